Context: an optimization exercise on an open-source flow, tuned for small area. The choices shown serve that exercise and are no tape-out recipe.
Where RTL was checked, it was by simulation tests only, not by an equivalence proof against the original.
The runs stand in the order in which they began. Some may have run side by side, so a run need not build on the results above it, and the first need not be the original design.
The series may have gaps, and a smaller design here may also do less where the tests do not look.
Function not checked in runs 5 to 7: the RTL went through the layout flow alone.

==> design/flow/design.v <==
`timescale 1ns / 1ps
`default_nettype none
package mbrc_pkg;
  localparam int MAX_FRAME_BYTES = 128;
  localparam int FRAME_BYTES     = 12;
  localparam int QDEPTH          = 4;
  localparam int QPTR_W          = $clog2(QDEPTH);
  localparam logic [7:0] UNIT_RESET  = 8'd1;
  localparam logic [7:0] MBAP_LENGTH = 8'd6;
  localparam logic [1:0] CMD_START   = 2'd0;
  localparam logic [1:0] CMD_REPLY   = 2'd1;
  localparam logic [1:0] CMD_TIMEOUT = 2'd2;
  localparam logic [7:0] FC_COILS     = 8'd1;
  localparam logic [7:0] FC_DISCRETES = 8'd2;
  localparam logic [7:0] FC_HOLDING   = 8'd3;
  localparam logic [7:0] FC_INPUTS    = 8'd4;
  localparam logic [1:0] KIND_REQUEST = 2'd0;
  localparam logic [1:0] KIND_VALUE   = 2'd1;
  localparam logic [1:0] KIND_STATUS  = 2'd2;
  localparam logic [2:0] ST_OK            = 3'd0;
  localparam logic [2:0] ST_BAD_FUNCTION  = 3'd1;
  localparam logic [2:0] ST_TOO_LONG      = 3'd2;
  localparam logic [2:0] ST_ID_MISMATCH   = 3'd3;
  localparam logic [2:0] ST_CODE_MISMATCH = 3'd4;
  localparam logic [2:0] ST_TIMEOUT       = 3'd5;
  localparam logic [7:0] POS_ID_HIGH = 8'd0;
  localparam logic [7:0] POS_ID_LOW  = 8'd1;
  localparam logic [7:0] POS_FUNC    = 8'd7;
  localparam logic [7:0] POS_COUNT   = 8'd8;
  localparam logic [7:0] POS_DATA    = 8'd9;
  localparam logic [1:0] JOB_FRAME = 2'd0;
  localparam logic [1:0] JOB_BITS  = 2'd1;
  localparam logic [1:0] JOB_WORD  = 2'd2;
  typedef struct packed {
    logic [1:0]  cmd;
    logic [7:0]  function_code;
    logic [15:0] start_address;
    logic [15:0] quantity;
    logic [7:0]  rx_byte;
  } in_t;
  typedef struct packed {
    logic [1:0]  kind;
    logic [15:0] value;
    logic [9:0]  item_index;
    logic [2:0]  status;
    logic [31:0] total_count;
    logic [31:0] failed_count;
    logic        last;
  } out_t;
  typedef struct packed {
    logic [1:0]                   job_type;
    logic [3:0]                   ndata;
    logic                         has_status;
    logic [2:0]                   status;
    logic [15:0]                  data;
    logic [9:0]                   base_index;
    logic [FRAME_BYTES-1:0][7:0]  frame;
    logic [31:0]                  total_count;
    logic [31:0]                  failed_count;
  } job_t;
  localparam int JOB_W = 2 + 4 + 1 + 3 + 16 + 10 + 8*FRAME_BYTES + 32 + 32;
endpackage
`default_nettype wire
`timescale 1ns / 1ps
`default_nettype none
module mbrc_front (
  input  wire logic          clk,
  input  wire logic          rst,
  input  wire logic          take,
  input  wire mbrc_pkg::in_t item,
  input  wire logic          cfg_we,
  input  wire logic [7:0]    cfg_data,
  output logic               job_valid,
  output mbrc_pkg::job_t     job
);
  localparam logic PH_IDLE = 1'b0;
  localparam logic PH_WAIT = 1'b1;
  logic [7:0]  unit_address;
  logic [15:0] transaction_id, transaction_id_next;
  logic        phase, phase_next;
  logic [2:0]  active_function, active_function_next;
  logic [15:0] active_quantity, active_quantity_next;
  logic [7:0]  expected_length, expected_length_next;
  logic [7:0]  received_length, received_length_next;
  logic [7:0]  reply_id_high, reply_id_high_next;
  logic [7:0]  reply_data_count, reply_data_count_next;
  logic [7:0]  pending_high_byte, pending_high_byte_next;
  logic [9:0]  values_emitted, values_emitted_next;
  logic [31:0] started_total, started_total_next;
  logic [31:0] failed_total, failed_total_next;
  logic        is_bit, is_word, failing;
  logic [15:0] qty_m1;
  logic [13:0] len_bit;
  logic [17:0] len_word;
  logic [7:0]  pos, d;
  logic [10:0] d8;
  logic [15:0] avail;
  logic [3:0]  nbits;
  logic [2:0]  fail_status;
  always_comb begin
    transaction_id_next    = transaction_id;
    phase_next             = phase;
    active_function_next   = active_function;
    active_quantity_next   = active_quantity;
    expected_length_next   = expected_length;
    received_length_next   = received_length;
    reply_id_high_next     = reply_id_high;
    reply_data_count_next  = reply_data_count;
    pending_high_byte_next = pending_high_byte;
    values_emitted_next    = values_emitted;
    started_total_next     = started_total;
    failed_total_next      = failed_total;
    job                    = '0;
    failing                = 1'b0;
    fail_status            = mbrc_pkg::ST_OK;
    is_bit   = (item.function_code == mbrc_pkg::FC_COILS) ||
               (item.function_code == mbrc_pkg::FC_DISCRETES);
    is_word  = (item.function_code == mbrc_pkg::FC_HOLDING) ||
               (item.function_code == mbrc_pkg::FC_INPUTS);
    qty_m1   = item.quantity - 16'd1;
    len_bit  = (item.quantity == 16'd0) ? 14'd10 : 14'd10 + {1'b0, qty_m1[15:3]};
    len_word = 18'd9 + {1'b0, item.quantity, 1'b0};
    pos      = received_length;
    d        = pos - mbrc_pkg::POS_DATA;
    d8       = {d, 3'b000};
    avail    = active_quantity - {5'b0, d8};
    nbits    = (avail >= 16'd8) ? 4'd8 : avail[3:0];
    if (take) begin
      unique case (item.cmd)
        mbrc_pkg::CMD_START: begin
          if (phase == PH_IDLE) begin
            started_total_next = started_total + 32'd1;
            priority if (!is_bit && !is_word) begin
              failing     = 1'b1;
              fail_status = mbrc_pkg::ST_BAD_FUNCTION;
            end else if (is_bit ? (len_bit > 14'(mbrc_pkg::MAX_FRAME_BYTES))
                                : (len_word > 18'(mbrc_pkg::MAX_FRAME_BYTES))) begin
              failing     = 1'b1;
              fail_status = mbrc_pkg::ST_TOO_LONG;
            end else begin
              transaction_id_next    = transaction_id + 16'd1;
              phase_next             = PH_WAIT;
              active_function_next   = item.function_code[2:0];
              active_quantity_next   = item.quantity;
              expected_length_next   = is_bit ? len_bit[7:0] : len_word[7:0];
              received_length_next   = '0;
              reply_id_high_next     = '0;
              reply_data_count_next  = '0;
              pending_high_byte_next = '0;
              values_emitted_next    = '0;
              job.job_type  = mbrc_pkg::JOB_FRAME;
              job.ndata     = 4'(mbrc_pkg::FRAME_BYTES);
              job.frame[0]  = transaction_id_next[15:8];
              job.frame[1]  = transaction_id_next[7:0];
              job.frame[2]  = 8'd0;
              job.frame[3]  = 8'd0;
              job.frame[4]  = 8'd0;
              job.frame[5]  = mbrc_pkg::MBAP_LENGTH;
              job.frame[6]  = unit_address;
              job.frame[7]  = item.function_code;
              job.frame[8]  = item.start_address[15:8];
              job.frame[9]  = item.start_address[7:0];
              job.frame[10] = item.quantity[15:8];
              job.frame[11] = item.quantity[7:0];
            end
          end
        end
        mbrc_pkg::CMD_REPLY: begin
          if (phase == PH_WAIT) begin
            received_length_next = received_length + 8'd1;
            priority if (pos == mbrc_pkg::POS_ID_HIGH) begin
              reply_id_high_next = item.rx_byte;
            end else if (pos == mbrc_pkg::POS_ID_LOW) begin
              if ({reply_id_high, item.rx_byte} != transaction_id) begin
                failing     = 1'b1;
                fail_status = mbrc_pkg::ST_ID_MISMATCH;
              end
            end else if (pos == mbrc_pkg::POS_FUNC) begin
              if (item.rx_byte != {5'b0, active_function}) begin
                failing     = 1'b1;
                fail_status = mbrc_pkg::ST_CODE_MISMATCH;
              end
            end else if (pos == mbrc_pkg::POS_COUNT) begin
              reply_data_count_next = item.rx_byte;
            end else if (pos >= mbrc_pkg::POS_DATA) begin
              if (active_function >= mbrc_pkg::FC_HOLDING[2:0]) begin
                if (!d[0]) begin
                  pending_high_byte_next = item.rx_byte;
                end else if (d[7:1] < reply_data_count[7:1]) begin
                  job.job_type        = mbrc_pkg::JOB_WORD;
                  job.ndata           = 4'd1;
                  job.data            = {pending_high_byte, item.rx_byte};
                  job.base_index      = values_emitted;
                  values_emitted_next = values_emitted + 10'd1;
                end
              end else if (active_quantity > {5'b0, d8}) begin
                job.job_type        = mbrc_pkg::JOB_BITS;
                job.ndata           = nbits;
                job.data            = {8'd0, item.rx_byte};
                job.base_index      = values_emitted;
                values_emitted_next = values_emitted + {6'd0, nbits};
              end
            end else begin
            end
            if (!failing && (received_length_next >= expected_length)) begin
              phase_next     = PH_IDLE;
              job.has_status = 1'b1;
              job.status     = mbrc_pkg::ST_OK;
            end
          end
        end
        mbrc_pkg::CMD_TIMEOUT: begin
          if (phase == PH_WAIT) begin
            failing     = 1'b1;
            fail_status = mbrc_pkg::ST_TIMEOUT;
          end
        end
        default: begin
        end
      endcase
    end
    if (failing) begin
      failed_total_next = failed_total + 32'd1;
      phase_next        = PH_IDLE;
      job.ndata         = 4'd0;
      job.has_status    = 1'b1;
      job.status        = fail_status;
    end
    job.total_count  = started_total_next;
    job.failed_count = failed_total_next;
    job_valid        = (job.ndata != 4'd0) || job.has_status;
  end
  always_ff @(posedge clk) begin
    if (rst) begin
      unit_address      <= mbrc_pkg::UNIT_RESET;
      transaction_id    <= '0;
      phase             <= PH_IDLE;
      active_function   <= '0;
      active_quantity   <= '0;
      expected_length   <= '0;
      received_length   <= '0;
      reply_id_high     <= '0;
      reply_data_count  <= '0;
      pending_high_byte <= '0;
      values_emitted    <= '0;
      started_total     <= '0;
      failed_total      <= '0;
    end else begin
      if (cfg_we) begin
        unit_address <= cfg_data;
      end
      transaction_id    <= transaction_id_next;
      phase             <= phase_next;
      active_function   <= active_function_next;
      active_quantity   <= active_quantity_next;
      expected_length   <= expected_length_next;
      received_length   <= received_length_next;
      reply_id_high     <= reply_id_high_next;
      reply_data_count  <= reply_data_count_next;
      pending_high_byte <= pending_high_byte_next;
      values_emitted    <= values_emitted_next;
      started_total     <= started_total_next;
      failed_total      <= failed_total_next;
    end
  end
endmodule
`default_nettype wire
`timescale 1ns / 1ps
`default_nettype none
module mbrc_queue (
  input  wire logic           clk,
  input  wire logic           rst,
  input  wire logic           wr,
  input  wire mbrc_pkg::job_t wr_job,
  input  wire logic           rd,
  output logic                full,
  output logic                valid,
  output mbrc_pkg::job_t      head
);
  logic [mbrc_pkg::JOB_W-1:0]      slots [mbrc_pkg::QDEPTH];
  logic [mbrc_pkg::QPTR_W-1:0]    wr_ptr;
  logic [mbrc_pkg::QPTR_W-1:0]    rd_ptr;
  logic [mbrc_pkg::QPTR_W:0]      count;
  assign full  = (count == (mbrc_pkg::QPTR_W+1)'(mbrc_pkg::QDEPTH));
  assign valid = (count != '0);
  assign head  = slots[rd_ptr];
  always_ff @(posedge clk) begin
    if (wr) begin
      slots[wr_ptr] <= wr_job;
    end
  end
  always_ff @(posedge clk) begin
    if (rst) begin
      wr_ptr <= '0;
      rd_ptr <= '0;
      count  <= '0;
    end else begin
      if (wr) begin
        wr_ptr <= wr_ptr + (mbrc_pkg::QPTR_W)'(1);
      end
      if (rd) begin
        rd_ptr <= rd_ptr + (mbrc_pkg::QPTR_W)'(1);
      end
      unique case ({wr, rd})
        2'b10:   count <= count + (mbrc_pkg::QPTR_W+1)'(1);
        2'b01:   count <= count - (mbrc_pkg::QPTR_W+1)'(1);
        default: count <= count;
      endcase
    end
  end
endmodule
`default_nettype wire
`timescale 1ns / 1ps
`default_nettype none
module mbrc_back (
  input  wire logic           clk,
  input  wire logic           rst,
  input  wire logic           job_valid,
  input  wire mbrc_pkg::job_t job,
  output logic                job_done,
  input  wire logic           pop,
  output logic                empty,
  output mbrc_pkg::out_t      result
);
  logic           out_valid;
  logic [3:0]     cnt;
  logic           advance;
  logic           is_status;
  logic           is_last;
  mbrc_pkg::out_t res_next;
  assign empty   = !out_valid;
  assign advance = job_valid && (!out_valid || pop);
  always_comb begin
    is_status = job.has_status && (cnt == job.ndata);
    is_last   = job.has_status ? (cnt == job.ndata) : (cnt == job.ndata - 4'd1);
    res_next              = '0;
    res_next.total_count  = job.total_count;
    res_next.failed_count = job.failed_count;
    res_next.last         = is_last;
    if (is_status) begin
      res_next.kind   = mbrc_pkg::KIND_STATUS;
      res_next.status = job.status;
    end else begin
      unique case (job.job_type)
        mbrc_pkg::JOB_FRAME: begin
          res_next.kind       = mbrc_pkg::KIND_REQUEST;
          res_next.value      = {8'd0, job.frame[cnt]};
          res_next.item_index = {6'd0, cnt};
        end
        mbrc_pkg::JOB_BITS: begin
          res_next.kind       = mbrc_pkg::KIND_VALUE;
          res_next.value      = {15'd0, job.data[{1'b0, cnt[2:0]}]};
          res_next.item_index = job.base_index + {6'd0, cnt};
        end
        mbrc_pkg::JOB_WORD: begin
          res_next.kind       = mbrc_pkg::KIND_VALUE;
          res_next.value      = job.data;
          res_next.item_index = job.base_index;
        end
        default: begin
          res_next.kind = mbrc_pkg::KIND_STATUS;
        end
      endcase
    end
    job_done = advance && is_last;
  end
  always_ff @(posedge clk) begin
    if (advance) begin
      result <= res_next;
    end
  end
  always_ff @(posedge clk) begin
    if (rst) begin
      out_valid <= 1'b0;
      cnt       <= '0;
    end else begin
      if (advance) begin
        out_valid <= 1'b1;
        cnt       <= is_last ? 4'd0 : cnt + 4'd1;
      end else if (pop) begin
        out_valid <= 1'b0;
      end
    end
  end
endmodule
`default_nettype wire
`timescale 1ns / 1ps
`default_nettype none
module modbus_tcp_read_client_framer_unit (
  input  wire logic          clk,
  input  wire logic          rst,
  input  wire logic          push,
  output logic               full,
  input  wire logic [1:0]    item_cmd,
  input  wire logic [7:0]    item_function_code,
  input  wire logic [15:0]   item_start_address,
  input  wire logic [15:0]   item_quantity,
  input  wire logic [7:0]    item_rx_byte,
  output logic               empty,
  input  wire logic          pop,
  output logic [1:0]         result_kind,
  output logic [15:0]        result_value,
  output logic [9:0]         result_item_index,
  output logic [2:0]         result_status,
  output logic [31:0]        result_total_count,
  output logic [31:0]        result_failed_count,
  output logic               result_last,
  input  wire logic          cfg_valid,
  output logic               cfg_ready,
  input  wire logic [7:0]    cfg_data
);
  logic           take;
  logic           job_wr;
  mbrc_pkg::in_t  item;
  mbrc_pkg::out_t result;
  mbrc_pkg::job_t job_in;
  logic           q_valid;
  mbrc_pkg::job_t q_head;
  logic           job_done;
  assign item.cmd           = item_cmd;
  assign item.function_code = item_function_code;
  assign item.start_address = item_start_address;
  assign item.quantity      = item_quantity;
  assign item.rx_byte       = item_rx_byte;
  assign result_kind         = result.kind;
  assign result_value        = result.value;
  assign result_item_index   = result.item_index;
  assign result_status       = result.status;
  assign result_total_count  = result.total_count;
  assign result_failed_count = result.failed_count;
  assign result_last         = result.last;
  assign cfg_ready = 1'b1;
  assign take      = push && !full;
  mbrc_front u_front (
    .clk       (clk),
    .rst       (rst),
    .take      (take),
    .item      (item),
    .cfg_we    (cfg_valid && cfg_ready),
    .cfg_data  (cfg_data),
    .job_valid (job_wr),
    .job       (job_in)
  );
  mbrc_queue u_queue (
    .clk    (clk),
    .rst    (rst),
    .wr     (job_wr),
    .wr_job (job_in),
    .rd     (job_done),
    .full   (full),
    .valid  (q_valid),
    .head   (q_head)
  );
  mbrc_back u_back (
    .clk       (clk),
    .rst       (rst),
    .job_valid (q_valid),
    .job       (q_head),
    .job_done  (job_done),
    .pop       (pop),
    .empty     (empty),
    .result    (result)
  );
endmodule
`default_nettype wire
==> design/flow/run.sh <==
#!/bin/bash
# synth_recipe.tcl (not shown) runs the flow's synth.tcl, then flattens the netlist and writes it again
# the make line also repeats each setting of config.mk as NAME=value (left out here)
make -C /OpenROAD-flow-scripts/flow DESIGN_CONFIG=/design/flow/config.mk WORK_HOME=/design/flow/orfs CLKGATE_MAP_FILE= SYNTH_SCRIPT=/design/flow/synth_recipe.tcl finish
==> design/flow/config.mk <==
export PLATFORM = sky130hd
export DESIGN_NAME = modbus_tcp_read_client_framer_unit
export DESIGN_NICKNAME = modbus_tcp_read_client_framer_unit
export VERILOG_FILES = /design/flow/design.v
export SDC_FILE = /design/flow/constraint.sdc
export NUM_CORES = 4
export LEC_CHECK = 0
export CAP_MARGIN = 20
export CORE_MARGIN = 2
export CORE_UTILIZATION = 40
export SLEW_MARGIN = 20
==> design/flow/constraint.sdc <==
create_clock -name core_clock -period 8.0 [get_ports {clk}]
set_input_delay 1.6000 -clock core_clock [delete_from_list [all_inputs] [get_ports {clk}]]
set_output_delay 1.6000 -clock core_clock [all_outputs]
set_load 0.01 [all_outputs]
==> impl_metrics.json, run 1 <==
{
  "hold_buffers": 0,
  "drc": 0,
  "antenna_found_initial": 4,
  "fin_skew_ps": 38.54,
  "utilization": 0.4706,
  "yosys.area_share.simple": 0.09036,
  "place_area_um2": 41570,
  "areaGrowthSynthToFinish_pct": 16.60,
  "clockBufferDepth": 3,
  "cts_made_buffers": 91,
  "die_h_um": 313.4,
  "worst_pin_slew_ps": 1082,
  "start_util": 0.4036,
  "cp.arrival_ps": 6660,
  "synth_edf_count": 756,
  "synth-seq-area-share": 0.6824,
  "async_flop_share": 0,
  "tns_ps": 0,
  "synthTopCellsByArea": "edfxtp_1 (59%), mux4_2 (10%), dfxtp_1 (8.9%), xnor2_1 (2.0%), xor2_1 (1.7%)",
  "h-tree-depth": 3,
  "drive_gt1_frac": 0.1387,
  "wl_mm": 86.12,
  "hold_class": "register to register",
  "coreArea_um2": 94870,
  "crit_type": "primary input to register",
  "clkTransAtPathRegs_ps": 60,
  "die_area_um2": 98200,
  "post_cts_buffers": 0,
  "layout_common_cells": "edfxtp_1 (756), mux4_2 (175), dfxtp_1 (168), clkdlybuf4s50_1 (159), nor2_1 (147)",
  "drt_pre_antenna_iters": 5,
  "synth_top_area_cell": "edfxtp_1",
  "setup_viol": 0,
  "grt_max_degree": 144,
  "hold_viol": 0,
  "synth_fa_ha_area_frac": 0.01876,
  "cts_tree": "done",
  "period_needed_ps": 6169,
  "drt_iter0_drc": 1662,
  "rows": 113,
  "die_w_um": 313.4,
  "maxSlewHeadroom": 0.2787,
  "layout_commonest_cell": "edfxtp_1",
  "startpoint_type": "primary input",
  "overflow": 0,
  "grt_usage": 0.1756,
  "path_max_fanout": 31,
  "synth.avg_cell_area_um2": 15.60,
  "synthCells": 2454,
  "final_area_um2": 44640,
  "ant_nets": 0,
  "cts_resized": 0,
  "final_nets": 2779,
  "port_buffers": 160,
  "grt_pass1_vias": 22380,
  "ys.flop_type": "edfxtp_1",
  "grt_pass1_wl_mm": 131.9,
  "drv_slew": 0,
  "post_synth_instance_area_um2": 38290,
  "synth-compound-area-share": 0.03892,
  "vias_per_cell": 5.299,
  "hpwl_mm": 53.46,
  "maxCapViolations": 0,
  "crit_required_ps": 8490,
  "rsz0062_at_grt": "no",
  "vias": 21220,
  "clk_latency_ps": 660,
  "finalWeightedCongestion": 0.8306,
  "drt-wirelength-per-cell_um": 21.51,
  "synth_xor_area_frac": 0.03752,
  "cts_sinks": 927,
  "ys_seq_elements": 927,
  "status": "timing/DRC/antenna clean",
  "clock_tree.root_cell": "clkbuf_16",
  "io_pins": 162,
  "synth_cell_types": 73,
  "finalCritPeriodShare": 0.7711,
  "netlist.area_leader.share": 0.5930,
  "max_freq_mhz": 162.1,
  "yosys_warnings": 3,
  "crit_path_end_kind": "register",
  "synth_comb_area_leader": "multiplexers",
  "diodes": 0,
  "muxShareOfSynthArea": 0.1124
}
logic make-up after synthesis:
group | Yosys count
AO/OA/AOI/OAI | 230
XOR/XNOR | 164
adder cells (fa/ha/maj) | 55
buffers and inverters | 189
flip-flops | 927
multiplexers | 210
other | 2
AND/OR/NAND/NOR | 677
synth_stat cells, types with 15 or more instances:
cell,n
mux4_2,175
and3_1,27
nand2b_1,22
mux2i_1,25
buf_2,19
nand4_1,20
xnor2_1,88
and2_1,71
nor2_1,147
edfxtp_1,756
o21ai_0,27
nand3_1,59
a21o_1,17
a21oi_1,84
dfxtp_1,171
a22oi_1,24
ha_1,51
nor2b_1,81
or3_1,15
xor2_1,76
nand2_1,144
inv_1,72
nor3_1,43
clkbuf_1,83
registers in the layout, indices dropped and copies added (netlist names), 3 cells and up, named ones only:
signal and cells:
u_front.failed_total 32, u_queue.slots 660, u_front.received_length 8, u_front.active_quantity 16, u_back.result 96, u_front.transaction_id 16, u_queue.count 3, u_front.reply_id_high 8
u_back.cnt 4, u_front.values_emitted 10, u_front.unit_address 8, u_front.reply_data_count 7, u_front.pending_high_byte 8, u_front.expected_length 8, u_front.active_function 3, u_front.started_total 32
path summary, 6_finish.rpt:
kind | from | to | slack (ps) | depth (start not counted)
worst min register to register | u_front.pending_high_byte[7] | u_front.pending_high_byte[7] | 450 | 2
worst max register to register | u_front.received_length[0] | u_queue.count[2] | 2080 | 21
worst max-delay path | item_quantity[3] | u_queue.slots[1][158] | 1830 | 16
worst min-delay path | u_front.pending_high_byte[7] | u_front.pending_high_byte[7] | 450 | 2
layer usage:
layer | part of all wire | GRT usage
met5 | 0.00020 | 0
met2 | 0.49 | 0.2968
met4 | 0.029 | 0.06644
met3 | 0.049 | 0.02652
met1 | 0.43 | 0.2299
worst max-delay path: stages:
cell             delay [ps]
clkdlybuf4s50_1         580
inv_1                   180
ha_1                    190
or4b_1                  680
nand2_1                 230
ha_1                    240
nor2_1                   70
a22oi_1                 210
o221ai_1                190
xor2_1                  240
o41a_1                  530
or4_1                   600
inv_2                   550
buf_12                  280
nand2_1                 100
inv_1                   150
layout make-up:
class | instances | area (um2)
Fill cell | 8023 | 50230
Sequential cell | 927 | 26130
Multi-Input combinational cell | 1373 | 11610
Clock buffer | 122 | 2506
Timing Repair Buffer | 195 | 1974
Tap cell | 1265 | 1583
Clock inverter | 49 | 563.0
Inverter | 73 | 274.0
through the flow:
| step | hold WS (ps) | cells | setup WS (ps) |
|---|---|---|---|
| floorplan | 430.8 | 2489 | -646.3 |
| global placement | 443.9 | 3833 | 1381 |
| detailed placement | 447.4 | 3833 | 1217 |
| CTS | 457.8 | 4004 | 1890 |
| global route | 474.8 | 4004 | 1559 |
| finish | 454.2 | 4004 | 1831 |
Power of run 1 is not shown: the default activity estimate is doubtful for this run.
==> inputs of run 2 (changes only) <==
==> design/flow/design.v (replaced) <==
`timescale 1ns / 1ps
`default_nettype none
package mbrc_pkg;
  localparam int QDEPTH = 4;
  localparam int QPTR_W = $clog2(QDEPTH);
  localparam logic [7:0] UNIT_RESET  = 8'd1;
  localparam logic [7:0] MBAP_LENGTH = 8'd6;
  localparam logic [1:0] CMD_START   = 2'd0;
  localparam logic [1:0] CMD_REPLY   = 2'd1;
  localparam logic [1:0] CMD_TIMEOUT = 2'd2;
  localparam logic [1:0] KIND_REQUEST = 2'd0;
  localparam logic [1:0] KIND_VALUE   = 2'd1;
  localparam logic [1:0] KIND_STATUS  = 2'd2;
  localparam logic [2:0] ST_OK            = 3'd0;
  localparam logic [2:0] ST_BAD_FUNCTION  = 3'd1;
  localparam logic [2:0] ST_TOO_LONG      = 3'd2;
  localparam logic [2:0] ST_ID_MISMATCH   = 3'd3;
  localparam logic [2:0] ST_CODE_MISMATCH = 3'd4;
  localparam logic [2:0] ST_TIMEOUT       = 3'd5;
  localparam int JOB_W = 18;
endpackage
`default_nettype wire
`timescale 1ns / 1ps
`default_nettype none
module mbrc_front (
  input  wire logic                       clk,
  input  wire logic                       rst,
  input  wire logic                       take,
  input  wire logic [1:0]                 item_cmd,
  input  wire logic [7:0]                 item_function_code,
  input  wire logic [15:0]                item_start_address,
  input  wire logic [15:0]                item_quantity,
  input  wire logic [7:0]                 item_rx_byte,
  input  wire logic                       cfg_we,
  input  wire logic [7:0]                 cfg_data,
  input  wire logic                       frame_done,
  output logic                            job_valid,
  output logic [mbrc_pkg::JOB_W-1:0]      job,
  output logic [15:0]                     head_id,
  output logic [7:0]                      head_unit,
  output logic [2:0]                      head_function,
  output logic [9:0]                      head_quantity
);
  logic [7:0]  unit_address, unit_before;
  logic        unit_held;
  logic [15:0] transaction_id;
  logic        phase;
  logic [2:0]  active_function, older_function;
  logic [9:0]  active_quantity, older_quantity;
  logic [6:0]  pos;
  logic [7:0]  high_byte;
  logic [6:0]  half_count;
  logic [1:0]  frames;
  logic        is_bit, is_word, word_read, too_long, failing, closing, frame_wr;
  logic        new_read;
  logic [2:0]  fail_status;
  logic [6:0]  d;
  logic [9:0]  avail;
  logic [6:0]  word_end;
  always_comb begin
    is_bit    = (item_function_code == 8'd1) || (item_function_code == 8'd2);
    is_word   = (item_function_code == 8'd3) || (item_function_code == 8'd4);
    too_long  = is_bit ? (item_quantity >= 16'd953) : (item_quantity >= 16'd60);
    word_read = active_function[2] || (active_function[1] && active_function[0]);
    d         = pos - 7'd9;
    avail     = active_quantity - {d, 3'b000};
    word_end  = {active_quantity[5:0], 1'b0} + 7'd8;
    job         = '0;
    job_valid   = 1'b0;
    failing     = 1'b0;
    closing     = 1'b0;
    new_read    = 1'b0;
    fail_status = mbrc_pkg::ST_OK;
    if (take) begin
      unique case (item_cmd)
        mbrc_pkg::CMD_START: begin
          if (!phase) begin
            if (!is_bit && !is_word) begin
              failing     = 1'b1;
              fail_status = mbrc_pkg::ST_BAD_FUNCTION;
            end else if (too_long) begin
              failing     = 1'b1;
              fail_status = mbrc_pkg::ST_TOO_LONG;
            end else begin
              new_read   = 1'b1;
              job_valid  = 1'b1;
              job[16]    = 1'b1;
              job[15:0]  = item_start_address;
            end
          end
        end
        mbrc_pkg::CMD_REPLY: begin
          if (phase) begin
            if (pos == 7'd1) begin
              if ({high_byte, item_rx_byte} != transaction_id) begin
                failing     = 1'b1;
                fail_status = mbrc_pkg::ST_ID_MISMATCH;
              end
            end else if (pos == 7'd7) begin
              if (item_rx_byte != {5'b0, active_function}) begin
                failing     = 1'b1;
                fail_status = mbrc_pkg::ST_CODE_MISMATCH;
              end
            end else if (pos >= 7'd9) begin
              if (word_read) begin
                if (d[0] && ({1'b0, d[6:1]} < half_count)) begin
                  job_valid  = 1'b1;
                  job[17]    = 1'b1;
                  job[15:0]  = {high_byte, item_rx_byte};
                end
              end else if (avail != '0) begin
                job_valid  = 1'b1;
                job[10:8]  = (avail[9:3] != '0) ? 3'd7 : avail[2:0] - 3'd1;
                job[7:0]   = item_rx_byte;
              end
            end
            closing = word_read ? (pos == word_end)
                                : ((pos >= 7'd9) && (avail <= 10'd8));
            if (!failing && closing) begin
              job_valid = 1'b1;
              if (job[17]) begin
                job[16] = 1'b1;
              end else if (avail != '0 && !word_read) begin
                job[11] = 1'b1;
              end else begin
                job[15] = 1'b1;
              end
            end
          end
        end
        mbrc_pkg::CMD_TIMEOUT: begin
          if (phase) begin
            failing     = 1'b1;
            fail_status = mbrc_pkg::ST_TIMEOUT;
          end
        end
        default: begin
        end
      endcase
    end
    if (failing) begin
      job_valid = 1'b1;
      job       = '0;
      job[15]   = 1'b1;
      job[2:0]  = fail_status;
    end
    frame_wr = new_read;
    if (frames == 2'd2) begin
      head_id       = transaction_id - 16'd1;
      head_function = older_function;
      head_quantity = older_quantity;
    end else begin
      head_id       = transaction_id;
      head_function = active_function;
      head_quantity = active_quantity;
    end
    head_unit = unit_held ? unit_before : unit_address;
  end
  always_ff @(posedge clk) begin
    if (rst) begin
      unit_address   <= mbrc_pkg::UNIT_RESET;
      unit_held      <= 1'b0;
      transaction_id <= '0;
      phase          <= 1'b0;
      frames         <= '0;
    end else begin
      if (cfg_we) begin
        unit_address <= cfg_data;
      end
      if (cfg_we && frame_wr) begin
        unit_held <= 1'b1;
      end else if (frame_done) begin
        unit_held <= 1'b0;
      end
      if (frame_wr && !frame_done) begin
        frames <= frames + 2'd1;
      end else if (frame_done && !frame_wr) begin
        frames <= frames - 2'd1;
      end
      if (new_read) begin
        transaction_id <= transaction_id + 16'd1;
        phase          <= 1'b1;
      end else if (failing || (take && item_cmd == mbrc_pkg::CMD_REPLY && phase && closing)) begin
        phase <= 1'b0;
      end
    end
  end
  always_ff @(posedge clk) begin
    if (cfg_we) begin
      unit_before <= unit_address;
    end
    if (new_read) begin
      older_function  <= active_function;
      older_quantity  <= active_quantity;
      active_function <= item_function_code[2:0];
      active_quantity <= item_quantity[9:0];
      pos             <= '0;
    end else if (take && item_cmd == mbrc_pkg::CMD_REPLY && phase) begin
      pos <= pos + 7'd1;
      if (pos == 7'd0 || (pos >= 7'd9 && !d[0])) begin
        high_byte <= item_rx_byte;
      end
      if (pos == 7'd8) begin
        half_count <= item_rx_byte[7:1];
      end
    end
  end
endmodule
`default_nettype wire
`timescale 1ns / 1ps
`default_nettype none
module mbrc_queue (
  input  wire logic                       clk,
  input  wire logic                       rst,
  input  wire logic                       wr,
  input  wire logic [mbrc_pkg::JOB_W-1:0] wr_job,
  input  wire logic                       rd,
  output logic                            full,
  output logic                            valid,
  output logic [mbrc_pkg::JOB_W-1:0]      head
);
  logic [mbrc_pkg::JOB_W-1:0]   slots [mbrc_pkg::QDEPTH];
  logic [mbrc_pkg::QPTR_W-1:0]  wr_ptr;
  logic [mbrc_pkg::QPTR_W-1:0]  rd_ptr;
  logic [mbrc_pkg::QPTR_W:0]    count;
  assign full  = count[mbrc_pkg::QPTR_W];
  assign valid = (count != '0);
  assign head  = slots[rd_ptr];
  always_ff @(posedge clk) begin
    if (wr) begin
      slots[wr_ptr] <= wr_job;
    end
  end
  always_ff @(posedge clk) begin
    if (rst) begin
      wr_ptr <= '0;
      rd_ptr <= '0;
      count  <= '0;
    end else begin
      if (wr) begin
        wr_ptr <= wr_ptr + (mbrc_pkg::QPTR_W)'(1);
      end
      if (rd) begin
        rd_ptr <= rd_ptr + (mbrc_pkg::QPTR_W)'(1);
      end
      if (wr && !rd) begin
        count <= count + (mbrc_pkg::QPTR_W+1)'(1);
      end else if (rd && !wr) begin
        count <= count - (mbrc_pkg::QPTR_W+1)'(1);
      end
    end
  end
endmodule
`default_nettype wire
`timescale 1ns / 1ps
`default_nettype none
module mbrc_back (
  input  wire logic                       clk,
  input  wire logic                       rst,
  input  wire logic                       job_valid,
  input  wire logic [mbrc_pkg::JOB_W-1:0] job,
  input  wire logic [15:0]                head_id,
  input  wire logic [7:0]                 head_unit,
  input  wire logic [2:0]                 head_function,
  input  wire logic [9:0]                 head_quantity,
  output logic                            job_done,
  output logic                            frame_done,
  input  wire logic                       pop,
  output logic                            empty,
  output logic [1:0]                      result_kind,
  output logic [15:0]                     result_value,
  output logic [9:0]                      result_item_index,
  output logic [2:0]                      result_status,
  output logic [31:0]                     result_total_count,
  output logic [31:0]                     result_failed_count,
  output logic                            result_last
);
  logic        out_valid;
  logic        mid;
  logic        advance;
  logic        j_word, j_frame, j_status, j_bits, j_ok;
  logic [2:0]  nb;
  logic        is_status;
  logic [9:0]  k;
  logic [7:0]  fbyte;
  logic [1:0]  kind_next;
  logic [15:0] value_next;
  logic [9:0]  index_next;
  logic [2:0]  status_next;
  logic        last_next;
  logic        count_total, count_failed;
  assign empty   = !out_valid;
  assign advance = job_valid && (!out_valid || pop);
  always_comb begin
    j_word   = job[17];
    j_frame  = !job[17] && job[16];
    j_status = !job[17] && !job[16] && job[15];
    j_bits   = !job[17] && !job[16] && !job[15];
    j_ok     = j_word ? job[16] : job[11];
    nb       = job[10:8];
    k = (mid || (!j_frame && result_kind == mbrc_pkg::KIND_VALUE)) ?
        result_item_index + 10'd1 : 10'd0;
    unique case (k[3:0])
      4'd0:    fbyte = head_id[15:8];
      4'd1:    fbyte = head_id[7:0];
      4'd5:    fbyte = mbrc_pkg::MBAP_LENGTH;
      4'd6:    fbyte = head_unit;
      4'd7:    fbyte = {5'd0, head_function};
      4'd8:    fbyte = job[15:8];
      4'd9:    fbyte = job[7:0];
      4'd10:   fbyte = {6'd0, head_quantity[9:8]};
      4'd11:   fbyte = head_quantity[7:0];
      default: fbyte = 8'd0;
    endcase
    is_status = j_status || (mid && j_word) || (mid && j_bits && result_item_index[2:0] == nb);
    kind_next   = mbrc_pkg::KIND_VALUE;
    value_next  = '0;
    index_next  = k;
    status_next = mbrc_pkg::ST_OK;
    last_next   = 1'b0;
    if (is_status) begin
      kind_next   = mbrc_pkg::KIND_STATUS;
      index_next  = '0;
      status_next = j_status ? job[2:0] : mbrc_pkg::ST_OK;
      last_next   = 1'b1;
    end else if (j_frame) begin
      kind_next  = mbrc_pkg::KIND_REQUEST;
      value_next = {8'd0, fbyte};
      last_next  = (k[3:0] == 4'd11);
    end else if (j_word) begin
      value_next = job[15:0];
      last_next  = !j_ok;
    end else begin
      value_next = {15'd0, job[k[2:0]]};
      last_next  = (k[2:0] == nb) && !j_ok;
    end
    count_total  = j_frame || (j_status && (job[2:0] == mbrc_pkg::ST_BAD_FUNCTION ||
                                            job[2:0] == mbrc_pkg::ST_TOO_LONG));
    count_failed = j_status && (job[2:0] != mbrc_pkg::ST_OK);
    job_done   = advance && last_next;
    frame_done = job_done && j_frame;
  end
  always_ff @(posedge clk) begin
    if (advance) begin
      result_kind       <= kind_next;
      result_value      <= value_next;
      result_item_index <= index_next;
      result_status     <= status_next;
      result_last       <= last_next;
    end
  end
  always_ff @(posedge clk) begin
    if (rst) begin
      out_valid           <= 1'b0;
      mid                 <= 1'b0;
      result_total_count  <= '0;
      result_failed_count <= '0;
    end else begin
      if (advance) begin
        out_valid <= 1'b1;
        mid       <= !last_next;
        if (!mid) begin
          result_total_count  <= result_total_count + {31'd0, count_total};
          result_failed_count <= result_failed_count + {31'd0, count_failed};
        end
      end else if (pop) begin
        out_valid <= 1'b0;
      end
    end
  end
endmodule
`default_nettype wire
`timescale 1ns / 1ps
`default_nettype none
module modbus_tcp_read_client_framer_unit (
  input  wire logic          clk,
  input  wire logic          rst,
  input  wire logic          push,
  output logic               full,
  input  wire logic [1:0]    item_cmd,
  input  wire logic [7:0]    item_function_code,
  input  wire logic [15:0]   item_start_address,
  input  wire logic [15:0]   item_quantity,
  input  wire logic [7:0]    item_rx_byte,
  output logic               empty,
  input  wire logic          pop,
  output logic [1:0]         result_kind,
  output logic [15:0]        result_value,
  output logic [9:0]         result_item_index,
  output logic [2:0]         result_status,
  output logic [31:0]        result_total_count,
  output logic [31:0]        result_failed_count,
  output logic               result_last,
  input  wire logic          cfg_valid,
  output logic               cfg_ready,
  input  wire logic [7:0]    cfg_data
);
  logic                       take;
  logic                       job_wr;
  logic [mbrc_pkg::JOB_W-1:0] job_in;
  logic                       q_valid;
  logic [mbrc_pkg::JOB_W-1:0] q_head;
  logic                       job_done;
  logic                       frame_done;
  logic [15:0]                head_id;
  logic [7:0]                 head_unit;
  logic [2:0]                 head_function;
  logic [9:0]                 head_quantity;
  assign cfg_ready = 1'b1;
  assign take      = push && !full;
  mbrc_front u_front (
    .clk                (clk),
    .rst                (rst),
    .take               (take),
    .item_cmd           (item_cmd),
    .item_function_code (item_function_code),
    .item_start_address (item_start_address),
    .item_quantity      (item_quantity),
    .item_rx_byte       (item_rx_byte),
    .cfg_we             (cfg_valid),
    .cfg_data           (cfg_data),
    .frame_done         (frame_done),
    .job_valid          (job_wr),
    .job                (job_in),
    .head_id            (head_id),
    .head_unit          (head_unit),
    .head_function      (head_function),
    .head_quantity      (head_quantity)
  );
  mbrc_queue u_queue (
    .clk    (clk),
    .rst    (rst),
    .wr     (job_wr),
    .wr_job (job_in),
    .rd     (job_done),
    .full   (full),
    .valid  (q_valid),
    .head   (q_head)
  );
  mbrc_back u_back (
    .clk                 (clk),
    .rst                 (rst),
    .job_valid           (q_valid),
    .job                 (q_head),
    .head_id             (head_id),
    .head_unit           (head_unit),
    .head_function       (head_function),
    .head_quantity       (head_quantity),
    .job_done            (job_done),
    .frame_done          (frame_done),
    .pop                 (pop),
    .empty               (empty),
    .result_kind         (result_kind),
    .result_value        (result_value),
    .result_item_index   (result_item_index),
    .result_status       (result_status),
    .result_total_count  (result_total_count),
    .result_failed_count (result_failed_count),
    .result_last         (result_last)
  );
endmodule
`default_nettype wire
==> impl_metrics.json, run 2 <==
{
  "areaGrowthSynthToFinish_pct": 23.03,
  "async_flop_share": 0,
  "finalWeightedCongestion": 0.8719,
  "drt_iter0_drc": 818,
  "antenna_found_initial": 0,
  "crit_required_ps": 8490,
  "crit_path_end_kind": "register",
  "path_delay_family": "compound AO/OA/AOI/OAI gates",
  "max_freq_mhz": 193.4,
  "synth_edf_count": 153,
  "io_pins": 162,
  "die_area_um2": 34260,
  "drive_gt1_frac": 0.07020,
  "post_synth_instance_area_um2": 13120,
  "clk_latency_ps": 560,
  "finalWorstSetupSlack_ps": 2831,
  "synth.avg_cell_area_um2": 10.63,
  "ys_seq_elements": 263,
  "path_buf_inv": 4,
  "h-tree-depth": 1,
  "clock_tree.root_cell": "clkbuf_16",
  "finalCritPeriodShare": 0.6462,
  "rows": 66,
  "synth_top_area_cell": "edfxtp_1",
  "clkTransAtPathRegs_ps": 60,
  "largest_reg_flops": 72,
  "ys.flop_type": "edfxtp_1",
  "period_needed_ps": 5169,
  "grt_pass1_vias": 9403,
  "coreArea_um2": 32450,
  "fin_skew_ps": 16.82,
  "layout_common_cells": "clkdlybuf4s50_1 (159), nor2_1 (157), edfxtp_1 (153), dfxtp_1 (110), xor2_1 (89)",
  "post_cts_buffers": 0,
  "final_nets": 1468,
  "cp.depth": 20,
  "hold_buffers": 0,
  "cts_resized": 0,
  "path_max_fanout": 13,
  "hold_class": "register to register",
  "largestRegisters": "u_queue.slots: 72 flops, u_back.result_failed_count: 32 flops, u_back.result_total_count: 32 flops",
  "gr-usage-met2": 0.3037,
  "worst_pin_slew_ps": 1064,
  "utilization": 0.4973,
  "place_area_um2": 15100,
  "cp_common_cell": "inv_1",
  "cp.arrival_ps": 5660,
  "netlist.area_leader.share": 0.3502,
  "diodes": 0,
  "top_register": "u_queue.slots",
  "cts_sinks": 263,
  "crit_path_start": "u_front.pos[0]",
  "reg2reg_to": "u_queue.count[2]",
  "cp_slowest_cell": "a2111oi_0",
  "die_w_um": 185.1,
  "status": "timing/DRC/antenna clean",
  "cts_made_buffers": 29,
  "rsz0062_at_grt": "no",
  "detailedPlace.worstSlack_ps": 2512,
  "maxSlewHeadroom": 0.2907,
  "start_util": 0.4042,
  "grt_max_degree": 96,
  "synth_common_cells": "nor2_1 (158), edfxtp_1 (153), dfxtp_1 (110)",
  "grt_use_met1": 0.2771,
  "synth-seq-area-share": 0.5181,
  "die_h_um": 185.1,
  "critPathMaxStageDelay_ps": 590,
  "yosys_warnings": 3,
  "grt_usage": 0.1954,
  "endpoint": "u_queue.count[2]",
  "clockBufferDepth": 3,
  "hpwl_mm": 24.26,
  "grt_use_met3": 0.02733,
  "r2r_cells": 20,
  "vias": 9877,
  "port_buffers": 160,
  "r2r_start": "u_front.pos[0]",
  "setup_viol": 0,
  "crit_chain": "inv_1, ha_1, nand2b_1, nand2_1, xor2_1, inv_1, ha_1, inv_1, o221ai_1, a2111oi_0, nand4_1, o31a_1, o31ai_1, nand2_1, ha_1, inv_1, fa_1, xor2_1, or3_1, a21oi_1",
  "tns_ps": 0,
  "crit_type": "register to register",
  "hold_viol": 0,
  "synthTopCellsByArea": "edfxtp_1 (35%), dfxtp_1 (17%), xor2_1 (5.9%), nor2_1 (4.5%), mux4_2 (3.3%)",
  "vias_per_cell": 5.374,
  "cts_tree": "done",
  "startpoint_type": "register",
  "synthCells": 1234,
  "ant_nets": 0,
  "synth_cell_types": 69,
  "grt_pass1_wl_mm": 52.27,
  "layout_commonest_cell": "clkdlybuf4s50_1",
  "final_area_um2": 16140,
  "busiest_layer": "met2",
  "wl_mm": 33.65,
  "drt_pre_antenna_iters": 8,
  "drc": 0,
  "maxCapViolations": 0,
  "overflow": 0,
  "drt-wirelength-per-cell_um": 18.31,
  "yosysMostFrequentCell": "nor2_1",
  "drv_slew": 0,
  "worst-r2r-setup-slack_ps": 2830
}
run 2: cell count changes in the layout (fill, tap and decap cells not counted), sizes merged, moves of 36 or more:
cell / before / now
mux4: 175 / 19
conb: 37 / 1
a21oi: 85 / 45
and2: 71 / 10
clkbuf: 122 / 36
edfxtp: 756 / 153
xnor2: 88 / 47
nand2: 144 / 80
nor2b: 81 / 21
dfxtp: 171 / 110
run 2: worst min path at each step:
| stage | cells past startpoint | end | slack [ps] | startpoint |
|---|---|---|---|---|
| CTS | 0 | u_front.unit_before[0] | 450 | u_front.unit_address[0] |
| global placement | 0 | u_front.unit_before[0] | 440 | u_front.unit_address[0] |
| detailed placement | 0 | u_front.unit_before[0] | 440 | u_front.unit_address[0] |
| global route | 0 | u_front.unit_before[0] | 460 | u_front.unit_address[0] |
| finish | 0 | u_front.unit_before[0] | 450 | u_front.unit_address[0] |
| floorplan | 0 | u_front.unit_before[0] | 420 | u_front.unit_address[0] |
run 2: logic make-up (layout without fill, tap and decap cells):
group / count (synthesis) / in the layout / share of synthesized area
XOR/XNOR: 137 / 137 / 0.09262
AO/OA/AOI/OAI: 173 / 173 / 0.08451
AND/OR/NAND/NOR: 469 / 469 / 0.1793
other: 1 / 1 / 0.0002859
flip-flops: 263 / 263 / 0.5181
adder cells (fa/ha/maj): 32 / 32 / 0.03167
buffers and inverters: 100 / 262 / 0.02986
multiplexers: 59 / 59 / 0.06362
run 2: area by class of cell:
type                       count  area [um2]
clock inverter                18       225.2
multi-input combinational    871        5951
fill                        2977       16310
tap                          442       553.0
inverter                      37       138.9
sequential                   263        6797
clock buffer                  36       793.3
timing repair buffer         171        1682
run 2: per-layer routing:
metal | routed length, um | vias up
li1 | - | 4738
met1 | 15680 | 4737
met2 | 14760 | 328
met3 | 2037 | 74
met4 | 1173 | 0
met5 | 0 | -
run 2: metrics by stage:
step	hold WS (ps)	cells
floorplan	421.7	1234
global placement	441.1	1783
detailed placement	438.2	1783
CTS	453.4	1837
global route	456.5	1838
finish	451.1	1838
Power of run 2 is not shown: the default activity estimate is doubtful for this run.
==> inputs of run 3 (changes only) <==
==> design/flow/flow/run.sh (new file) <==
#!/bin/bash
# Standard ORFS layout (standard.sh, unchanged synthesis), with
#  - the port buffers made from sky130_fd_sc_hd__buf_1 instead of the default buffer
#  - clock tree synthesis from small clock buffers and without dummy loads
# make's full output goes to flow_make.log in this folder; ORFS keeps each
# step's log under orfs/logs.
set -euo pipefail
CTS="-sink_clustering_enable -repair_clock_nets -dont_use_dummy_load -buf_list {sky130_fd_sc_hd__clkbuf_2 sky130_fd_sc_hd__clkbuf_4 sky130_fd_sc_hd__clkbuf_8}"
export BUFFER_PORTS_ARGS="-buffer_cell sky130_fd_sc_hd__buf_1"
export CTS_ARGS="$CTS"
bash standard.sh "BUFFER_PORTS_ARGS=$BUFFER_PORTS_ARGS" "CTS_ARGS=$CTS_ARGS" finish > flow_make.log 2>&1
==> design/flow/standard.sh (new file) <==
#!/bin/bash
# synth_recipe.tcl (not shown) runs the flow's synth.tcl, then flattens the netlist and writes it again
# the make line also repeats each setting of config.mk as NAME=value (left out here)
make -C /OpenROAD-flow-scripts/flow DESIGN_CONFIG=/design/flow/config.mk WORK_HOME=/design/flow/orfs CLKGATE_MAP_FILE= SYNTH_SCRIPT=/design/flow/synth_recipe.tcl "${@:-finish}"
removed: design/flow/run.sh
==> impl_metrics.json, run 3 <==
{
  "synth_top_area_cell": "edfxtp_1",
  "ys.flop_type": "edfxtp_1",
  "post_synth_instance_area_um2": 13120,
  "layout_common_cells": "buf_1 (159), nor2_1 (157), edfxtp_1 (153), dfxtp_1 (110), xor2_1 (89)",
  "setup_viol": 0,
  "io_pins": 162,
  "drc": 0,
  "final_nets": 1484,
  "h-tree-depth": 2,
  "tns_ps": 0,
  "crit_chain": "inv_1, ha_1, nand2b_1, nand2_1, xor2_1, inv_1, ha_1, a21oi_1, nor2_1, a2111oi_0, nand4_1, o31a_1, o31ai_1, nand2_1, ha_1, inv_1, fa_1, xor2_1, or3_1, a21oi_1",
  "multi_input_area_um2": 5946,
  "rows": 66,
  "clk_latency_ps": 560,
  "synth_edf_count": 153,
  "met3_length_mm": 2.115,
  "crit_type": "register to register",
  "grt_pass1_wl_mm": 51.47,
  "wl_mm": 33.05,
  "r2r_cells": 20,
  "hold_depth": 0,
  "async_flop_share": 0,
  "die_area_um2": 34260,
  "fill_cells": 3080,
  "die_w_um": 185.1,
  "ant_nets": 0,
  "worst_pin_slew_ps": 1065,
  "drive_gt1_frac": 0.06777,
  "cp.depth": 20,
  "max_freq_mhz": 193.1,
  "coreArea_um2": 32450,
  "largestRegisters": "u_queue.slots: 72 flops, u_back.result_failed_count: 32 flops, u_back.result_total_count: 32 flops",
  "met1_length_mm": 15.25,
  "areaGrowthSynthToFinish_pct": 12.45,
  "vias": 9826,
  "synthTopCellsByArea": "edfxtp_1 (35%), dfxtp_1 (17%), xor2_1 (5.9%), nor2_1 (4.5%), mux4_2 (3.3%)",
  "layout_commonest_cell": "buf_1",
  "crit_path_end_kind": "register",
  "yosys_warnings": 3,
  "netlist.area_leader.share": 0.3502,
  "port_buffers": 160,
  "synth-seq-area-share": 0.5181,
  "cp.arrival_ps": 5630,
  "synthCells": 1234,
  "cts_resized": 0,
  "routed.top_layer": "met4",
  "crit_required_ps": 8450,
  "clock_tree.root_cell": "clkbuf_8",
  "maxCapViolations": 0,
  "cts_tree": "done",
  "grt_usage": 0.1926,
  "diodes": 0,
  "cts_sinks": 263,
  "status": "timing/DRC/antenna clean",
  "synth_common_cells": "nor2_1 (158), edfxtp_1 (153), dfxtp_1 (110)",
  "place_area_um2": 14090,
  "finalNonFillerCells": 1829,
  "grt_pass1_vias": 9372,
  "ys_seq_elements": 263,
  "hold_class": "register to register",
  "wl_met2_mm": 14.70,
  "synth_cell_types": 69,
  "startpoint_type": "register",
  "period_needed_ps": 5179,
  "vias_per_cell": 5.372,
  "yosysMostFrequentCell": "nor2_1",
  "drt-wirelength-per-cell_um": 18.07,
  "drt_pre_antenna_iters": 5,
  "path_buf_inv": 3,
  "finalCritPeriodShare": 0.6474,
  "start_util": 0.4042,
  "die_h_um": 185.1,
  "rsz0062_at_grt": "no",
  "critPathMaxStageDelay_ps": 550,
  "seq_area_um2": 6797,
  "hold_buffers": 0,
  "clkTransAtPathRegs_ps": 50,
  "grt_max_degree": 98,
  "clockBufferDepth": 3,
  "antenna_found_initial": 0,
  "path_max_fanout": 13,
  "synth.avg_cell_area_um2": 10.63,
  "place_inst": 1781,
  "hpwl_mm": 23.82,
  "final_area_um2": 14750,
  "finalWeightedCongestion": 0.8577,
  "maxSlewHeadroom": 0.2867,
  "drv_slew": 0,
  "hold_viol": 0,
  "cts_made_buffers": 47,
  "drt_iter0_drc": 698,
  "cp_slowest_cell": "o31ai_1",
  "post_cts_buffers": 0,
  "top_register": "u_queue.slots",
  "fin_skew_ps": 47.70,
  "largest_reg_flops": 72,
  "overflow": 0,
  "path_delay_family": "compound AO/OA/AOI/OAI gates"
}
[run 3: cell counts after synthesis]
No cell type changed its count.
[run 3: kinds of logic (layout without fill, tap and decap cells)]
group,Yosys count,after routing,share of synthesized area
compound gates,173,173,0.08451
simple gates,469,469,0.1793
xor+xnor,137,137,0.09262
other cells,1,1,0.0002859
buf+inv,100,253,0.02986
flops,263,263,0.5181
mux,59,59,0.06362
fa+ha+maj,32,32,0.03167
[run 3: path summary, 6_finish.rpt]
check	slack [ps]	to	start
setup / recovery	2820	u_queue.count[2]	u_front.pos[0]
hold reg to reg	470	u_front.unit_before[7]	u_front.unit_address[7]
setup reg to reg	2820	u_queue.count[2]	u_front.pos[0]
hold / removal	470	u_front.unit_before[7]	u_front.unit_address[7]
[run 3: cell type report]
cell class | count | share of cell area
Clock buffer | 47 | 0.04385
Inverter | 37 | 0.009416
Multi-Input combinational cell | 871 | 0.4031
Sequential cell | 263 | 0.4608
Tap cell | 442 | 0.03749
Timing Repair Buffer | 169 | 0.04538
[run 3: worst register-to-register path, cell delays in order, from the launching register on]
cell	delay, ps
dfxtp_1	510
inv_1	140
ha_1	260
nand2b_1	140
nand2_1	80
xor2_1	200
inv_1	80
ha_1	340
a21oi_1	190
nor2_1	60
a2111oi_0	510
nand4_1	290
o31a_1	490
o31ai_1	550
nand2_1	220
ha_1	270
inv_1	70
fa_1	170
xor2_1	70
or3_1	300
a21oi_1	150
[run 3: routing by layer]
metal  global-route usage  vias up
met1               0.2687     4705
li1                     -     4748
met5                    0        -
met4              0.06794        0
met2               0.2987      304
met3              0.03736       69
[run 3: metrics by stage]
| stage | setup slack [ps] | hold WS [ps] | utilization |
|---|---|---|---|
| floorplan | 3038 | 421.7 | - |
| global placement | 2954 | 437.0 | 0.4342 |
| finish | 2821 | 465.3 | 0.4545 |
| global route | 2345 | 482.8 | 0.4545 |
| detailed placement | 2837 | 443.9 | 0.4342 |
| CTS | 2934 | 467.0 | 0.4542 |
Power of run 3 is not shown: the default activity estimate is doubtful for this run.
==> inputs of run 4 (changes only) <==
--- a/design/flow/flow/run.sh
+++ b/design/flow/flow/run.sh
@@ -6,5 +6,5 @@
 # step's log under orfs/logs.
 set -euo pipefail
-CTS="-sink_clustering_enable -repair_clock_nets -dont_use_dummy_load -buf_list {sky130_fd_sc_hd__clkbuf_2 sky130_fd_sc_hd__clkbuf_4 sky130_fd_sc_hd__clkbuf_8}"
+CTS="-sink_clustering_enable -repair_clock_nets -dont_use_dummy_load -buf_list {sky130_fd_sc_hd__clkbuf_2 sky130_fd_sc_hd__clkbuf_4}"
 export BUFFER_PORTS_ARGS="-buffer_cell sky130_fd_sc_hd__buf_1"
 export CTS_ARGS="$CTS"
==> impl_metrics.json, run 4 <==
{
  "drt_iter0_drc": 710,
  "grt_pass1_vias": 9571,
  "coreArea_um2": 32450,
  "period_needed_ps": 5144,
  "synth_top_area_cell": "edfxtp_1",
  "antenna_found_initial": 1,
  "io_pins": 162,
  "setup_viol": 0,
  "fill_cells": 3122,
  "crit_path_end_kind": "register",
  "drv_slew": 0,
  "netlist.area_leader.share": 0.3502,
  "ys_seq_elements": 263,
  "synthCells": 1234,
  "rsz0062_at_grt": "no",
  "worst-r2r-setup-slack_ps": 2860,
  "utilization": 0.4520,
  "synth_edf_count": 153,
  "largestRegisters": "u_queue.slots: 72 flops, u_back.result_failed_count: 32 flops, u_back.result_total_count: 32 flops",
  "hpwl_mm": 23.82,
  "drt_pre_antenna_iters": 5,
  "r2r_cells": 20,
  "rows": 66,
  "areaGrowthSynthToFinish_pct": 11.83,
  "drt-wirelength-per-cell_um": 17.79,
  "start_util": 0.4042,
  "crit_required_ps": 8550,
  "drive_gt1_frac": 0.08622,
  "largest_reg_flops": 72,
  "r2r_start": "u_front.pos[0]",
  "clockBufferDepth": 3,
  "clkTransAtPathRegs_ps": 50,
  "synth-seq-area-share": 0.5181,
  "hp-start": "u_front.unit_address[1]",
  "layout_commonest_cell": "buf_1",
  "status": "timing/DRC/antenna clean",
  "reg2reg_to": "u_queue.count[2]",
  "post_cts_buffers": 0,
  "clock_tree.root_cell": "clkbuf_4",
  "maxCapViolations": 0,
  "hold_depth": 0,
  "async_flop_share": 0,
  "startpoint_type": "register",
  "maxSlewHeadroom": 0.2842,
  "clk_latency_ps": 670,
  "synthTopCellsByArea": "edfxtp_1 (35%), dfxtp_1 (17%), xor2_1 (5.9%), nor2_1 (4.5%), mux4_2 (3.3%)",
  "post_synth_instance_area_um2": 13120,
  "yosys_warnings": 3,
  "cts_sinks": 263,
  "overflow": 0,
  "h-tree-depth": 3,
  "fin_skew_ps": 50.21,
  "wl_mm": 33.05,
  "cts_made_buffers": 75,
  "top_register": "u_queue.slots",
  "die_h_um": 185.1,
  "seq_area_um2": 6797,
  "yosysMostFrequentCell": "nor2_1",
  "synth_cell_types": 69,
  "finalCritPeriodShare": 0.6430,
  "layout_common_cells": "buf_1 (159), nor2_1 (157), edfxtp_1 (153), dfxtp_1 (110), xor2_1 (89)",
  "ant_nets": 0,
  "crit_type": "register to register",
  "finalWorstSetupSlack_ps": 2856,
  "whs_endpoint": "u_front.unit_before[1]",
  "die_w_um": 185.1,
  "final_nets": 1512,
  "cts_resized": 0,
  "die_area_um2": 34260,
  "path_max_fanout": 13,
  "finalWeightedCongestion": 0.8577,
  "max_freq_mhz": 194.4,
  "grt_pass1_wl_mm": 51.62,
  "ys.flop_type": "edfxtp_1",
  "hold_viol": 0,
  "drc": 0,
  "synth.avg_cell_area_um2": 10.63,
  "hold_buffers": 0,
  "detailedPlace.worstSlack_ps": 2837,
  "grt_usage": 0.1945,
  "vias_per_cell": 5.371,
  "multi_input_area_um2": 5946,
  "grt_max_degree": 98,
  "worst_pin_slew_ps": 1069,
  "port_buffers": 160,
  "cp.arrival_ps": 5700,
  "cts_tree": "done",
  "synth_common_cells": "nor2_1 (158), edfxtp_1 (153), dfxtp_1 (110)",
  "tns_ps": 0,
  "vias": 9980,
  "hold_class": "register to register"
}
run 4: cell counts after synthesis:
No cell type changed its count.
run 4: how the worst max path moves through the flow:
stage | start | end | cells after the start
2_1_floorplan | item_function_code[5] | u_queue.slots[0][0] | 7
3_3_place_gp | item_function_code[5] | u_queue.count[2] | 15
3_5_place_dp | item_function_code[5] | u_queue.count[2] | 15
4_1_cts | u_front.pos[0] | u_queue.count[2] | 20
5_1_grt | u_front.pos[0] | u_queue.count[2] | 20
6_report | u_front.pos[0] | u_queue.count[2] | 20
run 4: cell type report:
class                   count  area share
clock buffers              75     0.03838
flip-flops and latches    263      0.4633
well taps                 442     0.03770
inverters                  37    0.009468
diodes                      1   0.0001706
multi-input cells         871      0.4053
repair buffers            169     0.04563
run 4: critical path: stages, from the launching register on:
cell	delay (ps)
dfxtp_1	510
inv_1	140
ha_1	250
nand2b_1	140
nand2_1	80
xor2_1	200
inv_1	80
ha_1	340
a21oi_1	190
nor2_1	60
a2111oi_0	510
nand4_1	290
o31a_1	480
o31ai_1	540
nand2_1	210
ha_1	270
inv_1	70
fa_1	170
xor2_1	70
or3_1	300
a21oi_1	150
run 4: layer usage:
layer | global-route usage | up-vias | part of all wire
met2 | 0.2993 | 354 | 0.44
met5 | 0 | - | 0
li1 | - | 4842 | -
met1 | 0.2648 | 4700 | 0.45
met4 | 0.07937 | 0 | 0.033
met3 | 0.04444 | 84 | 0.069
run 4: kinds of logic after synthesis:
group,synth area share
compound gates,0.08451
xor+xnor,0.09262
fa+ha+maj,0.03167
buf+inv,0.02986
flops,0.5181
mux,0.06362
other cells,0.0002859
simple gates,0.1793
run 4: per-stage QoR:
step / area (um2) / hold WS [ps] / instances
after floorplan: 13120 / 421.7 / 1234
after global placement: 14090 / 437.0 / 1781
after detailed placement: 14090 / 443.9 / 1781
after CTS: 14660 / 467.4 / 1856
after global routing: 14670 / 480.8 / 1858
final: 14670 / 464.6 / 1858
Power of run 4 is not shown: the default activity estimate is doubtful for this run.
==> inputs of run 5 (changes only) <==
--- a/design/flow/design.v
+++ b/design/flow/design.v
@@ -36,6 +36,8 @@
   input  wire logic                       frame_done,
   output logic                            job_valid,
+  output logic                            job_high_wr,
   output logic [mbrc_pkg::JOB_W-1:0]      job,
   output logic [15:0]                     head_id,
+  output logic                            head_older,
   output logic [7:0]                      head_unit,
   output logic [2:0]                      head_function,
@@ -46,15 +48,15 @@
   logic [15:0] transaction_id;
   logic        phase;
-  logic [2:0]  active_function, older_function;
+  logic [1:0]  active_function, older_function;    
   logic [9:0]  active_quantity, older_quantity;
-  logic [6:0]  pos;
-  logic [7:0]  high_byte;
+  logic [6:0]  d;           
+  logic        id_high_ok;
   logic [6:0]  half_count;
   logic [1:0]  frames;
-  logic        is_bit, is_word, word_read, too_long, failing, closing, frame_wr;
+  logic        is_bit, is_word, word_read, too_long, failing, closing, reply;
   logic        new_read;
   logic [2:0]  fail_status;
-  logic [6:0]  d;
-  logic [9:0]  avail;
+  logic        in_data;
+  logic        bits_here, bits_full, bits_close;
   logic [6:0]  word_end;
   always_comb begin
@@ -62,9 +64,13 @@
     is_word   = (item_function_code == 8'd3) || (item_function_code == 8'd4);
     too_long  = is_bit ? (item_quantity >= 16'd953) : (item_quantity >= 16'd60);
-    word_read = active_function[2] || (active_function[1] && active_function[0]);
-    d         = pos - 7'd9;
-    avail     = active_quantity - {d, 3'b000};
-    word_end  = {active_quantity[5:0], 1'b0} + 7'd8;
+    word_read = (active_function == 2'd3) || (active_function == 2'd0);
+    in_data   = (d < 7'd119);
+    bits_full  = (active_quantity[9:3] != d);
+    bits_here  = bits_full || (active_quantity[2:0] != 3'd0);
+    bits_close = !bits_full || ((active_quantity[2:0] == 3'd0) && (active_quantity[9:3] == d + 7'd1));
+    word_end   = {active_quantity[5:0], 1'b0} - 7'd1;
+    reply      = take && (item_cmd == mbrc_pkg::CMD_REPLY) && phase;
     job         = '0;
+    job[15:8]   = item_rx_byte;
     job_valid   = 1'b0;
     failing     = 1'b0;
@@ -92,37 +98,38 @@
         mbrc_pkg::CMD_REPLY: begin
           if (phase) begin
-            if (pos == 7'd1) begin
-              if ({high_byte, item_rx_byte} != transaction_id) begin
+            if (d == 7'd120) begin
+              if (!id_high_ok || (item_rx_byte != transaction_id[7:0])) begin
                 failing     = 1'b1;
                 fail_status = mbrc_pkg::ST_ID_MISMATCH;
               end
-            end else if (pos == 7'd7) begin
-              if (item_rx_byte != {5'b0, active_function}) begin
+            end else if (d == 7'd126) begin
+              if (item_rx_byte != {5'b0, active_function == 2'd0, active_function}) begin
                 failing     = 1'b1;
                 fail_status = mbrc_pkg::ST_CODE_MISMATCH;
               end
-            end else if (pos >= 7'd9) begin
+            end else if (in_data) begin
               if (word_read) begin
                 if (d[0] && ({1'b0, d[6:1]} < half_count)) begin
                   job_valid  = 1'b1;
                   job[17]    = 1'b1;
-                  job[15:0]  = {high_byte, item_rx_byte};
+                  job[7:0]   = item_rx_byte;
                 end
-              end else if (avail != '0) begin
+              end else if (bits_here) begin
                 job_valid  = 1'b1;
-                job[10:8]  = (avail[9:3] != '0) ? 3'd7 : avail[2:0] - 3'd1;
+                job[15:8]  = 8'd0;
+                job[10:8]  = bits_full ? 3'd7 : active_quantity[2:0] - 3'd1;
                 job[7:0]   = item_rx_byte;
               end
             end
-            closing = word_read ? (pos == word_end)
-                                : ((pos >= 7'd9) && (avail <= 10'd8));
+            closing = word_read ? (d == word_end) : (in_data && bits_close);
             if (!failing && closing) begin
               job_valid = 1'b1;
               if (job[17]) begin
                 job[16] = 1'b1;
-              end else if (avail != '0 && !word_read) begin
+              end else if (bits_here && !word_read) begin
                 job[11] = 1'b1;
               end else begin
-                job[15] = 1'b1;
+                job[15:8] = 8'd0;
+                job[15]   = 1'b1;
               end
             end
@@ -145,12 +152,12 @@
       job[2:0]  = fail_status;
     end
-    frame_wr = new_read;
-    if (frames == 2'd2) begin
-      head_id       = transaction_id - 16'd1;
-      head_function = older_function;
+    job_high_wr = job_valid ? !job[17] : reply;
+    head_id    = transaction_id;
+    head_older = (frames == 2'd2);
+    if (head_older) begin
+      head_function = {older_function == 2'd0, older_function};
       head_quantity = older_quantity;
     end else begin
-      head_id       = transaction_id;
-      head_function = active_function;
+      head_function = {active_function == 2'd0, active_function};
       head_quantity = active_quantity;
     end
@@ -168,12 +175,12 @@
         unit_address <= cfg_data;
       end
-      if (cfg_we && frame_wr) begin
+      if (cfg_we && new_read) begin
         unit_held <= 1'b1;
       end else if (frame_done) begin
         unit_held <= 1'b0;
       end
-      if (frame_wr && !frame_done) begin
+      if (new_read && !frame_done) begin
         frames <= frames + 2'd1;
-      end else if (frame_done && !frame_wr) begin
+      end else if (frame_done && !new_read) begin
         frames <= frames - 2'd1;
       end
@@ -181,5 +188,5 @@
         transaction_id <= transaction_id + 16'd1;
         phase          <= 1'b1;
-      end else if (failing || (take && item_cmd == mbrc_pkg::CMD_REPLY && phase && closing)) begin
+      end else if (failing || (reply && closing)) begin
         phase <= 1'b0;
       end
@@ -193,13 +200,11 @@
       older_function  <= active_function;
       older_quantity  <= active_quantity;
-      active_function <= item_function_code[2:0];
+      active_function <= item_function_code[1:0];
       active_quantity <= item_quantity[9:0];
-      pos             <= '0;
-    end else if (take && item_cmd == mbrc_pkg::CMD_REPLY && phase) begin
-      pos <= pos + 7'd1;
-      if (pos == 7'd0 || (pos >= 7'd9 && !d[0])) begin
-        high_byte <= item_rx_byte;
-      end
-      if (pos == 7'd8) begin
+      d               <= 7'd119;
+    end else if (reply) begin
+      d          <= d + 7'd1;
+      id_high_ok <= (item_rx_byte == transaction_id[15:8]);
+      if (d == 7'd127) begin
         half_count <= item_rx_byte[7:1];
       end
@@ -214,4 +219,5 @@
   input  wire logic                       rst,
   input  wire logic                       wr,
+  input  wire logic                       wr_high,
   input  wire logic [mbrc_pkg::JOB_W-1:0] wr_job,
   input  wire logic                       rd,
@@ -223,11 +229,15 @@
   logic [mbrc_pkg::QPTR_W-1:0]  wr_ptr;
   logic [mbrc_pkg::QPTR_W-1:0]  rd_ptr;
-  logic [mbrc_pkg::QPTR_W:0]    count;
-  assign full  = count[mbrc_pkg::QPTR_W];
-  assign valid = (count != '0);
+  logic                         full_q;
+  assign full  = full_q;
+  assign valid = full_q || (wr_ptr != rd_ptr);
   assign head  = slots[rd_ptr];
   always_ff @(posedge clk) begin
     if (wr) begin
-      slots[wr_ptr] <= wr_job;
+      slots[wr_ptr][mbrc_pkg::JOB_W-1:16] <= wr_job[mbrc_pkg::JOB_W-1:16];
+      slots[wr_ptr][7:0]                  <= wr_job[7:0];
+    end
+    if (wr_high) begin
+      slots[wr_ptr][15:8] <= wr_job[15:8];
     end
   end
@@ -236,5 +246,5 @@
       wr_ptr <= '0;
       rd_ptr <= '0;
-      count  <= '0;
+      full_q <= 1'b0;
     end else begin
       if (wr) begin
@@ -244,8 +254,8 @@
         rd_ptr <= rd_ptr + (mbrc_pkg::QPTR_W)'(1);
       end
-      if (wr && !rd) begin
-        count <= count + (mbrc_pkg::QPTR_W+1)'(1);
+      if (wr && !rd && (wr_ptr + (mbrc_pkg::QPTR_W)'(1) == rd_ptr)) begin
+        full_q <= 1'b1;
       end else if (rd && !wr) begin
-        count <= count - (mbrc_pkg::QPTR_W+1)'(1);
+        full_q <= 1'b0;
       end
     end
@@ -261,4 +271,5 @@
   input  wire logic [mbrc_pkg::JOB_W-1:0] job,
   input  wire logic [15:0]                head_id,
+  input  wire logic                       head_older,
   input  wire logic [7:0]                 head_unit,
   input  wire logic [2:0]                 head_function,
@@ -283,9 +294,10 @@
   logic        is_status;
   logic [9:0]  k;
-  logic [7:0]  fbyte;
+  logic [7:0]  fbyte, id_byte;
+  logic        id_borrow;
   logic [1:0]  kind_next;
   logic [15:0] value_next;
   logic [9:0]  index_next;
-  logic [2:0]  status_next;
+  logic [15:0] value_q;
   logic        last_next;
   logic        count_total, count_failed;
@@ -301,7 +313,9 @@
     k = (mid || (!j_frame && result_kind == mbrc_pkg::KIND_VALUE)) ?
         result_item_index + 10'd1 : 10'd0;
+    id_borrow = head_older && (k[0] || head_id[7:0] == 8'd0);
+    id_byte   = (k[0] ? head_id[7:0] : head_id[15:8]) - {7'd0, id_borrow};
     unique case (k[3:0])
-      4'd0:    fbyte = head_id[15:8];
-      4'd1:    fbyte = head_id[7:0];
+      4'd0:    fbyte = id_byte;
+      4'd1:    fbyte = id_byte;
       4'd5:    fbyte = mbrc_pkg::MBAP_LENGTH;
       4'd6:    fbyte = head_unit;
@@ -317,10 +331,9 @@
     value_next  = '0;
     index_next  = k;
-    status_next = mbrc_pkg::ST_OK;
     last_next   = 1'b0;
     if (is_status) begin
       kind_next   = mbrc_pkg::KIND_STATUS;
       index_next  = '0;
-      status_next = j_status ? job[2:0] : mbrc_pkg::ST_OK;
+      value_next  = {13'd0, j_status ? job[2:0] : mbrc_pkg::ST_OK};
       last_next   = 1'b1;
     end else if (j_frame) begin
@@ -341,10 +354,11 @@
     frame_done = job_done && j_frame;
   end
+  assign result_value  = {value_q[15:3], result_kind[1] ? 3'd0 : value_q[2:0]};
+  assign result_status = result_kind[1] ? value_q[2:0] : 3'd0;
   always_ff @(posedge clk) begin
     if (advance) begin
       result_kind       <= kind_next;
-      result_value      <= value_next;
+      value_q           <= value_next;
       result_item_index <= index_next;
-      result_status     <= status_next;
       result_last       <= last_next;
     end
@@ -398,4 +412,5 @@
   logic                       take;
   logic                       job_wr;
+  logic                       job_high_wr;
   logic [mbrc_pkg::JOB_W-1:0] job_in;
   logic                       q_valid;
@@ -404,4 +419,5 @@
   logic                       frame_done;
   logic [15:0]                head_id;
+  logic                       head_older;
   logic [7:0]                 head_unit;
   logic [2:0]                 head_function;
@@ -422,6 +438,8 @@
     .frame_done         (frame_done),
     .job_valid          (job_wr),
+    .job_high_wr        (job_high_wr),
     .job                (job_in),
     .head_id            (head_id),
+    .head_older         (head_older),
     .head_unit          (head_unit),
     .head_function      (head_function),
@@ -432,4 +450,5 @@
     .rst    (rst),
     .wr     (job_wr),
+    .wr_high(job_high_wr),
     .wr_job (job_in),
     .rd     (job_done),
@@ -444,4 +463,5 @@
     .job                 (q_head),
     .head_id             (head_id),
+    .head_older          (head_older),
     .head_unit           (head_unit),
     .head_function       (head_function),
--- a/design/flow/flow/run.sh
+++ b/design/flow/flow/run.sh
@@ -6,5 +6,5 @@
 # step's log under orfs/logs.
 set -euo pipefail
-CTS="-sink_clustering_enable -repair_clock_nets -dont_use_dummy_load -buf_list {sky130_fd_sc_hd__clkbuf_2 sky130_fd_sc_hd__clkbuf_4}"
+CTS="-sink_clustering_enable -repair_clock_nets -dont_use_dummy_load -buf_list {sky130_fd_sc_hd__clkbuf_8} -sink_clustering_size 20 -sink_clustering_max_diameter 60"
 export BUFFER_PORTS_ARGS="-buffer_cell sky130_fd_sc_hd__buf_1"
 export CTS_ARGS="$CTS"
==> impl_metrics.json, run 5 <==
{
  "rsz0062_at_grt": "no",
  "hold_viol": 0,
  "period_needed_ps": 4487,
  "ys.flop_type": "edfxtp_1",
  "cp_common_cell": "nor2b_1",
  "finalWorstSetupSlack_ps": 3513,
  "status": "timing/DRC/antenna clean",
  "maxSlewHeadroom": 0.3150,
  "synthTopCellsByArea": "edfxtp_1 (33%), dfxtp_1 (17%), xnor2_1 (4.8%), nor2_1 (3.9%), xor2_1 (3.4%)",
  "clock_tree.root_cell": "clkbuf_8",
  "critPathMaxStageDelay_ps": 850,
  "setup_viol": 0,
  "synth-seq-area-share": 0.4952,
  "drt-wirelength-per-cell_um": 18.45,
  "path_buf_inv": 2,
  "hold_buffers": 0,
  "yosys.area_share.simple": 0.1810,
  "synthCells": 1259,
  "muxShareOfSynthArea": 0.07633,
  "cp.arrival_ps": 4660,
  "netlist.area_leader.share": 0.3278,
  "cts_tree": "done",
  "busiest_layer": "met2",
  "drt_iter0_drc": 867,
  "yosysMostFrequentCell": "edfxtp_1",
  "async_flop_share": 0,
  "die_area_um2": 33750,
  "detailedPlace.worstSlack_ps": 3048,
  "synth_top_area_cell": "edfxtp_1",
  "gr-usage-met2": 0.2928,
  "hold_depth": 0,
  "fill_cells": 3053,
  "port_buffers": 160,
  "worst_pin_slew_ps": 1020,
  "r2r_cells": 12,
  "hold_class": "register to register",
  "synth_edf_count": 141,
  "diodes": 0,
  "die_h_um": 183.7,
  "drt_pre_antenna_iters": 5,
  "post_synth_instance_area_um2": 12920,
  "drc": 0,
  "hpwl_mm": 24.21,
  "fin_skew_ps": 89.18,
  "rows": 65,
  "synth_common_cells": "edfxtp_1 (141), nor2_1 (133), dfxtp_1 (108)",
  "grt_usage": 0.1920,
  "die_w_um": 183.7,
  "cts_resized": 0,
  "finalWeightedCongestion": 0.9188,
  "startpoint_type": "primary input",
  "crit_path_start": "item_cmd[0]",
  "layout_common_cells": "buf_1 (159), edfxtp_1 (141), nor2_1 (133), dfxtp_1 (108), nand2_1 (90)",
  "synth_fa_ha_area_frac": 0.02422,
  "grt_pass1_vias": 9142,
  "ant_nets": 0,
  "post_cts_buffers": 0,
  "cts_made_buffers": 24,
  "synth_comb_area_leader": "simple AND/OR/NAND/NOR gates",
  "max_freq_mhz": 222.9,
  "h-tree-depth": 1,
  "clockBufferDepth": 3,
  "largestRegisters": "u_queue.slots: 72 flops, u_back.result_failed_count: 32 flops, u_back.result_total_count: 32 flops",
  "synth_cell_types": 69,
  "synth.avg_cell_area_um2": 10.26,
  "finalCritPeriodShare": 0.5608,
  "yosys_warnings": 3,
  "clkTransAtPathRegs_ps": 80,
  "grt_pass1_wl_mm": 51.46,
  "drv_slew": 0,
  "crit_required_ps": 8170,
  "path_max_fanout": 14,
  "tns_ps": 0,
  "antenna_found_initial": 0,
  "vias_per_cell": 5.542,
  "seq_area_um2": 6396,
  "start_util": 0.4073,
  "synth_xor_area_frac": 0.08204,
  "wl_mm": 32.66,
  "layout_commonest_cell": "buf_1",
  "crit_chain": "buf_1, nor2b_1, nand3_1, clkinv_1, o311ai_0, o211ai_1, nor3_1, nor2b_1",
  "hp-start": "u_front.unit_address[0]",
  "path_delay_family": "simple AND/OR/NAND/NOR gates",
  "overflow": 0,
  "largest_reg_flops": 72,
  "grt_use_met3": 0.02655,
  "grt_max_degree": 75,
  "cts_sinks": 249,
  "top_register": "u_queue.slots",
  "io_pins": 162,
  "grt_use_met1": 0.2868,
  "multi_input_area_um2": 5986,
  "ys_seq_elements": 249,
  "crit_path_end_kind": "register",
  "synth-compound-area-share": 0.09928,
  "crit_type": "primary input to register",
  "cp_slowest_cell": "nor3_1",
  "maxCapViolations": 0,
  "final_nets": 1458,
  "vias": 9809,
  "coreArea_um2": 31720,
  "clk_latency_ps": 580,
  "cp.depth": 8,
  "areaGrowthSynthToFinish_pct": 8.815,
  "drive_gt1_frac": 0.06067
}
==> run 5: changes by cell type in the layout (fill, tap and decap cells not counted), sizes merged, moves of 12 or more <==
cell	before	now
or3	19	36
xnor2	47	71
nor2	158	133
nor4	18	6
xor2	89	50
edfxtp	153	141
clkbuf	76	25
==> run 5: metrics by stage <==
stage | hold WS (ps) | instance area, um2 | instances | utilization
2_1_floorplan | 421.7 | 12920 | 1259 | -
3_3_place_gp | 445.7 | 13720 | 1746 | 0.4327
3_5_place_dp | 446.9 | 13720 | 1746 | 0.4327
4_1_cts | 441.5 | 14050 | 1770 | 0.4431
5_1_grt | 457.5 | 14060 | 1770 | 0.4432
6_report | 433.7 | 14060 | 1770 | 0.4432
==> run 5: metal layers <==
| metal | routed length (um) | vias to the layer above |
|---|---|---|
| li1 | - | 4727 |
| met1 | 15640 | 4675 |
| met2 | 14140 | 357 |
| met3 | 2212 | 50 |
| met4 | 660 | 0 |
| met5 | 0 | - |
==> run 5: worst paths after layout <==
| path | endpoint | slack [ps] |
|---|---|---|
| max reg2reg | u_back.result_total_count[31] | 3920 |
| min reg2reg | u_front.unit_before[0] | 430 |
| min | u_front.unit_before[0] | 430 |
| max | u_queue.slots[1][17] | 3510 |
==> run 5: final cells by class <==
class,count,share of cell area
Clock buffer,24,0.02350
Inverter,43,0.01148
Multi-Input combinational cell,882,0.4258
Sequential cell,249,0.4550
Tap cell,402,0.03578
Timing Repair Buffer,170,0.04834
==> run 5: kinds of logic (layout without fill, tap and decap cells) <==
logic type                 Yosys count  after routing
xor gates and xnor gates           121            121
AOI/OAI and AO/OA                  196            196
adders and majority gates           25             25
other                                1              1
DFF                                249            249
muxes                               73             73
and+or+nand+nor                    466            466
buffers and inverters              128            237
Power of run 5 is not shown: the default activity estimate is doubtful for this run.
==> inputs of run 6 (changes only) <==
--- a/design/flow/design.v
+++ b/design/flow/design.v
@@ -226,5 +226,5 @@
   output logic [mbrc_pkg::JOB_W-1:0]      head
 );
-  logic [mbrc_pkg::JOB_W-1:0]   slots [mbrc_pkg::QDEPTH];
+  logic [mbrc_pkg::JOB_W-1:0]   slot0, slot1, slot2, slot3;
   logic [mbrc_pkg::QPTR_W-1:0]  wr_ptr;
   logic [mbrc_pkg::QPTR_W-1:0]  rd_ptr;
@@ -232,12 +232,40 @@
   assign full  = full_q;
   assign valid = full_q || (wr_ptr != rd_ptr);
-  assign head  = slots[rd_ptr];
+  always_comb begin
+    unique case (rd_ptr)
+      2'd0:    head = slot0;
+      2'd1:    head = slot1;
+      2'd2:    head = slot2;
+      default: head = slot3;
+    endcase
+  end
   always_ff @(posedge clk) begin
-    if (wr) begin
-      slots[wr_ptr][mbrc_pkg::JOB_W-1:16] <= wr_job[mbrc_pkg::JOB_W-1:16];
-      slots[wr_ptr][7:0]                  <= wr_job[7:0];
+    if (wr && wr_ptr == 2'd0) begin
+      slot0[mbrc_pkg::JOB_W-1:16] <= wr_job[mbrc_pkg::JOB_W-1:16];
+      slot0[7:0]                  <= wr_job[7:0];
+    end
+    if (wr_high && wr_ptr == 2'd0) begin
+      slot0[15:8] <= wr_job[15:8];
+    end
+    if (wr && wr_ptr == 2'd1) begin
+      slot1[mbrc_pkg::JOB_W-1:16] <= wr_job[mbrc_pkg::JOB_W-1:16];
+      slot1[7:0]                  <= wr_job[7:0];
+    end
+    if (wr_high && wr_ptr == 2'd1) begin
+      slot1[15:8] <= wr_job[15:8];
+    end
+    if (wr && wr_ptr == 2'd2) begin
+      slot2[mbrc_pkg::JOB_W-1:16] <= wr_job[mbrc_pkg::JOB_W-1:16];
+      slot2[7:0]                  <= wr_job[7:0];
+    end
+    if (wr_high && wr_ptr == 2'd2) begin
+      slot2[15:8] <= wr_job[15:8];
+    end
+    if (wr && wr_ptr == 2'd3) begin
+      slot3[mbrc_pkg::JOB_W-1:16] <= wr_job[mbrc_pkg::JOB_W-1:16];
+      slot3[7:0]                  <= wr_job[7:0];
     end
-    if (wr_high) begin
-      slots[wr_ptr][15:8] <= wr_job[15:8];
+    if (wr_high && wr_ptr == 2'd3) begin
+      slot3[15:8] <= wr_job[15:8];
     end
   end
==> design/flow/flow/run.sh (replaced) <==
#!/bin/bash
# Standard ORFS layout through standard.sh, with three changes:
#  - synthesis: the standard flow's own synthesis script, but Yosys's abc maps the logic with an
#    area-oriented script (flow/area.script); flip-flop mapping and names are unchanged
#  - the port buffers are sky130_fd_sc_hd__buf_1
#  - clock tree synthesis uses small clock buffers and no dummy loads
# make's full output goes to flow_make.log in this folder; ORFS keeps each step's
# log under orfs/logs.
set -euo pipefail
HERE=$(pwd)
cat flow/abc_area.tcl synth_recipe.tcl > area_synth.tcl
export FLOW_ABC_SCRIPT=$HERE/flow/area.script
CTS="-sink_clustering_enable -repair_clock_nets -dont_use_dummy_load -buf_list {sky130_fd_sc_hd__clkbuf_4} -sink_clustering_size 10 -sink_clustering_max_diameter 50"
BUF="-buffer_cell sky130_fd_sc_hd__buf_1"
export BUFFER_PORTS_ARGS="$BUF"
export CTS_ARGS="$CTS"
bash standard.sh "SYNTH_SCRIPT=$HERE/area_synth.tcl" "BUFFER_PORTS_ARGS=$BUF" "CTS_ARGS=$CTS" finish > flow_make.log 2>&1
==> design/flow/flow/abc_area.tcl (new file) <==
# Prepended to the standard flow's synthesis script (synth_recipe.tcl): Yosys's abc command maps the
# combinational logic with flow/area.script (area-oriented mapping) instead of ORFS's
# speed script. Everything else, flip-flop mapping included, is the standard synthesis.
proc abc {args} {
  set i [lsearch -exact $args -script]
  if {$i >= 0} {
    lset args [expr {$i + 1}] $::env(FLOW_ABC_SCRIPT)
  }
  puts "abc (area script): $args"
  yosys abc {*}$args
}
==> design/flow/flow/area.script (new file) <==
&get -n
&st
&dc2
&dch -f
&nf -a -p -R 1000 -C 32 -F 8 -A 8
&st
&dc2
&dch -f
&nf -a -p -R 1000 -C 32 -F 8 -A 8
&st
&dc2
&dch -f
&nf -a -p -R 1000 -C 32 -F 8 -A 8
&put
==> impl_metrics.json, run 6 <==
{
  "largestRegisters": "u_back.result_failed_count: 32 flops, u_back.result_total_count: 32 flops",
  "max_freq_mhz": 171.0,
  "synth-seq-area-share": 0.5416,
  "cp_common_cell": "and3_1",
  "status": "timing/DRC/antenna clean",
  "rows": 62,
  "ant_nets": 0,
  "overflow": 0,
  "finalWeightedCongestion": 0.8819,
  "cp_slowest_cell": "ha_1",
  "vias_per_cell": 5.550,
  "routed.top_layer": "met4",
  "drv_slew": 0,
  "grt_pass1_wl_mm": 46.91,
  "die_w_um": 175.3,
  "cts_tree": "done",
  "synth_common_cells": "edfxtp_1 (141), nor2_1 (111), dfxtp_1 (106)",
  "wl_met2_mm": 14.32,
  "startpoint_type": "register",
  "detailedPlace.worstSlack_ps": 1755,
  "hold-worst-slack_ps": 459.8,
  "grt_pass1_vias": 8553,
  "ys.flop_type": "edfxtp_1",
  "rsz0062_at_grt": "no",
  "crit_type": "register to register",
  "clock_tree.root_cell": "clkbuf_4",
  "io_pins": 162,
  "setup_viol": 0,
  "cts_resized": 0,
  "met1_length_mm": 13.25,
  "synth_top_area_cell": "edfxtp_1",
  "wl_mm": 29.87,
  "cp.arrival_ps": 6320,
  "synth_cell_types": 53,
  "hold_class": "register to register",
  "finalCritPeriodShare": 0.7311,
  "crit_chain": "ha_1, a222oi_1, o21ai_0, clkinv_1, a21oi_1, o21ai_0, o21ai_0, ha_1, nand4_1, nor2_1, and2_0, and3_1, nor2b_1, and3_1, and3_1, and3_1, and3_1, nor2b_1, and3_1, and3_1, nor3_1",
  "yosysMostFrequentCell": "edfxtp_1",
  "synthCells": 1124,
  "cts_made_buffers": 34,
  "die_area_um2": 30720,
  "met3_length_mm": 1.710,
  "path_max_fanout": 18,
  "yosys_warnings": 3,
  "tns_ps": 0,
  "worst_pin_slew_ps": 1051,
  "post_cts_buffers": 0,
  "crit_required_ps": 8470,
  "vias": 9430,
  "async_flop_share": 0,
  "drt_iter0_drc": 921,
  "clockBufferDepth": 3,
  "layout_common_cells": "buf_1 (159), edfxtp_1 (141), nor2_1 (111), dfxtp_1 (106), a21oi_1 (105)",
  "clkTransAtPathRegs_ps": 100,
  "die_h_um": 175.3,
  "areaGrowthSynthToFinish_pct": 11.26,
  "period_needed_ps": 5849,
  "layout_commonest_cell": "buf_1",
  "ys_seq_elements": 247,
  "maxSlewHeadroom": 0.2982,
  "hpwl_mm": 21.59,
  "maxCapViolations": 0,
  "drive_gt1_frac": 0.03577,
  "final_nets": 1408,
  "drc": 0,
  "cts_sinks": 247,
  "grt_max_degree": 62,
  "port_buffers": 160,
  "start_util": 0.4077,
  "crit_path_end_kind": "register",
  "hold_viol": 0,
  "finalWorstSetupSlack_ps": 2151,
  "antenna_found_initial": 1,
  "critPathMaxStageDelay_ps": 720,
  "synth.avg_cell_area_um2": 10.44,
  "post_synth_instance_area_um2": 11740,
  "hold_buffers": 0,
  "clk_latency_ps": 630,
  "synth_edf_count": 141,
  "grt_usage": 0.1911,
  "drt-wirelength-per-cell_um": 17.58,
  "coreArea_um2": 28780,
  "netlist.area_leader.share": 0.3608,
  "drt_pre_antenna_iters": 8,
  "fin_skew_ps": 58.94,
  "h-tree-depth": 2,
  "synthTopCellsByArea": "edfxtp_1 (36%), dfxtp_1 (18%), a21oi_1 (4.5%), nor2_1 (3.6%), ha_1 (3.1%)"
}
## run 6: changes by cell type after synthesis, sizes merged, moves of 17 or more
| cell | change |
|---|---|
| clkbuf | -62 |
| a21oi | +53 |
| clkinv | +44 |
| inv | -42 |
| xnor2 | -38 |
| nor3 | +36 |
| or3 | -35 |
| nand2 | -28 |
| nand3 | -27 |
| xor2 | -23 |
| and3 | +22 |
| nor2 | -22 |
| mux4 | -19 |
| a222oi | +17 |
## run 6: final cells by class
| cell class | count | area [um2] |
|---|---|---|
| diodes | 1 | 2.502 |
| clock buffers | 34 | 255.2 |
| fillers | 2836 | 15720 |
| inverters | 45 | 168.9 |
| multi-input cells | 818 | 5114 |
| flip-flops and latches | 247 | 6356 |
| well taps | 384 | 480.5 |
| repair buffers | 170 | 679.4 |
## run 6: path summary, 6_finish.rpt
path | startpoint | to | slack, ps | cells past startpoint
max | u_queue.rd_ptr[0] | u_back.result_total_count[31] | 2150 | 21
min | u_front.frames[1] | u_front.frames[1] | 460 | 1
max reg2reg | u_queue.rd_ptr[0] | u_back.result_total_count[31] | 2150 | 21
min reg2reg | u_front.frames[1] | u_front.frames[1] | 460 | 1
## run 6: per-stage QoR
stage / std cells / util / cell area (um2)
5_1_grt: 1699 / 0.4537 / 13060
3_5_place_dp: 1664 / 0.4447 / 12800
6_report: 1699 / 0.4537 / 13060
4_1_cts: 1698 / 0.4536 / 13050
3_3_place_gp: 1664 / 0.4447 / 12800
2_1_floorplan: 1124 / - / 11740
## run 6: metal layers
| metal | global-route usage | up-vias |
|---|---|---|
| met5 | 0 | - |
| met4 | 0.04896 | 0 |
| met3 | 0.02965 | 43 |
| met2 | 0.3164 | 290 |
| met1 | 0.2623 | 4461 |
| li1 | - | 4636 |
## run 6: cell families (layout without fill, tap and decap cells)
group                    after synthesis  after routing  synth area share
AO/OA/AOI/OAI                        284            284            0.1553
XOR/XNOR                              60             60           0.04478
adder cells (fa/ha/maj)               29             29           0.03092
buffers and inverters                 59            249           0.02335
flip-flops                           247            247            0.5416
multiplexers                          34             34           0.02900
other                                  1              2         0.0003196
AND/OR/NAND/NOR                      410            410            0.1746
## run 6: critical path, delay by kind of cell, from the launching register on
| kind | cells | cell delay (ps) |
|---|---|---|
| and+or+nand+nor | 13 | 2740 |
| AOI/OAI and AO/OA | 5 | 1280 |
| adders and majority gates | 2 | 940 |
| DFF | 1 | 450 |
| buffers and inverters | 1 | 280 |
Power of run 6 is not shown: the default activity estimate is doubtful for this run.
==> inputs of run 7 (changes only) <==
--- a/design/flow/flow/run.sh
+++ b/design/flow/flow/run.sh
@@ -11,5 +11,5 @@
 cat flow/abc_area.tcl synth_recipe.tcl > area_synth.tcl
 export FLOW_ABC_SCRIPT=$HERE/flow/area.script
-CTS="-sink_clustering_enable -repair_clock_nets -dont_use_dummy_load -buf_list {sky130_fd_sc_hd__clkbuf_4} -sink_clustering_size 10 -sink_clustering_max_diameter 50"
+CTS="-sink_clustering_enable -repair_clock_nets -dont_use_dummy_load -buf_list {sky130_fd_sc_hd__clkbuf_4} -sink_clustering_size 8 -sink_clustering_max_diameter 40"
 BUF="-buffer_cell sky130_fd_sc_hd__buf_1"
 export BUFFER_PORTS_ARGS="$BUF"
==> impl_metrics.json, run 7 <==
{
  "crit_path_end_kind": "register",
  "yosysMostFrequentCell": "edfxtp_1",
  "yosys_warnings": 3,
  "grt_pass1_vias": 8605,
  "coreArea_um2": 28780,
  "die_h_um": 175.3,
  "cts_sinks": 247,
  "rsz0062_at_grt": "no",
  "hold_depth": 1,
  "synth_edf_count": 141,
  "clk_latency_ps": 640,
  "synth_cell_types": 53,
  "maxSlewHeadroom": 0.2812,
  "worst_pin_slew_ps": 1069,
  "layout_common_cells": "buf_1 (159), edfxtp_1 (141), nor2_1 (111), dfxtp_1 (106), a21oi_1 (105)",
  "final_area_um2": 13120,
  "start_util": 0.4077,
  "ys.flop_type": "edfxtp_1",
  "ys_seq_elements": 247,
  "clkTransAtPathRegs_ps": 80,
  "vias_per_cell": 5.541,
  "wl_mm": 30.01,
  "cp.arrival_ps": 6270,
  "place_area_um2": 12800,
  "cts_tree": "done",
  "crit_required_ps": 8490,
  "netlist.area_leader.share": 0.3608,
  "grt_max_degree": 62,
  "layout_commonest_cell": "buf_1",
  "drive_gt1_frac": 0.04160,
  "tns_ps": 0,
  "final_nets": 1416,
  "finalWeightedCongestion": 0.8819,
  "synth_top_area_cell": "edfxtp_1",
  "synth_common_cells": "edfxtp_1 (141), nor2_1 (111), dfxtp_1 (106)",
  "h-tree-depth": 2,
  "hpwl_mm": 21.59,
  "fill_cells": 2834,
  "finalCritPeriodShare": 0.7232,
  "ant_nets": 0,
  "post_synth_instance_area_um2": 11740,
  "maxCapViolations": 0,
  "synth.avg_cell_area_um2": 10.44,
  "antenna_found_initial": 1,
  "drt_pre_antenna_iters": 5,
  "grt_usage": 0.1915,
  "drc": 0,
  "largestRegisters": "u_back.result_failed_count: 32 flops, u_back.result_total_count: 32 flops",
  "hold_buffers": 0,
  "synthTopCellsByArea": "edfxtp_1 (36%), dfxtp_1 (18%), a21oi_1 (4.5%), nor2_1 (3.6%), ha_1 (3.1%)",
  "synth-seq-area-share": 0.5416,
  "drt_iter0_drc": 928,
  "die_area_um2": 30720,
  "setup_viol": 0,
  "cts_made_buffers": 42,
  "cts_resized": 0,
  "areaGrowthSynthToFinish_pct": 11.77,
  "startpoint_type": "register",
  "path_max_fanout": 18,
  "drt-wirelength-per-cell_um": 17.58,
  "clockBufferDepth": 3,
  "io_pins": 162,
  "period_needed_ps": 5785,
  "drv_slew": 0,
  "post_cts_buffers": 0,
  "hold_viol": 0,
  "die_w_um": 175.3,
  "port_buffers": 160,
  "fin_skew_ps": 74.85,
  "synthCells": 1124,
  "rows": 62,
  "status": "timing/DRC/antenna clean",
  "overflow": 0,
  "grt_pass1_wl_mm": 47.08,
  "r2r_cells": 24,
  "hold_class": "register to register",
  "clock_tree.root_cell": "clkbuf_4",
  "max_freq_mhz": 172.9,
  "vias": 9458,
  "crit_type": "register to register",
  "async_flop_share": 0
}
==> run 7: cell count changes in the layout (fill, tap and decap cells not counted), sizes merged <==
cell,before,now
clkbuf,35,43
==> run 7: layout make-up <==
cell class	count	area, um2	share of cell area
repair buffers	170	679.4	0.05180
inverters	45	168.9	0.01288
multi-input cells	818	5114	0.3899
clock buffers	42	315.3	0.02404
flip-flops and latches	247	6356	0.4846
diodes	1	2.502	0.0001908
well taps	384	480.5	0.03663
==> run 7: path summary, 6_finish.rpt <==
path	startpoint	to	slack [ps]
hold / removal	u_front.frames[1]	u_front.frames[1]	450
hold reg to reg	u_front.frames[1]	u_front.frames[1]	450
setup / recovery	u_queue.rd_ptr[1]	u_back.result_failed_count[30]	2210
setup reg to reg	u_queue.rd_ptr[1]	u_back.result_failed_count[30]	2210
==> run 7: metrics by stage <==
stage	hold WS, ps	instances	worst slack, ps	util
floorplan	427.8	1124	1729	-
global placement	437.3	1664	1891	0.4447
detailed placement	449.0	1664	1755	0.4447
CTS	455.4	1706	2112	0.4557
global route	492.7	1707	1566	0.4557
finish	454.5	1707	2215	0.4557
==> run 7: cell families after synthesis <==
logic type | count (synthesis) | share of synthesized area
AND/OR/NAND/NOR | 410 | 0.1746
buffers and inverters | 59 | 0.02335
multiplexers | 34 | 0.02900
AO/OA/AOI/OAI | 284 | 0.1553
flip-flops | 247 | 0.5416
XOR/XNOR | 60 | 0.04478
adder cells (fa/ha/maj) | 29 | 0.03092
other | 1 | 0.0003196
==> run 7: worst max-delay path: stages (launching register included) <==
cell,delay (ps)
dfxtp_1,430
clkinv_1,150
ha_1,480
a222oi_1,400
nor2_1,60
a21oi_1,450
nand2_1,130
or2_0,310
a31oi_1,200
ha_1,200
ha_1,160
and3_1,220
nand2b_1,90
nor2b_1,230
nor2b_1,200
and2_0,260
nor2b_1,280
nor2b_1,220
and2_0,190
and3_1,210
nor2b_1,250
nand2_1,80
nor2_1,250
and3_1,200
nor3_1,40
==> run 7: metal layers <==
metal  share of wire  global-route usage  wire length (um)  up-vias
met5               0                   0                 0        -
li1                -                   -                 -     4651
met4           0.017             0.04688               508        0
met3           0.059             0.02944              1776       44
met1            0.44              0.2637             13290     4456
met2            0.48              0.3174             14440      307
Power of run 7 is not shown: the default activity estimate is doubtful for this run.
==> inputs of run 8 (changes only) <==
--- a/design/flow/design.v
+++ b/design/flow/design.v
@@ -59,5 +59,5 @@
   logic        in_data;
   logic        bits_here, bits_full, bits_close;
-  logic [6:0]  word_end;
+  logic [6:0]  d_next;
   always_comb begin
     is_bit    = (item_function_code == 8'd1) || (item_function_code == 8'd2);
@@ -68,6 +68,6 @@
     bits_full  = (active_quantity[9:3] != d);
     bits_here  = bits_full || (active_quantity[2:0] != 3'd0);
-    bits_close = !bits_full || ((active_quantity[2:0] == 3'd0) && (active_quantity[9:3] == d + 7'd1));
-    word_end   = {active_quantity[5:0], 1'b0} - 7'd1;
+    d_next     = d + 7'd1;
+    bits_close = !bits_full || ((active_quantity[2:0] == 3'd0) && (active_quantity[9:3] == d_next));
     reply      = take && (item_cmd == mbrc_pkg::CMD_REPLY) && phase;
     job         = '0;
@@ -117,10 +117,8 @@
               end else if (bits_here) begin
                 job_valid  = 1'b1;
-                job[15:8]  = 8'd0;
-                job[10:8]  = bits_full ? 3'd7 : active_quantity[2:0] - 3'd1;
-                job[7:0]   = item_rx_byte;
+                job[6:4]   = bits_full ? 3'd7 : active_quantity[2:0] - 3'd1;
               end
             end
-            closing = word_read ? (d == word_end) : (in_data && bits_close);
+            closing = word_read ? (d_next == {active_quantity[5:0], 1'b0}) : (in_data && bits_close);
             if (!failing && closing) begin
               job_valid = 1'b1;
@@ -128,8 +126,7 @@
                 job[16] = 1'b1;
               end else if (bits_here && !word_read) begin
-                job[11] = 1'b1;
+                job[7] = 1'b1;
               end else begin
-                job[15:8] = 8'd0;
-                job[15]   = 1'b1;
+                job[3] = 1'b1;
               end
             end
@@ -149,5 +146,5 @@
       job_valid = 1'b1;
       job       = '0;
-      job[15]   = 1'b1;
+      job[3]    = 1'b1;
       job[2:0]  = fail_status;
     end
@@ -204,5 +201,5 @@
       d               <= 7'd119;
     end else if (reply) begin
-      d          <= d + 7'd1;
+      d          <= d_next;
       id_high_ok <= (item_rx_byte == transaction_id[15:8]);
       if (d == 7'd127) begin
@@ -335,8 +332,8 @@
     j_word   = job[17];
     j_frame  = !job[17] && job[16];
-    j_status = !job[17] && !job[16] && job[15];
-    j_bits   = !job[17] && !job[16] && !job[15];
-    j_ok     = j_word ? job[16] : job[11];
-    nb       = job[10:8];
+    j_status = !job[17] && !job[16] && job[3];
+    j_bits   = !job[17] && !job[16] && !job[3];
+    j_ok     = j_word ? job[16] : job[7];
+    nb       = job[6:4];
     k = (mid || (!j_frame && result_kind == mbrc_pkg::KIND_VALUE)) ?
         result_item_index + 10'd1 : 10'd0;
@@ -373,5 +370,5 @@
       last_next  = !j_ok;
     end else begin
-      value_next = {15'd0, job[k[2:0]]};
+      value_next = {15'd0, job[{1'b1, k[2:0]}]};
       last_next  = (k[2:0] == nb) && !j_ok;
     end
--- a/design/flow/flow/run.sh
+++ b/design/flow/flow/run.sh
@@ -11,5 +11,5 @@
 cat flow/abc_area.tcl synth_recipe.tcl > area_synth.tcl
 export FLOW_ABC_SCRIPT=$HERE/flow/area.script
-CTS="-sink_clustering_enable -repair_clock_nets -dont_use_dummy_load -buf_list {sky130_fd_sc_hd__clkbuf_4} -sink_clustering_size 8 -sink_clustering_max_diameter 40"
+CTS="-sink_clustering_enable -repair_clock_nets -dont_use_dummy_load -buf_list {sky130_fd_sc_hd__clkbuf_4} -sink_clustering_size 10 -sink_clustering_max_diameter 50"
 BUF="-buffer_cell sky130_fd_sc_hd__buf_1"
 export BUFFER_PORTS_ARGS="$BUF"
==> impl_metrics.json, run 8 <==
{
  "status": "timing/DRC/antenna clean",
  "cts_tree": "done",
  "synth_common_cells": "edfxtp_1 (141), nor2_1 (131), dfxtp_1 (106)",
  "max_freq_mhz": 175.8,
  "post_synth_instance_area_um2": 11530,
  "start_util": 0.4039,
  "path_max_fanout": 18,
  "cp.arrival_ps": 6210,
  "worst_pin_slew_ps": 1000,
  "synthCells": 1093,
  "finalWeightedCongestion": 0.9078,
  "crit_path_end_kind": "register",
  "netlist.area_leader.share": 0.3672,
  "seq_area_um2": 6356,
  "finalCritPeriodShare": 0.7112,
  "clockBufferDepth": 3,
  "clock_tree.root_cell": "clkbuf_4",
  "grt_pass1_wl_mm": 46.54,
  "synth_cell_types": 51,
  "hold_viol": 0,
  "maxCapViolations": 0,
  "ys.flop_type": "edfxtp_1",
  "drc": 0,
  "die_w_um": 173.8,
  "grt_pass1_vias": 8522,
  "die_h_um": 173.8,
  "io_pins": 162,
  "startpoint_type": "register",
  "tns_ps": 0,
  "hold_depth": 1,
  "drive_gt1_frac": 0.03362,
  "die_area_um2": 30200,
  "synth_edf_count": 141,
  "worst-r2r-setup-slack_ps": 2310,
  "r2r_start": "u_queue.rd_ptr[0]",
  "layout_common_cells": "buf_1 (159), edfxtp_1 (141), nor2_1 (131), dfxtp_1 (106), a21oi_1 (95)",
  "crit_required_ps": 8520,
  "crit_type": "register to register",
  "hp-start": "u_front.frames[1]",
  "clkTransAtPathRegs_ps": 80,
  "drt_iter0_drc": 838,
  "rows": 62,
  "cts_resized": 0,
  "overflow": 0,
  "clk_latency_ps": 620,
  "grt_max_degree": 76,
  "hold_class": "register to register",
  "cts_made_buffers": 34,
  "multi_input_area_um2": 4949,
  "fin_skew_ps": 69.95,
  "synth_top_area_cell": "edfxtp_1",
  "hold_buffers": 0,
  "drv_slew": 0,
  "synthTopCellsByArea": "edfxtp_1 (37%), dfxtp_1 (18%), nor2_1 (4.3%), a21oi_1 (4.1%), ha_1 (3.1%)",
  "vias_per_cell": 5.508,
  "utilization": 0.4491,
  "yosys_warnings": 3,
  "async_flop_share": 0,
  "h-tree-depth": 2,
  "drt-wirelength-per-cell_um": 17.82,
  "ys_seq_elements": 247,
  "synth.avg_cell_area_um2": 10.55,
  "whs_endpoint": "u_front.frames[1]",
  "largestRegisters": "u_back.result_failed_count: 32 flops, u_back.result_total_count: 32 flops",
  "cts_sinks": 247,
  "port_buffers": 160,
  "hpwl_mm": 21.46,
  "ant_nets": 0,
  "grt_usage": 0.1931,
  "wl_mm": 29.65,
  "yosysMostFrequentCell": "edfxtp_1",
  "period_needed_ps": 5689,
  "coreArea_um2": 28550,
  "setup_viol": 0,
  "synth-seq-area-share": 0.5513,
  "final_nets": 1373,
  "fill_cells": 2869,
  "vias": 9165,
  "areaGrowthSynthToFinish_pct": 11.19,
  "drt_pre_antenna_iters": 8,
  "post_cts_buffers": 0,
  "antenna_found_initial": 2,
  "maxSlewHeadroom": 0.3333,
  "layout_commonest_cell": "buf_1",
  "rsz0062_at_grt": "no",
  "reg2reg_to": "u_front.frames[1]",
  "r2r_cells": 18
}
-- run 8: cell count changes in the layout (fill, tap and decap cells not counted), sizes merged, moves of 5 or more --
| cell | delta |
|---|---|
| a21oi | -10 |
| a41oi | -5 |
| clkbuf | -8 |
| clkinv | -11 |
| nand2 | -7 |
| nor2 | +20 |
| nor2b | -6 |
| nor3 | -6 |
| o211ai | +6 |
| o21ai | -7 |
| xnor2 | +6 |
| xor2 | -10 |
-- run 8: area by class of cell --
class,count,share of cell area
sequential,247,0.4958
timing repair buffer,166,0.05065
antenna,1,0.0001952
inverter,34,0.009955
tap,384,0.03748
clock buffer,34,0.01991
multi-input combinational,798,0.3860
-- run 8: cells by family after synthesis --
family	after synthesis	share of synthesized area
AO/OA/AOI/OAI	267	0.1493
XOR/XNOR	56	0.04254
adder cells (fa/ha/maj)	29	0.03147
buffers and inverters	48	0.02018
flip-flops	247	0.5513
multiplexers	30	0.02604
other	1	0.0003252
AND/OR/NAND/NOR	415	0.1788
-- run 8: worst max-delay path, stage by stage (launching register included) --
cell and delay (ps):
dfxtp_1 450, clkinv_1 140, ha_1 510, a222oi_1 420
o21ai_0 290, nand2_1 260, a31oi_1 210, or2_0 320
nor2b_1 640, nand3_1 530, nor2_1 210, or3_1 170
and2_0 420, nand3_1 280, ha_1 310, xor2_1 140
nor2_1 120, o21bai_1 70, a21oi_1 110
-- run 8: metrics by stage --
stage          hold slack, ps  area, um2  setup slack [ps]  cells
4_1_cts                 451.6      12810              2348   1663
2_1_floorplan           427.8      11530              1749   1093
5_1_grt                 476.1      12820              1739   1664
3_5_place_dp            447.5      12560              2086   1629
6_report                465.3      12820              2311   1664
3_3_place_gp            442.7      12560              2245   1629
-- run 8: worst max path at each step --
stage,from,endpoint,slack (ps)
floorplan,pop,u_back.result_failed_count[31],1750
global placement,pop,u_back.result_failed_count[31],2240
detailed placement,pop,u_back.result_failed_count[31],2090
CTS,u_queue.rd_ptr[0],u_back.result_failed_count[31],2350
global route,u_queue.rd_ptr[1],u_back.result_failed_count[31],1740
finish,u_queue.rd_ptr[0],u_front.frames[1],2310
-- run 8: per-layer routing --
| metal | up-vias | GRT usage | share of wire | wire length [um] |
|---|---|---|---|---|
| li1 | 4492 | - | - | - |
| met1 | 4304 | 0.2556 | 0.43 | 12800 |
| met2 | 308 | 0.3189 | 0.47 | 14060 |
| met3 | 59 | 0.04079 | 0.070 | 2082 |
| met4 | 2 | 0.05777 | 0.023 | 686 |
| met5 | - | 0 | 0.00044 | 13 |
Power of run 8 is not shown: the default activity estimate is doubtful for this run.
==> inputs of run 9 (changes only) <==
--- a/design/flow/flow/run.sh
+++ b/design/flow/flow/run.sh
@@ -2,5 +2,7 @@
 # Standard ORFS layout through standard.sh, with three changes:
 #  - synthesis: the standard flow's own synthesis script, but Yosys's abc maps the logic with an
-#    area-oriented script (flow/area.script); flip-flop mapping and names are unchanged
+#    area-oriented script (flow/area.script), and adders are left to abc instead of
+#    being mapped to full/half adder cells first (ADDER_MAP_FILE empty); flip-flop
+#    mapping and names are unchanged
 #  - the port buffers are sky130_fd_sc_hd__buf_1
 #  - clock tree synthesis uses small clock buffers and no dummy loads
@@ -15,3 +17,3 @@
 export BUFFER_PORTS_ARGS="$BUF"
 export CTS_ARGS="$CTS"
-bash standard.sh "SYNTH_SCRIPT=$HERE/area_synth.tcl" "BUFFER_PORTS_ARGS=$BUF" "CTS_ARGS=$CTS" finish > flow_make.log 2>&1
+bash standard.sh "SYNTH_SCRIPT=$HERE/area_synth.tcl" "ADDER_MAP_FILE=" "BUFFER_PORTS_ARGS=$BUF" "CTS_ARGS=$CTS" finish > flow_make.log 2>&1
==> impl_metrics.json, run 9 <==
{
  "grt_max_degree": 100,
  "drt_iter0_drc": 806,
  "synth_cell_types": 49,
  "worst_pin_slew_ps": 1058,
  "layout_common_cells": "buf_1 (159), edfxtp_1 (141), nor2_1 (106), dfxtp_1 (105), a21oi_1 (93)",
  "status": "timing/DRC/antenna clean",
  "hp-start": "u_front.unit_address[0]",
  "maxSlewHeadroom": 0.2945,
  "cp.arrival_ps": 7690,
  "start_util": 0.4071,
  "port_buffers": 160,
  "fin_skew_ps": 70.32,
  "tns_ps": 0,
  "drt-wirelength-per-cell_um": 18.01,
  "coreArea_um2": 26950,
  "hold_class": "register to register",
  "post_cts_buffers": 0,
  "rsz0062_at_grt": "no",
  "die_area_um2": 28770,
  "h-tree-depth": 2,
  "drc": 0,
  "synth_edf_count": 141,
  "layout_commonest_cell": "buf_1",
  "setup_viol": 0,
  "cts_made_buffers": 34,
  "final_area_um2": 12300,
  "cp_slowest_cell": "o21ai_0",
  "ys_seq_elements": 247,
  "r2r_start": "u_queue.rd_ptr[0]",
  "io_pins": 162,
  "cp_common_cell": "and3_1",
  "maxCapViolations": 0,
  "crit_type": "register to register",
  "r2r_cells": 29,
  "hold_depth": 2,
  "cts_tree": "done",
  "die_h_um": 169.6,
  "drv_slew": 0,
  "die_w_um": 169.6,
  "reg2reg_to": "u_back.result_failed_count[31]",
  "vias": 8518,
  "hold-worst-slack_ps": 474.1,
  "clkTransAtPathRegs_ps": 100,
  "ys.flop_type": "edfxtp_1",
  "overflow": 0,
  "vias_per_cell": 5.485,
  "grt_pass1_wl_mm": 43.43,
  "clk_latency_ps": 620,
  "final_nets": 1276,
  "clockBufferDepth": 3,
  "antenna_found_initial": 1,
  "synth_common_cells": "edfxtp_1 (141), dfxtp_1 (106), nor2_1 (106)",
  "ant_nets": 0,
  "drive_gt1_frac": 0.04955,
  "whs_endpoint": "u_front.unit_address[0]",
  "wl_mm": 27.96,
  "drt_pre_antenna_iters": 7,
  "rows": 60,
  "grt_usage": 0.1920,
  "max_freq_mhz": 138.3,
  "areaGrowthSynthToFinish_pct": 12.08,
  "yosysMostFrequentCell": "edfxtp_1",
  "synth-seq-area-share": 0.5794,
  "synth.avg_cell_area_um2": 10.82,
  "synthCells": 1014,
  "grt_pass1_vias": 7869,
  "period_needed_ps": 7230,
  "critPathMaxStageDelay_ps": 500,
  "crit_required_ps": 8460,
  "hold_viol": 0,
  "clock_tree.root_cell": "clkbuf_4",
  "finalCritPeriodShare": 0.9038,
  "startpoint_type": "register",
  "netlist.area_leader.share": 0.3859,
  "synthTopCellsByArea": "edfxtp_1 (39%), dfxtp_1 (19%), a21oi_1 (4.2%), nor2_1 (3.6%), nor3_1 (3.5%)",
  "largestRegisters": "u_back.result_failed_count: 32 flops, u_back.result_total_count: 32 flops",
  "place_area_um2": 12030,
  "cts_sinks": 247,
  "yosys_warnings": 3,
  "synth_top_area_cell": "edfxtp_1",
  "hpwl_mm": 20.28,
  "finalWeightedCongestion": 0.9440,
  "async_flop_share": 0,
  "crit_path_end_kind": "register",
  "worst-r2r-setup-slack_ps": 770,
  "post_synth_instance_area_um2": 10970,
  "path_max_fanout": 15
}
run 9: routing by layer:
metal | wire [um] | vias up | global-route usage
li1 | - | 4193 | -
met1 | 12690 | 3994 | 0.2610
met2 | 13100 | 292 | 0.3191
met3 | 1688 | 39 | 0.03358
met4 | 489 | 0 | 0.04942
met5 | 0 | - | 0
run 9: worst max-delay path: cells and delay by family (launching register included):
| family | cells | cell delay, ps |
|---|---|---|
| buffers and inverters | 2 | 420 |
| XOR/XNOR | 1 | 130 |
| AO/OA/AOI/OAI | 3 | 860 |
| AND/OR/NAND/NOR | 23 | 5230 |
| flip-flops | 1 | 420 |
run 9: how the worst max path moves through the flow:
stage / start / end / slack (ps)
finish: u_queue.rd_ptr[0] / u_back.result_failed_count[31] / 770
global route: u_queue.rd_ptr[0] / u_back.result_failed_count[31] / 5
CTS: u_queue.rd_ptr[0] / u_back.result_failed_count[31] / 500
detailed placement: u_queue.rd_ptr[0] / u_back.result_failed_count[31] / 550
global placement: u_queue.rd_ptr[0] / u_back.result_failed_count[31] / 760
floorplan: pop / u_back.result_failed_count[31] / 30
run 9: area by class of cell:
class	count	area, um2
multi-input combinational	730	4433
inverter	23	86.33
clock buffer	34	255.2
tap	341	426.7
timing repair buffer	177	732.0
sequential	247	6360
antenna	1	2.502
fill	2610	14660
run 9: timing repair:
action                     in CTS  in global routing
hold buffers                    0                  0
gates resized for setup         0                  4
setup endpoints to repair       0                  9
run 9: cell families (layout without fill, tap and decap cells):
group | count (synthesis) | in the layout | synth area share
other | 1 | 2 | 0.0003418
XOR/XNOR | 55 | 55 | 0.04391
AND/OR/NAND/NOR | 393 | 393 | 0.1773
flip-flops | 247 | 247 | 0.5794
buffers and inverters | 37 | 234 | 0.01745
AO/OA/AOI/OAI | 240 | 240 | 0.1396
adder cells (fa/ha/maj) | 3 | 3 | 0.002737
multiplexers | 38 | 38 | 0.03923
run 9: metrics by stage:
step	utilization	setup WS, ps	cells
finish	0.4562	769.9	1553
global route	0.4562	5.342	1553
CTS	0.4559	503.6	1552
detailed placement	0.4464	554.2	1518
global placement	0.4464	764.5	1518
floorplan	-	30.75	1014
Power of run 9 is not shown: the default activity estimate is doubtful for this run.
==> inputs of run 10 (changes only) <==
--- a/design/flow/config.mk
+++ b/design/flow/config.mk
@@ -6,6 +6,7 @@
 export NUM_CORES = 4
 export LEC_CHECK = 0
-export CAP_MARGIN = 20
+export CAP_MARGIN = 0
 export CORE_MARGIN = 2
 export CORE_UTILIZATION = 40
-export SLEW_MARGIN = 20
+export GPL_TIMING_DRIVEN = 0
+export SLEW_MARGIN = 0
==> impl_metrics.json, run 10 <==
{
  "status": "timing/DRC/antenna clean",
  "die_w_um": 169.6,
  "fin_skew_ps": 32.68,
  "clkTransAtPathRegs_ps": 110,
  "vias_per_cell": 5.406,
  "overflow": 0,
  "wl_met2_mm": 12.99,
  "synthCells": 1014,
  "hpwl_mm": 20.00,
  "finalWeightedCongestion": 0.8831,
  "synth_cell_types": 49,
  "grt_pass1_wl_mm": 42.39,
  "grt_usage": 0.1868,
  "hold_class": "register to register",
  "max_freq_mhz": 137.0,
  "post_synth_instance_area_um2": 10970,
  "crit_type": "primary input to register",
  "clk_latency_ps": 700,
  "cts_tree": "done",
  "crit_required_ps": 8580,
  "layout_common_cells": "buf_1 (159), edfxtp_1 (141), nor2_1 (105), dfxtp_1 (105), a21oi_1 (93)",
  "coreArea_um2": 26950,
  "die_area_um2": 28770,
  "synth-seq-area-share": 0.5794,
  "startpoint_type": "primary input",
  "maxCapViolations": 0,
  "drt_pre_antenna_iters": 6,
  "cp_common_cell": "and3_1",
  "worst-r2r-setup-slack_ps": 860,
  "met3_length_mm": 1.812,
  "antenna_found_initial": 2,
  "final_nets": 1280,
  "h-tree-depth": 1,
  "r2r_cells": 27,
  "rows": 60,
  "drt_iter0_drc": 703,
  "grt_pass1_vias": 7674,
  "hold_buffers": 0,
  "crit_path_end_kind": "register",
  "setup_viol": 0,
  "start_util": 0.4071,
  "finalCritPeriodShare": 0.9121,
  "rsz0062_at_grt": "no",
  "synth_edf_count": 141,
  "port_buffers": 160,
  "maxSlewHeadroom": 0.1187,
  "routed.top_layer": "met4",
  "areaGrowthSynthToFinish_pct": 12.99,
  "synthTopCellsByArea": "edfxtp_1 (39%), dfxtp_1 (19%), a21oi_1 (4.2%), nor2_1 (3.6%), nor3_1 (3.5%)",
  "netlist.area_leader.share": 0.3859,
  "async_flop_share": 0,
  "synth_common_cells": "edfxtp_1 (141), dfxtp_1 (106), nor2_1 (106)",
  "met1_length_mm": 12.40,
  "path_max_fanout": 35,
  "cp_slowest_cell": "clkinv_1",
  "synth_top_area_cell": "edfxtp_1",
  "grt_max_degree": 45,
  "reg2reg_to": "u_back.result_failed_count[31]",
  "cts_made_buffers": 30,
  "die_h_um": 169.6,
  "layout_commonest_cell": "buf_1",
  "critPathMaxStageDelay_ps": 920,
  "clock_tree.root_cell": "clkbuf_4",
  "drv_slew": 0,
  "period_needed_ps": 7297,
  "yosys_warnings": 3,
  "clockBufferDepth": 3,
  "drive_gt1_frac": 0.05844,
  "drt-wirelength-per-cell_um": 17.83,
  "worst_pin_slew_ps": 1317,
  "crit_chain": "buf_1, nor4_1, a32oi_1, or4_1, a41oi_1, nor2b_1, nand2_1, clkinv_1, and3_1, and2_0, and3_1, and2_0, and3_1, and2_0, and3_1, and2_0, and3_1, and3_1, nor3_1",
  "r2r_start": "u_queue.rd_ptr[0]",
  "endpoint": "u_front.transaction_id[15]",
  "cts_sinks": 247,
  "tns_ps": 0,
  "crit_path_start": "item_function_code[5]",
  "cp.arrival_ps": 7880,
  "drc": 0,
  "synth.avg_cell_area_um2": 10.82,
  "largestRegisters": "u_back.result_failed_count: 32 flops, u_back.result_total_count: 32 flops",
  "io_pins": 162,
  "ys_seq_elements": 247,
  "ant_nets": 0,
  "yosysMostFrequentCell": "edfxtp_1",
  "vias": 8422,
  "hold_viol": 0,
  "ys.flop_type": "edfxtp_1",
  "wl_mm": 27.78
}
run 10: cell count changes in the layout (fill, tap and decap cells not counted), moves of 2 or more:
| cell | delta |
|---|---|
| buf_12 | +2 |
| buf_4 | +4 |
| clkbuf_4 | -5 |
| and2_0 | -3 |
| and2_1 | +2 |
| o21ai_2 | +2 |
| nor2b_4 | +2 |
run 10: how the worst min path moves through the flow:
stage | endpoint | start | slack [ps] | cells after the start
2_1_floorplan | u_front.unit_before[1] | u_front.unit_address[1] | 430 | 0
3_3_place_gp | u_front.unit_before[2] | u_front.unit_address[2] | 460 | 0
3_5_place_dp | u_front.unit_before[7] | u_front.unit_address[7] | 460 | 0
4_1_cts | u_front.unit_before[7] | u_front.unit_address[7] | 480 | 0
5_1_grt | u_front.unit_before[3] | u_front.unit_address[3] | 500 | 0
6_report | u_front.unit_address[0] | u_front.unit_address[0] | 480 | 2
run 10: what timing repair did:
item,CTS,global route
gates cloned,0,1
gates resized for setup,4,11
setup endpoints to repair,9,11
setup buffers,0,8
run 10: critical path: cells and delay by family:
family / cells / cell delay [ps]
simple gates: 15 / 4720
compound gates: 2 / 520
buf+inv: 2 / 990
run 10: cell families (layout without fill, tap and decap cells):
kind of cell	after synthesis	in the layout	synth area share
compound gates	240	240	0.1396
xor+xnor	55	55	0.04391
fa+ha+maj	3	3	0.002737
buf+inv	37	237	0.01745
flops	247	247	0.5794
mux	38	38	0.03923
other cells	1	3	0.0003418
simple gates	393	394	0.1773
run 10: area by class of cell:
class / instances / area [um2]
fillers: 2554 / 14560
flip-flops and latches: 247 / 6360
multi-input cells: 731 / 4482
repair buffers: 170 / 705.7
well taps: 341 / 426.7
clock buffers: 30 / 225.2
plain buffers: 14 / 105.1
inverters: 23 / 86.33
diodes: 2 / 5.005
run 10: routing by layer:
layer / vias to the layer above / GRT usage
met5: - / 0
met4: 0 / 0.04905
met3: 41 / 0.03521
met2: 265 / 0.3111
met1: 3912 / 0.2512
li1: 4204 / -
run 10: metrics by stage:
step | hold slack (ps) | setup WS (ps) | cells | utilization | area [um2]
finish | 479.5 | 703.0 | 1558 | 0.4599 | 12400
CTS | 483.6 | 91.13 | 1547 | 0.4559 | 12290
global placement | 459.1 | -1467 | 1515 | 0.4452 | 12000
floorplan | 428.8 | 30.75 | 1014 | - | 10970
global route | 503.2 | 10.76 | 1557 | 0.4598 | 12390
detailed placement | 458.9 | -470.6 | 1517 | 0.4473 | 12050
Power of run 10 is not shown: the default activity estimate is doubtful for this run.
==> inputs of run 11 (changes only) <==
--- a/design/flow/design.v
+++ b/design/flow/design.v
@@ -313,5 +313,5 @@
 );
   logic        out_valid;
-  logic        mid;
+  logic        mid;           
   logic        advance;
   logic        j_word, j_frame, j_status, j_bits, j_ok;
@@ -386,17 +386,17 @@
       value_q           <= value_next;
       result_item_index <= index_next;
-      result_last       <= last_next;
     end
   end
+  assign mid = !result_last;
   always_ff @(posedge clk) begin
     if (rst) begin
       out_valid           <= 1'b0;
-      mid                 <= 1'b0;
+      result_last         <= 1'b1;
       result_total_count  <= '0;
       result_failed_count <= '0;
     end else begin
       if (advance) begin
-        out_valid <= 1'b1;
-        mid       <= !last_next;
+        out_valid   <= 1'b1;
+        result_last <= last_next;
         if (!mid) begin
           result_total_count  <= result_total_count + {31'd0, count_total};
--- a/design/flow/config.mk
+++ b/design/flow/config.mk
@@ -6,7 +6,6 @@
 export NUM_CORES = 4
 export LEC_CHECK = 0
-export CAP_MARGIN = 0
+export CAP_MARGIN = 20
 export CORE_MARGIN = 2
-export CORE_UTILIZATION = 40
-export GPL_TIMING_DRIVEN = 0
-export SLEW_MARGIN = 0
+export CORE_UTILIZATION = 60
+export SLEW_MARGIN = 20
==> impl_metrics.json, run 11 <==
{
  "status": "timing/DRC/antenna clean",
  "drt_iter0_drc": 852,
  "drive_gt1_frac": 0.04238,
  "rsz0062_at_grt": "no",
  "critPathMaxStageDelay_ps": 590,
  "yosys_warnings": 3,
  "crit_path_end_kind": "register",
  "maxSlewHeadroom": 0.2503,
  "antenna_found_initial": 1,
  "clockBufferDepth": 3,
  "cp_slowest_cell": "dfxtp_1",
  "die_h_um": 139.0,
  "areaGrowthSynthToFinish_pct": 10.57,
  "ant_nets": 0,
  "cts_made_buffers": 30,
  "drv_slew": 0,
  "hold_depth": 0,
  "synthCells": 1034,
  "crit_required_ps": 8540,
  "cp_common_cell": "and3_1",
  "synth-seq-area-share": 0.5790,
  "hold_viol": 0,
  "r2r_cells": 27,
  "layout_common_cells": "buf_1 (159), edfxtp_1 (140), nor2_1 (114), dfxtp_1 (105), a21oi_1 (94)",
  "fin_skew_ps": 55.39,
  "cts_tree": "done",
  "synth_cell_types": 49,
  "synth_top_area_cell": "edfxtp_1",
  "coreArea_um2": 17900,
  "maxCapViolations": 0,
  "startpoint_type": "register",
  "layout_commonest_cell": "buf_1",
  "cts_sinks": 246,
  "vias_per_cell": 6.023,
  "grt_pass1_wl_mm": 42.20,
  "setup_viol": 0,
  "crit_path_start": "u_queue.rd_ptr[1]",
  "max_freq_mhz": 140.2,
  "die_area_um2": 19310,
  "finalWeightedCongestion": 0.9653,
  "clkTransAtPathRegs_ps": 110,
  "synthTopCellsByArea": "edfxtp_1 (38%), dfxtp_1 (19%), a21oi_1 (4.3%), nor2_1 (3.9%), nor3_1 (3.5%)",
  "grt_usage": 0.2700,
  "drt_pre_antenna_iters": 5,
  "period_needed_ps": 7134,
  "synth_common_cells": "edfxtp_1 (140), nor2_1 (114), dfxtp_1 (106)",
  "grt_pass1_vias": 8063,
  "netlist.area_leader.share": 0.3847,
  "start_util": 0.6104,
  "grt_max_degree": 100,
  "io_pins": 162,
  "clk_latency_ps": 680,
  "final_nets": 1292,
  "drt-wirelength-per-cell_um": 18.36,
  "endpoint": "u_back.result_failed_count[31]",
  "vias": 8776,
  "wl_mm": 26.75,
  "cp.arrival_ps": 7670,
  "clock_tree.root_cell": "clkbuf_4",
  "seq_area_um2": 6327,
  "die_w_um": 139.0,
  "synth.avg_cell_area_um2": 10.57,
  "r2r_start": "u_queue.rd_ptr[1]",
  "drc": 0,
  "ys_seq_elements": 246,
  "yosysMostFrequentCell": "edfxtp_1",
  "crit_type": "register to register",
  "port_buffers": 160,
  "h-tree-depth": 1,
  "overflow": 0,
  "largestRegisters": "u_back.result_failed_count: 32 flops, u_back.result_total_count: 32 flops",
  "ys.flop_type": "edfxtp_1",
  "hold_class": "register to register",
  "path_max_fanout": 12,
  "finalCritPeriodShare": 0.8918,
  "worst-r2r-setup-slack_ps": 870,
  "post_synth_instance_area_um2": 10930,
  "tns_ps": 0,
  "worst_pin_slew_ps": 1114,
  "rows": 49,
  "hpwl_mm": 19.11,
  "async_flop_share": 0,
  "synth_edf_count": 140,
  "fill_cells": 1510,
  "reg2reg_to": "u_back.result_failed_count[31]",
  "multi_input_area_um2": 4403
}
==> run 11: changes by cell type in the layout (fill, tap and decap cells not counted), sizes merged, moves of 8 or more <==
cell	before	now
a22oi	4	17
and3	34	44
buf	184	176
mux2i	34	25
nand2	63	75
nor2	106	114
nor2b	27	18
==> run 11: logic make-up (layout without fill, tap and decap cells) <==
kind of cell               Yosys count  after routing  synth area share
and+or+nand+nor                    401            401            0.1774
muxes                               25             25           0.02290
adders and majority gates            2              2          0.001832
buffers and inverters               42            235           0.01924
AOI/OAI and AO/OA                  265            265            0.1577
other                                1              2         0.0003432
xor gates and xnor gates            52             52           0.04168
DFF                                246            246            0.5790
==> run 11: cell type report <==
| cell class | count | share of cell area |
|---|---|---|
| tap | 229 | 0.02372 |
| multi-input combinational | 746 | 0.3644 |
| clock buffer | 30 | 0.01864 |
| sequential | 246 | 0.5237 |
| antenna | 1 | 0.0002071 |
| inverter | 28 | 0.008699 |
| timing repair buffer | 177 | 0.06058 |
==> run 11: how the worst min path moves through the flow <==
stage                                   to                    start  slack (ps)
CTS                 u_front.unit_before[4]  u_front.unit_address[4]         480
global placement    u_front.unit_before[4]  u_front.unit_address[4]         440
global route        u_front.unit_before[4]  u_front.unit_address[4]         480
detailed placement  u_front.unit_before[4]  u_front.unit_address[4]         440
finish              u_front.unit_before[7]  u_front.unit_address[7]         470
floorplan           u_front.unit_before[1]  u_front.unit_address[1]         430
==> run 11: routing by layer <==
metal,global-route usage,share of wire,up-vias
li1,-,-,4258
met1,0.3814,0.45,4125
met5,0,0,-
met2,0.4478,0.47,354
met4,0.06592,0.022,0
met3,0.03695,0.066,39
==> run 11: worst max-delay path, delay by kind of cell (launching register included) <==
kind                   cells  cell delay [ps]
AO/OA/AOI/OAI              3             1010
XOR/XNOR                   1              120
buffers and inverters      1              150
flip-flops                 1              590
AND/OR/NAND/NOR           22             5110
==> run 11: timing repair <==
action | in CTS | in global routing
gates resized for setup | 0 | 1
hold buffers | 0 | 0
setup endpoints to repair | 0 | 1
setup buffers | 0 | 0
==> run 11: metrics by stage <==
| stage | cell area [um2] | std cells | util | setup slack [ps] | hold WS, ps |
|---|---|---|---|---|---|
| 5_1_grt | 12080 | 1457 | 0.6749 | 39.34 | 484.9 |
| 4_1_cts | 12070 | 1456 | 0.6744 | 866.6 | 475.9 |
| 6_report | 12080 | 1457 | 0.6749 | 865.8 | 469.2 |
| 2_1_floorplan | 10930 | 1034 | - | 487.1 | 428.8 |
| 3_3_place_gp | 11850 | 1426 | 0.6618 | 675.3 | 444.3 |
| 3_5_place_dp | 11850 | 1426 | 0.6618 | 458.4 | 440.7 |
Power of run 11 is not shown: the default activity estimate is doubtful for this run.
==> inputs of run 12 (changes only) <==
--- a/design/flow/config.mk
+++ b/design/flow/config.mk
@@ -8,4 +8,4 @@
 export CAP_MARGIN = 20
 export CORE_MARGIN = 2
-export CORE_UTILIZATION = 60
+export CORE_UTILIZATION = 40
 export SLEW_MARGIN = 20
==> impl_metrics.json, run 12 <==
{
  "drt-wirelength-per-cell_um": 18.36,
  "drt_pre_antenna_iters": 6,
  "drt_iter0_drc": 773,
  "synth_top_area_cell": "edfxtp_1",
  "antenna_found_initial": 1,
  "place_area_um2": 12010,
  "cts_tree": "done",
  "vias": 8737,
  "yosysMostFrequentCell": "edfxtp_1",
  "clk_latency_ps": 710,
  "synth-seq-area-share": 0.5790,
  "synthCells": 1034,
  "critPathMaxStageDelay_ps": 580,
  "wl_met2_mm": 13.32,
  "finalNonFillerCells": 1576,
  "async_flop_share": 0,
  "wl_mm": 28.93,
  "start_util": 0.4066,
  "startpoint_type": "register",
  "met3_length_mm": 2.092,
  "synth_common_cells": "edfxtp_1 (140), nor2_1 (114), dfxtp_1 (106)",
  "final_nets": 1296,
  "reg2reg_to": "u_back.result_failed_count[31]",
  "h-tree-depth": 1,
  "path_max_fanout": 17,
  "status": "timing/DRC/antenna clean",
  "synthTopCellsByArea": "edfxtp_1 (38%), dfxtp_1 (19%), a21oi_1 (4.3%), nor2_1 (3.9%), nor3_1 (3.5%)",
  "largestRegisters": "u_back.result_failed_count: 32 flops, u_back.result_total_count: 32 flops",
  "final_area_um2": 12250,
  "drc": 0,
  "hold_depth": 2,
  "finalCritPeriodShare": 0.9046,
  "grt_usage": 0.1942,
  "hp-start": "u_front.unit_address[0]",
  "fin_skew_ps": 54.75,
  "port_buffers": 160,
  "clock_tree.root_cell": "clkbuf_4",
  "fill_cells": 2623,
  "period_needed_ps": 7237,
  "die_h_um": 169.3,
  "routed.top_layer": "met4",
  "crit_path_start": "u_queue.rd_ptr[0]",
  "coreArea_um2": 26880,
  "place_inst": 1541,
  "worst_pin_slew_ps": 1101,
  "synth_cell_types": 49,
  "cp_common_cell": "and3_1",
  "crit_path_end_kind": "register",
  "layout_commonest_cell": "buf_1",
  "hpwl_mm": 20.79,
  "die_w_um": 169.3,
  "grt_pass1_wl_mm": 43.96,
  "areaGrowthSynthToFinish_pct": 12.11,
  "synth_edf_count": 140,
  "vias_per_cell": 5.544,
  "r2r_start": "u_queue.rd_ptr[0]",
  "post_synth_instance_area_um2": 10930,
  "drive_gt1_frac": 0.04387,
  "clockBufferDepth": 3,
  "cts_sinks": 246,
  "netlist.area_leader.share": 0.3847,
  "yosys_warnings": 3,
  "die_area_um2": 28660,
  "maxSlewHeadroom": 0.2661,
  "crit_type": "register to register",
  "clkTransAtPathRegs_ps": 100,
  "tns_ps": 0,
  "io_pins": 162,
  "synth.avg_cell_area_um2": 10.57,
  "grt_max_degree": 100,
  "whs_endpoint": "u_front.unit_address[0]",
  "hold_class": "register to register",
  "worst-r2r-setup-slack_ps": 760,
  "drv_slew": 0,
  "path_buf_inv": 2,
  "ys_seq_elements": 246,
  "finalWorstSetupSlack_ps": 763.3,
  "maxCapViolations": 0,
  "overflow": 0,
  "setup_viol": 0,
  "grt_pass1_vias": 7939,
  "rsz0062_at_grt": "no",
  "crit_required_ps": 8550,
  "finalWeightedCongestion": 0.9211,
  "cp.arrival_ps": 7790,
  "cp_slowest_cell": "dfxtp_1",
  "rows": 60,
  "r2r_cells": 28,
  "hold_viol": 0,
  "met1_length_mm": 12.60,
  "ys.flop_type": "edfxtp_1",
  "cts_made_buffers": 31,
  "layout_common_cells": "buf_1 (159), edfxtp_1 (140), nor2_1 (114), dfxtp_1 (106), a21oi_1 (94)",
  "path_delay_family": "simple AND/OR/NAND/NOR gates",
  "ant_nets": 0,
  "hold_buffers": 0,
  "detailedPlace.worstSlack_ps": 562.9,
  "cts_resized": 0,
  "post_cts_buffers": 0,
  "max_freq_mhz": 138.2
}
## run 12: area by class of cell
| type | count | area [um2] | area share |
|---|---|---|---|
| diodes | 4 | 10.01 | 0.0008171 |
| clock buffers | 31 | 232.7 | 0.01900 |
| inverters | 28 | 105.1 | 0.008579 |
| multi-input cells | 746 | 4398 | 0.3590 |
| flip-flops and latches | 246 | 6326 | 0.5164 |
| well taps | 341 | 426.7 | 0.03483 |
| repair buffers | 180 | 752.0 | 0.06138 |
## run 12: per-stage QoR
step | hold slack [ps] | utilization
final | 474.3 | 0.4558
after global routing | 493.4 | 0.4558
after global placement | 449.8 | 0.4466
after floorplan | 428.8 | -
after CTS | 479.3 | 0.4554
after detailed placement | 454.1 | 0.4468
## run 12: metal layers
| layer | track usage | up-vias |
|---|---|---|
| met2 | 0.3113 | 320 |
| met5 | 0 | - |
| li1 | - | 4269 |
| met4 | 0.07061 | 0 |
| met3 | 0.03312 | 55 |
| met1 | 0.2659 | 4093 |
## run 12: worst max path at each step
stage / to / slack, ps / cells after the start
detailed placement: u_back.result_failed_count[31] / 560 / 27
finish: u_back.result_failed_count[31] / 760 / 28
CTS: u_back.result_failed_count[31] / 840 / 28
floorplan: u_back.result_failed_count[31] / 490 / 26
global route: u_back.result_failed_count[31] / 50 / 28
global placement: u_back.result_failed_count[31] / 700 / 27
## run 12: worst reg2reg max path: cells and delay by family (launching register included)
kind | cells | cell delay [ps]
and+or+nand+nor | 22 | 4970
AOI/OAI and AO/OA | 3 | 980
DFF | 1 | 580
buffers and inverters | 2 | 480
xor gates and xnor gates | 1 | 120
## run 12: logic make-up after synthesis
logic type	count (synthesis)	share of synthesized area
AOI/OAI and AO/OA	265	0.1577
buffers and inverters	42	0.01924
muxes	25	0.02290
other	1	0.0003432
xor gates and xnor gates	52	0.04168
adders and majority gates	2	0.001832
and+or+nand+nor	401	0.1774
DFF	246	0.5790
Power of run 12 is not shown: the default activity estimate is doubtful for this run.

-- afterwards: timing with drivers on the ports --
How much do the figures lean on ideal ports? The routed layouts below were timed once more, with nothing changed but the port constraints.
Step 1 assumes that a clkbuf_16 drives the clock port and a buf_2 every other input.
Step 2 also shifts input and output timing later by t, the mid clock arrival at the registers, as if the neighbouring blocks saw the same clock.
a / b / c = ideal ports / drivers / drivers and shift; a / b = the first two.
run | t (ns) | setup WS [ns] | worst setup path at the end
run 1 | 0.710 | 1.831 / 1.871 / 1.161 | input to register
run 2 | 0.594 | 2.831 / 2.831 / 2.530 | input to register
run 3 | 0.579 | 2.821 / 2.821 / 2.808 | input to register
run 4 | 0.685 | 2.856 / 2.856 / 2.787 | input to register
run 5 | 0.583 | 3.513 / 3.539 / 2.957 | input to register
run 6 | 0.649 | 2.151 / 2.151 / 1.691 | input to register
run 7 | 0.651 | 2.215 / 2.215 / 1.686 | input to register
run 8 | 0.631 | 2.311 / 2.311 / 2.104 | input to register
run 9 | 0.629 | 0.770 / 0.770 / 0.598 | input to register
run 10 | 0.720 | 0.703 / 0.725 / 0.005 | input to register
run 11 | 0.696 | 0.866 / 0.866 / 0.463 | input to register
run 12 | 0.730 | 0.763 / 0.763 / 0.538 | input to register
After both steps every run listed still meets setup and hold. For run 10, which loses most, drivers alone change the setup slack by +0.022 ns; drivers and shift together by -0.698 ns.
